Source: an optimization exercise on an open RTL-to-GDS flow (aim: small area). Production flows keep margins and buffers that such runs may drop. RTL that was checked went through simulation tests only; none was proved equivalent to the original. Runs are listed by start time; runs that overlapped did not see each other's results, and the first one shown may already differ from the original design. The series may have gaps, and a smaller design here may also do less where the tests do not look. Function not checked in runs 7 and 8: the RTL went through the layout flow alone. Power and IR drop assume default switching activity. The clock port is modelled as an ideal driver; clocking choices that lean on that would not hold on a real chip.

`flow/config.mk`:
```
export PLATFORM = sky130hd
export DESIGN_NAME = aes_round_key_cache
export DESIGN_NICKNAME = aes_round_key_cache
export VERILOG_FILES = /design/flow/design.v
export SDC_FILE = /design/flow/constraint.sdc
export NUM_CORES = 4
export LEC_CHECK = 0
export CAP_MARGIN = 20
export CORE_MARGIN = 2
export CORE_UTILIZATION = 40
export SLEW_MARGIN = 20
```
`flow/constraint.sdc`:
```
create_clock -name core_clock -period 5.0 [get_ports {CLK}]
set_input_delay 1.0000 -clock core_clock [delete_from_list [all_inputs] [get_ports {CLK}]]
set_output_delay 1.0000 -clock core_clock [all_outputs]
set_load 0.01 [all_outputs]
```
`flow/design.v`:
```
module aes_round_key_cache #(
    parameter int unsigned MAX_KEYS = 15,
    parameter int unsigned IDX_W    = 4
) (
    input  logic               CLK,
    input  logic               RST_N,
    input  logic               start,
    input  logic [1:0]         mode,
    input  logic [255:0]       key,
    output logic               exp_load,
    output logic               exp_revers,
    output logic [1:0]         exp_mode,
    output logic [255:0]       exp_key,
    input  logic [127:0]       exp_round_key,
    input  logic [4:0]         exp_round,
    output logic               busy,
    output logic               keys_valid,
    input  logic               rd_en,
    input  logic               rd_inverse,
    input  logic [IDX_W-1:0]   rd_idx,
    output logic [127:0]       rd_key,
    output logic               rd_valid,
    output logic               err
);
    typedef enum logic [1:0] {
        ST_IDLE,
        ST_LOAD,
        ST_FILL,
        ST_DONE
    } state_e;
    state_e             state_q;
    logic [1:0]         mode_q;
    logic [255:0]       key_q;
    logic [IDX_W-1:0]   cnt_q;
    logic               desync_q;
    logic               exp_load_q;
    logic               busy_q;
    logic               keys_valid_q;
    logic [127:0]       rd_key_q;
    logic               rd_valid_q;
    logic               err_q;
    logic [127:0]       mem_q [MAX_KEYS];
    logic [IDX_W-1:0]   nr;
    logic               can_start;
    logic               start_ok;
    logic               start_bad;
    logic               rd_ok;
    logic               rd_bad;
    logic [IDX_W-1:0]   rd_phys;
    logic               desync_hit;
    function automatic logic [IDX_W-1:0] nr_of(input logic [1:0] m);
        case (m)
            2'd0:    nr_of = IDX_W'(10);
            2'd1:    nr_of = IDX_W'(12);
            default: nr_of = IDX_W'(14);
        endcase
    endfunction
    always_comb begin
        nr         = nr_of(mode_q);
        can_start  = (state_q == ST_IDLE) || (state_q == ST_DONE);
        start_ok   = start && can_start && (mode != 2'd3);
        start_bad  = start && can_start && (mode == 2'd3);
        rd_ok      = rd_en && (state_q == ST_DONE) && (rd_idx <= nr);
        rd_bad     = rd_en && !rd_ok;
        rd_phys    = rd_inverse ? (nr - rd_idx) : rd_idx;
        desync_hit = (state_q == ST_FILL) && (exp_round != 5'(cnt_q));
    end
    always_ff @(posedge CLK or negedge RST_N) begin
        if (!RST_N) begin
            state_q      <= ST_IDLE;
            mode_q       <= 2'd0;
            key_q        <= '0;
            cnt_q        <= '0;
            desync_q     <= 1'b0;
            exp_load_q   <= 1'b0;
            busy_q       <= 1'b0;
            keys_valid_q <= 1'b0;
            rd_key_q     <= '0;
            rd_valid_q   <= 1'b0;
            err_q        <= 1'b0;
        end else begin
            exp_load_q <= 1'b0;
            rd_valid_q <= 1'b0;
            err_q      <= start_bad | rd_bad;
            if (rd_ok) begin
                rd_key_q   <= mem_q[rd_phys];
                rd_valid_q <= 1'b1;
            end else if (rd_bad) begin
                rd_key_q   <= '0;
            end
            case (state_q)
                ST_IDLE, ST_DONE: begin
                    if (start_ok) begin
                        mode_q       <= mode;
                        key_q        <= key;
                        desync_q     <= 1'b0;
                        exp_load_q   <= 1'b1;
                        busy_q       <= 1'b1;
                        keys_valid_q <= 1'b0;
                        state_q      <= ST_LOAD;
                    end
                end
                ST_LOAD: begin
                    cnt_q   <= '0;
                    state_q <= ST_FILL;
                end
                ST_FILL: begin
                    cnt_q <= cnt_q + IDX_W'(1);
                    if (desync_hit) begin
                        desync_q <= 1'b1;
                        if (!desync_q) begin
                            err_q <= 1'b1;
                        end
                    end
                    if (cnt_q == nr) begin
                        busy_q       <= 1'b0;
                        keys_valid_q <= 1'b1;
                        state_q      <= ST_DONE;
                    end
                end
                default: state_q <= ST_IDLE;
            endcase
        end
    end
    always_ff @(posedge CLK) begin
        if (state_q == ST_FILL) begin
            mem_q[cnt_q] <= exp_round_key;
        end
    end
    assign exp_load   = exp_load_q;
    assign exp_revers = 1'b0;
    assign exp_mode   = mode_q;
    assign exp_key    = key_q;
    assign busy       = busy_q;
    assign keys_valid = keys_valid_q;
    assign rd_key     = rd_key_q;
    assign rd_valid   = rd_valid_q;
    assign err        = err_q;
endmodule
```
`flow/run.sh`:
```
#!/bin/bash
# synth_recipe.tcl (not shown) runs the flow's synth.tcl, then flattens the netlist and writes it again
# the make line also repeats each setting of config.mk as NAME=value (left out here)
make -C /OpenROAD-flow-scripts/flow DESIGN_CONFIG=/design/flow/config.mk WORK_HOME=/design/flow/orfs CLKGATE_MAP_FILE= SYNTH_SCRIPT=/design/flow/synth_recipe.tcl finish
```
==> impl_metrics.json, run 1 <==
{
  "r2r-end": "rd_key_q[58]$_DFFE_PN0P_",
  "synthDistinctLibCells": 42,
  "r2r_start": "mode_q[1]$_DFFE_PN0P_",
  "hold_buffers": 0,
  "endpoint": "rd_key_q[58]$_DFFE_PN0P_",
  "syn_avg_cell_area_um2": 19.17,
  "clockRootBuffer": "clkbuf_16",
  "path_class": "reg -> reg",
  "critPathTopFamily": "buffers and inverters",
  "crit_fanout": 34,
  "fin_util": 0.4931,
  "area_growth_pct": 22.71,
  "synth-seq-cells": 2318,
  "postRouteAntennaNets": 0,
  "irDropWorstVdd_v": 0.0003675,
  "drc": 0,
  "cts.clk_slew.worst_paths_ns": 0.06,
  "placementRows": 172,
  "syn_area_um2": 88210,
  "numPortBuffers": 790,
  "rsz0062_at_grt": "false",
  "antenna_found_initial": 80,
  "synth_warnings": 1,
  "period_needed_ns": 3.631,
  "routed_wl_mm": 253.9,
  "syn_nets": 5014,
  "hold_class": "in -> async",
  "initial_core_util": 0.4018,
  "place_congestion": 0.8376,
  "vias_per_cell": 5.389,
  "status": "finished clean",
  "htree_levels": 4,
  "topRoutingLayerUsed": "met5",
  "fp.dieW_um": 473.6,
  "leakagePower_nw": 37.82,
  "core_area_um2": 219500,
  "drt_iter0_markers": 3821,
  "wl_met2_mm": 131.0,
  "syn_inst": 4602,
  "grt_overflow_total": 0,
  "drive_above_1_share": 0.1898,
  "worst_pin_slew_ns": 1.096,
  "grt_pass1_vias": 48237,
  "synth_area_leader_cell": "edfxtp_1",
  "wl_per_cell_um": 29.44,
  "slew_viol_final": 0,
  "cts_setup_buffers": 0,
  "p_per_area_nw_per_um2": 496.1,
  "slew_headroom": 0.2678,
  "die_h_um": 473.6,
  "die-area_um2": 224300,
  "synth_common_cells": "edfxtp_1 (1920), nand2_1 (912), dfrtp_1 (398), mux4_2 (384), mux2i_1 (257)",
  "boundaryPins": 792,
  "synth_top_area_frac": 0.6536,
  "firstDrtPassIters": 5,
  "period_share": 0.7262,
  "grt_pass1_wl_mm": 357.8,
  "path_cells": "nand2b_1 -> inv_1 -> fa_1 -> xor2_1 -> mux2i_4 -> buf_12 -> buf_4 -> mux4_2 -> mux2i_1 -> o221ai_1",
  "reg2reg_slack_ns": 1.37,
  "place_hpwl_mm": 149.7,
  "crit_slowest_cell": "fa_1",
  "finClkSkew_ns": 0.06564,
  "cts_buffers": 234,
  "report.final.setup_viol": 0,
  "reg2reg_depth": 10,
  "nets": 5927,
  "wl_met1_mm": 97.66,
  "clock.fmax_mhz": 275.4,
  "start_kind": "flip-flop",
  "grt_max_degree": 190,
  "synth.most_common_cell": "edfxtp_1",
  "cts_tree": "built",
  "vias": 46479,
  "ys.flop_type": "edfxtp_1",
  "drv_cap": 0,
  "grt_usage": 0.2236,
  "critical-path-max-stage-delay_ns": 0.46,
  "crit_buf_inv": 3,
  "worstSetupPathDepth": 10,
  "setup_ws_ns": 1.369,
  "synth_area_leaders": "edfxtp_1 (65%), dfrtp_1 (11%), mux4_2 (9.8%), nand2_1 (3.9%), mux2i_1 (2.9%)",
  "n_fill_cell": 18006,
  "dr_wl_met3_mm": 17.64,
  "cts_resized": 0,
  "crit_required_ns": 5.63,
  "clk_latency_ns": 0.86,
  "dpl_worst_slack_ns": 0.8333,
  "synthArstFlopShare": 0.1717,
  "crit_arrival_ns": 4.26,
  "synth_edf_count": 1920,
  "clock_path_buffers": 3,
  "end_kind": "flip-flop",
  "cts_sinks": 2318,
  "finalHoldViolations": 0,
  "startpoint": "mode_q[1]$_DFFE_PN0P_",
  "ys_seq_area_frac": 0.7665
}
==> per-layer routing <==
layer	global-route usage	vias up
met3	0.05288	396
li1	-	19832
met2	0.3892	1593
met1	0.2727	24616
met5	0	-
met4	0.07501	42
==> layout by cell type, fill, tap and decap left out, drive strengths merged, types with 2 or more instances in the layout <==
cell type	instances
a21oi	5
a22o	2
buf	133
bufinv	18
clkbuf	332
clkdlybuf4s50	788
clkinv	80
clkinvlp	7
dfrtp	398
diode	32
edfxtp	1920
ha	11
inv	18
mux2	256
mux2i	258
mux4	384
nand2	912
nand2b	12
nand3	3
nor2	23
nor3	5
o21ai	6
o221ai	129
or2	2
xnor2	4
xor2	2
==> power breakdown <==
group | switching (mW) | leakage, nW | internal (mW) | total (mW)
Combinational | 6.65 | 11.7 | 5.70 | 12.3
Clock | 7.52 | 3.76 | 9.97 | 17.5
Sequential | 1.08 | 22.3 | 22.8 | 23.8
==> sequential cells by signal, summed over array words and instances (netlist names) <==
signal / count
keys_valid_q: 1
rd_valid_q: 1
mode_q: 2
mem_q: 1920
err_q: 1
busy_q: 1
rd_key_q: 128
state_q: 2
cnt_q: 4
key_q: 256
desync_q: 1
exp_load_q: 1
==> stage by stage <==
stage	TNS [ns]	area, µm²	hold WS [ns]	std cells	power (mW)
2_1_floorplan	-3715.79	88220	0.4935	4602	30.52
3_3_place_gp	0	100300	0.4564	8148	36.58
3_5_place_dp	0	100400	0.4618	8150	36.72
4_1_cts	0	108200	0.1247	8593	54.27
5_1_grt	0	108200	0.1257	8617	55.94
6_report	0	108200	0.09065	8625	53.69
==> area by class of cell <==
cell class	count	area (µm²)	share of cell area
Antenna cell	32	80.08	0.0007398
Multi-Input combinational cell	2028	19430	0.1795
Clock buffer	332	6455	0.05964
Sequential cell	2318	67610	0.6247
Clock inverter	111	1324	0.01223
Inverter	12	57.56	0.0005317
Timing Repair Buffer	921	9684	0.08947
Tap cell	2871	3592	0.03319
==> logic make-up (layout without fill, tap and decap cells) <==
family | count (synthesis) | in the layout | share of synthesized area
flip-flops | 2318 | 2318 | 0.7665
AND/OR/NAND/NOR | 961 | 961 | 0.04152
multiplexers | 898 | 898 | 0.1601
buffers and inverters | 256 | 1376 | 0.01499
AO/OA/AOI/OAI | 150 | 150 | 0.01440
adder cells (fa/ha/maj) | 12 | 12 | 0.001787
XOR/XNOR | 6 | 6 | 0.0005957
other | 1 | 33 | 0.00004251
==> worst min-delay path by stage <==
stage	from	endpoint	slack [ns]	depth (start not counted)
global route	RST_N	key_q[236]$_DFFE_PN0P_	0.13	1
finish	RST_N	key_q[243]$_DFFE_PN0P_	0.09	1
detailed placement	key_q[107]$_DFFE_PN0P_	key_q[107]$_DFFE_PN0P_	0.46	2
global placement	key_q[103]$_DFFE_PN0P_	key_q[103]$_DFFE_PN0P_	0.46	2
floorplan	desync_q$_DFFE_PN0P_	desync_q$_DFFE_PN0P_	0.49	1
CTS	RST_N	key_q[243]$_DFFE_PN0P_	0.12	1
==> run 2, diff against run 1 <==
==> flow/design.v (replaced) <==
module aes_round_key_cache #(
    parameter int unsigned MAX_KEYS = 15,
    parameter int unsigned IDX_W    = 4
) (
    input  logic               CLK,
    input  logic               RST_N,
    input  logic               start,
    input  logic [1:0]         mode,
    input  logic [255:0]       key,
    output logic               exp_load,
    output logic               exp_revers,
    output logic [1:0]         exp_mode,
    output logic [255:0]       exp_key,
    input  logic [127:0]       exp_round_key,
    input  logic [4:0]         exp_round,
    output logic               busy,
    output logic               keys_valid,
    input  logic               rd_en,
    input  logic               rd_inverse,
    input  logic [IDX_W-1:0]   rd_idx,
    output logic [127:0]       rd_key,
    output logic               rd_valid,
    output logic               err
);
    logic               exp_load_q;
    logic               busy_q;
    logic               keys_valid_q;
    logic               rd_valid_q;
    logic               err_q;
    logic               desync_q;
    logic [1:0]         mode_q;
    logic [255:0]       key_q;
    logic [3:0]         cnt_q;       
    logic [3:0]         sel_q;       
    logic [127:0]       ring_q [MAX_KEYS];
    logic               fill;
    logic               can_start;
    logic               start_ok;
    logic               start_bad;
    logic               rd_ok;
    logic               rd_bad;
    logic               desync_hit;
    logic [3:0]         nr;
    logic [3:0]         cnt_d;
    logic [3:0]         lidx;
    logic [4:0]         pos;
    logic [3:0]         sel_d;
    function automatic logic [3:0] nr_of(input logic [1:0] m);
        case (m)
            2'd0:    nr_of = 4'd10;
            2'd1:    nr_of = 4'd12;
            default: nr_of = 4'd14;
        endcase
    endfunction
    always_comb begin
        nr         = nr_of(mode_q);
        fill       = busy_q && !exp_load_q;
        can_start  = !busy_q;
        start_ok   = start && can_start && (mode != 2'd3);
        start_bad  = start && can_start && (mode == 2'd3);
        rd_ok      = rd_en && keys_valid_q && (rd_idx <= nr);
        rd_bad     = rd_en && !rd_ok;
        desync_hit = fill && (exp_round != {1'b0, cnt_q});
        if (exp_load_q)          cnt_d = 4'd0;
        else if (cnt_q == 4'd14) cnt_d = 4'd0;
        else                     cnt_d = cnt_q + 4'd1;
        lidx       = rd_inverse ? (nr - rd_idx) : rd_idx;
        pos        = {1'b0, cnt_d} + 5'd14 - {1'b0, lidx};    
        sel_d      = (pos >= 5'd15) ? 4'(pos - 5'd15) : pos[3:0];
    end
    always_ff @(posedge CLK or negedge RST_N) begin
        if (!RST_N) begin
            exp_load_q   <= 1'b0;
            busy_q       <= 1'b0;
            keys_valid_q <= 1'b0;
            rd_valid_q   <= 1'b0;
            err_q        <= 1'b0;
        end else begin
            exp_load_q <= start_ok;
            rd_valid_q <= rd_ok;
            err_q      <= start_bad | rd_bad | (desync_hit & !desync_q);
            if (start_ok) begin
                busy_q       <= 1'b1;
                keys_valid_q <= 1'b0;
            end else if (fill && (cnt_q == nr)) begin
                busy_q       <= 1'b0;
                keys_valid_q <= 1'b1;
            end
        end
    end
    always_ff @(posedge CLK) begin
        key_q <= key;
        if (start_ok) begin
            mode_q <= mode;
        end
        if (start_ok) begin
            desync_q <= 1'b0;
        end else if (desync_hit) begin
            desync_q <= 1'b1;
        end
        cnt_q <= cnt_d;
        sel_q <= sel_d;
    end
    always_ff @(posedge CLK) begin
        ring_q[0] <= fill ? exp_round_key : ring_q[MAX_KEYS-1];
        for (int i = 1; i < MAX_KEYS; i++) begin
            ring_q[i] <= ring_q[i-1];
        end
    end
    always_comb begin
        rd_key = '0;
        for (int i = 0; i < MAX_KEYS; i++) begin
            rd_key = rd_key | (ring_q[i] & {128{rd_valid_q && (sel_q == 4'(i))}});
        end
    end
    assign exp_load   = exp_load_q;
    assign exp_revers = 1'b0;
    assign exp_mode   = mode_q;
    assign exp_key    = key_q;
    assign busy       = busy_q;
    assign keys_valid = keys_valid_q;
    assign rd_valid   = rd_valid_q;
    assign err        = err_q;
endmodule
==> run 2 against run 1 <==
Net effect: still clean on timing, DRC and antenna; total power fell by 14%; die area fell by 35%; largest power group unchanged; final cell count fell by 20%; count of clock-buffer cells in the layout fell by 16; fmax fell by 24%; critical endpoint is now rd_key[5]; sequential power rose by 12%; hold slack improved by 0.23 ns.
==> impl_metrics.json, run 2 <==
{
  "status": "finished clean",
  "synth_warnings": 2,
  "largest_register_ffs": 1920,
  "wl_per_cell_um": 22.63,
  "syn_area_um2": 56810,
  "slew_viol_final": 0,
  "place_hpwl_mm": 90.72,
  "synth_comb_area_leader": "compound AO/OA/AOI/OAI gates",
  "synth_top_area_frac": 0.7700,
  "htree_levels": 4,
  "clock_power_share": 0.339,
  "firstDrtPassIters": 6,
  "synthMuxAreaShare": 0.02575,
  "vias": 35298,
  "slew_headroom": 0.3554,
  "wl_met1_mm": 70.47,
  "synth_area_leaders": "dfxtp_1 (77%), a22oi_1 (10%), mux2_2 (2.6%), nand2_1 (1.4%), nand4_1 (1.3%)",
  "irDropWorstVdd_v": 0.0003868,
  "cts_sinks": 2192,
  "wl_met2_mm": 71.47,
  "boundaryPins": 792,
  "crit_arrival_ns": 3.79,
  "cts.clk_slew.worst_paths_ns": 0.06,
  "setup_ws_ns": 0.2061,
  "initial_core_util": 0.4022,
  "synthArstFlopShare": 0.002281,
  "synth_edf_count": 2,
  "vias_per_cell": 5.094,
  "synthDistinctLibCells": 51,
  "die_h_um": 380.9,
  "pwr-share-seq": 0.576,
  "grt_overflow_total": 0,
  "synth-seq-cells": 2192,
  "swShare": 0.2483,
  "whs_ns": 0.3251,
  "finClkSkew_ns": 0.02802,
  "routed_wl_mm": 156.8,
  "topRoutingLayerUsed": "met5",
  "synth-compound-area-share": 0.1265,
  "worst_pin_slew_ns": 0.9646,
  "synth.most_common_cell": "dfxtp_1",
  "clock_path_buffers": 3,
  "rsz0062_at_grt": "false",
  "stdcell_count": 6930,
  "die-area_um2": 145000,
  "synth_xor_area_frac": 0.001388,
  "postRouteAntennaNets": 0,
  "synth_common_cells": "dfxtp_1 (2185), a22oi_1 (771), nand2_1 (206), mux2_2 (129), nand4_1 (115)",
  "report.final.setup_viol": 0,
  "drv_cap": 0,
  "cts_buffers": 208,
  "drt_iter0_markers": 2449,
  "n_fill_cell": 11972,
  "clock.fmax_mhz": 208.6,
  "reg_top3": "ring_q: 1920 flops, key_q: 256 flops",
  "start_kind": "flip-flop",
  "grt_pass1_wl_mm": 232.2,
  "p_per_area_nw_per_um2": 625.4,
  "switchingPower_mw": 11.49,
  "yosys.area_share.simple": 0.04909,
  "p_int_mw": 34.79,
  "largest-register": "ring_q",
  "nets": 5296,
  "syn_avg_cell_area_um2": 14.05,
  "path_class": "reg -> out",
  "grt_pass1_vias": 36429,
  "dr_wl_met3_mm": 11.39,
  "numPortBuffers": 790,
  "cts_tree": "built",
  "ys.flop_type": "dfxtp_1",
  "crit_fanout": 23,
  "syn_nets": 4458,
  "ys_seq_area_frac": 0.7733,
  "end_kind": "output port",
  "setup_tns_ns": 0,
  "power_frac_comb": 0.084,
  "period_share": 0.9588,
  "period_needed_ns": 4.794,
  "finalHoldViolations": 0,
  "placementRows": 138,
  "syn_inst": 4043,
  "dp.cells": 6558,
  "fp.dieW_um": 380.9,
  "placed_cell_area_um2": 67050,
  "grt_max_degree": 73,
  "drive_above_1_share": 0.1050,
  "hold_class": "reg -> reg",
  "dpl_worst_slack_ns": 0.8549,
  "place_congestion": 0.7970,
  "antenna_found_initial": 18,
  "clockRootBuffer": "clkbuf_16",
  "leakagePower_nw": 29.23,
  "final_common_cell": "dfxtp_1",
  "core_area_um2": 141200,
  "synthAdderAreaFrac": 0.003568,
  "finish.instance_area_um2": 74000,
  "synth_area_leader_cell": "dfxtp_1",
  "clk_latency_ns": 0.81,
  "drc": 0,
  "area_growth_pct": 30.26,
  "grt_usage": 0.2092,
  "final_cell_mix": "dfxtp_1 (2185), clkdlybuf4s50_1 (790), a22oi_1 (771)",
  "crit_required_ns": 4.00
}
run 2: metrics by stage:
step                      total power [mW]  utilization
after global routing                 48.20       0.5239
final                                46.28       0.5239
after CTS                            46.56       0.5237
after global placement               30.67       0.4747
after floorplan                      27.83            -
after detailed placement             30.76       0.4747
run 2: logic make-up after synthesis:
family	Yosys count
and+or+nand+nor	503
xor gates and xnor gates	9
other	1
AOI/OAI and AO/OA	942
buffers and inverters	251
DFF	2192
muxes	130
adders and majority gates	15
run 2: what timing repair did:
item,4_1_cts,5_1_grt
setup buffers,0,3
hold buffers,0,0
endpoints found under the setup margin,0,2
resized for setup,0,1
run 2: final cells by class:
type,instances,area [µm²],area share
inverters,26,97.59,0.001319
diodes,2,5.005,0.00006764
clock inverters,51,668.1,0.009029
flip-flops and latches,2192,43930,0.5936
clock buffers,316,6247,0.08443
well taps,1890,2365,0.03196
multi-input cells,1600,11820,0.1597
repair buffers,853,8869,0.1199
run 2: routing by layer:
layer | vias up | GRT usage
met1 | 17408 | 0.2818
met5 | - | 0
met4 | 28 | 0.06046
met2 | 1153 | 0.3287
met3 | 277 | 0.05726
li1 | 16432 | -
run 2: path summary, 6_finish.rpt:
check / start / endpoint / slack (ns) / depth (start not counted)
max: sel_q[1]$_DFF_P_ / rd_key[5] / 0.21 / 8
min: ring_q[6][35]$_DFF_P_ / ring_q[7][35]$_DFF_P_ / 0.33 / 0
max reg2reg: mode_q[1]$_DFFE_PP_ / sel_q[1]$_DFF_P_ / 1.79 / 11
min reg2reg: ring_q[6][35]$_DFF_P_ / ring_q[7][35]$_DFF_P_ / 0.33 / 0
max in group asynchronous: RST_N / rd_valid_q$_DFF_PN0_ / 4.34 / 1
min in group asynchronous: RST_N / keys_valid_q$_DFFE_PN0P_ / 0.43 / 1
run 2: power groups by stage:
stage / clock network, mW / logic, mW / registers [mW]
finish: 15.7 / 3.89 / 26.7
detailed placement: 0 / 3.91 / 26.8
CTS: 16.0 / 3.94 / 26.6
global placement: 0 / 3.90 / 26.8
global route: 16.7 / 4.17 / 27.3
floorplan: 0 / 1.97 / 25.9
run 2: worst max-delay path, stage by stage, from the launching register on:
cell	delay (ns)
dfxtp_1	0.36
nand3b_1	0.41
nor2_4	0.68
buf_12	0.30
buf_4	0.24
a22oi_1	0.09
and4_1	0.22
nand4_1	0.11
clkdlybuf4s50_1	0.55
==> run 3, diff against run 2 <==
--- a/flow/config.mk
+++ b/flow/config.mk
@@ -8,4 +8,5 @@
 export CAP_MARGIN = 20
 export CORE_MARGIN = 2
-export CORE_UTILIZATION = 40
+export CORE_UTILIZATION = 60
+export CTS_BUF_LIST = sky130_fd_sc_hd__clkbuf_4
 export SLEW_MARGIN = 20
==> run 3 against run 2 <==
Net effect: clock skew is 0.032 ns higher; sequential share of layout area is 0.48 points higher; flip-flop and latch count stayed put; wire length is 3.4% higher; design area is 0.80% lower; hold slack worse by 0.12 ns; core utilization rose by 26 points; count of clock-buffer cells in the layout up 442; critical endpoint is now rd_key[40]; largest power group unchanged.
==> impl_metrics.json, run 3 <==
{
  "status": "finished clean",
  "boundaryPins": 792,
  "synth.most_common_cell": "dfxtp_1",
  "swShare": 0.2612,
  "synth_edf_count": 2,
  "topRoutingLayerUsed": "met5",
  "clock_path_buffers": 4,
  "synth_warnings": 2,
  "hold_class": "in -> reg",
  "synth_area_leader_cell": "dfxtp_1",
  "drive_above_1_share": 0.1913,
  "wl_met2_mm": 76.50,
  "rsz0062_at_grt": "true",
  "placementRows": 112,
  "r2r_start": "cnt_q[0]$_DFF_P_",
  "grt_pass1_wl_mm": 239.2,
  "wl_met1_mm": 68.70,
  "ys.flop_type": "dfxtp_1",
  "clockRootBuffer": "clkbuf_4",
  "grt_overflow_total": 0,
  "clock.fmax_mhz": 204.1,
  "min_to": "key_q[113]$_DFF_P_",
  "antenna_found_initial": 22,
  "vias": 38393,
  "synthArstFlopShare": 0.002281,
  "pwr-share-seq": 0.596,
  "place_hpwl_mm": 92.87,
  "start_kind": "flip-flop",
  "setup_ws_ns": 0.1000,
  "numPortBuffers": 790,
  "core_area_um2": 93610,
  "ys_seq_area_frac": 0.7733,
  "firstDrtPassIters": 6,
  "vias_per_cell": 5.597,
  "reg2reg_slack_ns": 1.73,
  "syn_area_um2": 56810,
  "htree_levels": 6,
  "reg2reg_depth": 11,
  "clk_latency_ns": 1.24,
  "clock_power_share": 0.316,
  "r2r-end": "sel_q[1]$_DFF_P_",
  "cts_buffers": 536,
  "p_total_mw": 44.88,
  "synth-seq-cells": 2192,
  "postRouteAntennaNets": 0,
  "synth_common_cells": "dfxtp_1 (2185), a22oi_1 (771), nand2_1 (206), mux2_2 (129), nand4_1 (115)",
  "grt_max_degree": 94,
  "final_common_cell": "dfxtp_1",
  "cts.clk_slew.worst_paths_ns": 0.07,
  "synthDistinctLibCells": 51,
  "drc": 0,
  "leakagePower_nw": 30.24,
  "p_per_area_nw_per_um2": 611.4,
  "worst_pin_slew_ns": 0.7876,
  "period_needed_ns": 4.900,
  "syn_nets": 4458,
  "final_cell_mix": "dfxtp_1 (2185), clkdlybuf4s50_1 (775), a22oi_1 (771)",
  "cts_tree": "built",
  "grt_usage": 0.3215,
  "initial_core_util": 0.6068,
  "dr_wl_met3_mm": 13.74,
  "die-area_um2": 97160,
  "reg_top3": "ring_q: 1920 flops, key_q: 256 flops",
  "power_frac_comb": 0.088,
  "startpoint": "rd_valid_q$_DFF_PN0_",
  "crit_required_ns": 4.00,
  "synth_area_leaders": "dfxtp_1 (77%), a22oi_1 (10%), mux2_2 (2.6%), nand2_1 (1.4%), nand4_1 (1.3%)",
  "grt_pass1_vias": 40100,
  "die_h_um": 311.7,
  "dpl_worst_slack_ns": 0.8139,
  "crit_arrival_ns": 3.90,
  "drt_iter0_markers": 3356,
  "irDropWorstVdd_v": 0.0005879,
  "fp.dieW_um": 311.7,
  "syn_avg_cell_area_um2": 14.05,
  "p_int_mw": 33.16,
  "largest-register": "ring_q",
  "worstHoldStart": "key[113]",
  "wl_per_cell_um": 23.63,
  "report.final.setup_viol": 0,
  "hold_path_depth": 1,
  "end_kind": "output port",
  "crit_fanout": 35,
  "finalHoldViolations": 0,
  "routed_wl_mm": 162.1,
  "cts_sinks": 2192,
  "synth_top_area_frac": 0.7700,
  "slew_headroom": 0.4737,
  "area_growth_pct": 29.21,
  "slew_viol_final": 0,
  "place_congestion": 0.8610,
  "path_class": "reg -> out",
  "finClkSkew_ns": 0.06037,
  "period_share": 0.9800,
  "nets": 5677,
  "switchingPower_mw": 11.72,
  "syn_inst": 4043,
  "drv_cap": 0,
  "largest_register_ffs": 1920
}
-- run 3: cell counts after synthesis --
No cell type changed its count.
-- run 3: layout make-up --
type	instances	area (µm²)
sequential	2192	43930
fill	6045	20210
multi-input combinational	1601	11850
timing repair buffer	905	9480
clock buffer	758	5690
tap	1254	1569
clock inverter	112	760.7
inverter	26	97.59
antenna	12	30.03
-- run 3: how the worst max path moves through the flow --
| stage | slack, ns | depth (start not counted) | end |
|---|---|---|---|
| final | 0.10 | 7 | rd_key[40] |
| after global routing | -0.04 | 10 | rd_key[78] |
| after CTS | -0.04 | 7 | rd_key[45] |
| after detailed placement | 0.81 | 10 | sel_q[1]$_DFF_P_ |
| after global placement | 0.84 | 10 | sel_q[1]$_DFF_P_ |
| after floorplan | 1.50 | 9 | sel_q[1]$_DFF_P_ |
-- run 3: worst max-delay path: stages (launching register included) --
cell	delay, ns
dfrtp_2	0.42
or3b_4	0.50
nor2_8	0.28
buf_12	0.32
a22oi_1	0.11
and4_1	0.22
nand4_1	0.19
clkdlybuf4s50_1	0.62
-- run 3: cell families after synthesis --
| logic type | Yosys count | share of synthesized area |
|---|---|---|
| simple gates | 503 | 0.04909 |
| buf+inv | 251 | 0.02037 |
| other cells | 1 | 0.00006601 |
| compound gates | 942 | 0.1265 |
| fa+ha+maj | 15 | 0.003568 |
| mux | 130 | 0.02575 |
| xor+xnor | 9 | 0.001388 |
| flops | 2192 | 0.7733 |
-- run 3: repair_timing --
item,4_1_cts,5_1_grt
endpoints found under the setup margin,127,103
pin swaps,11,5
gates cloned,5,3
endpoints found under the hold margin,5,0
resized for setup,22,19
setup buffers,34,5
hold buffers,1,0
-- run 3: layer usage --
metal,global-route usage,vias up
met2,0.5073,1691
met4,0.1120,30
li1,-,17516
met1,0.4257,18915
met5,0,-
met3,0.09157,241
-- run 3: per-stage QoR --
step / utilization / hold slack [ns] / instance area (µm²) / setup TNS [ns] / cells
finish: 0.7841 / 0.2055 / 73400 / 0 / 6860
global route: 0.7840 / 0.1380 / 73390 / -0.1231 / 6857
CTS: 0.7823 / 0.1035 / 73230 / -0.04563 / 6840
detailed placement: 0.7075 / 0.3346 / 66230 / 0 / 5930
global placement: 0.7075 / 0.3314 / 66230 / 0 / 5930
floorplan: - / 0.3231 / 56810 / 0 / 4043
-- run 3: power by group through the flow --
| stage | Sequential (mW) | Clock [mW] | Combinational [mW] |
|---|---|---|---|
| 2_1_floorplan | 25.9 | 0 | 1.97 |
| 3_3_place_gp | 26.7 | 0 | 3.84 |
| 3_5_place_dp | 26.9 | 0 | 3.87 |
| 4_1_cts | 26.6 | 14.4 | 3.94 |
| 5_1_grt | 27.3 | 15.4 | 4.19 |
| 6_report | 26.8 | 14.2 | 3.94 |
==> run 4, diff against run 3 <==
==> flow/flow/run.sh (new file) <==
#!/bin/bash
# Standard layout, with the smallest buffer cell (buf_1) on every input and output port.
set -euo pipefail
bash standard.sh 'BUFFER_PORTS_ARGS=-buffer_cell sky130_fd_sc_hd__buf_1' finish > flow_make.log 2>&1
==> flow/standard.sh (new file) <==
#!/bin/bash
# synth_recipe.tcl (not shown) runs the flow's synth.tcl, then flattens the netlist and writes it again
# the make line also repeats each setting of config.mk as NAME=value (left out here)
make -C /OpenROAD-flow-scripts/flow DESIGN_CONFIG=/design/flow/config.mk WORK_HOME=/design/flow/orfs CLKGATE_MAP_FILE= SYNTH_SCRIPT=/design/flow/synth_recipe.tcl "${@:-finish}"
removed: flow/run.sh
==> run 4 against run 3 <==
Net effect: die area did not move; first-iteration DRC count fell by 7.5%; setup slack improved by 0.076 ns; global-route usage rose by 0.61 points; synthesized cell count did not move; wire length rose by 0.83%; count of clock-buffer cells in the layout fell by 19; highest routed layer unchanged.
==> impl_metrics.json, run 4 <==
{
  "status": "finished clean",
  "place_congestion": 0.9017,
  "synth_common_cells": "dfxtp_1 (2185), a22oi_1 (771), nand2_1 (206), mux2_2 (129), nand4_1 (115)",
  "vias": 39575,
  "hold_class": "in -> reg",
  "syn_inst": 4043,
  "finalHoldViolations": 0,
  "firstDrtPassIters": 8,
  "cts_buffers": 542,
  "final_cell_mix": "dfxtp_1 (2185), buf_1 (790), a22oi_1 (771)",
  "synth_top_area_frac": 0.7700,
  "clock_path_buffers": 4,
  "nets": 6013,
  "synth.most_common_cell": "dfxtp_1",
  "routed_wl_mm": 163.5,
  "syn_avg_cell_area_um2": 14.05,
  "synthDistinctLibCells": 51,
  "reg_top3": "ring_q: 1920 flops, key_q: 256 flops",
  "vias_per_cell": 5.529,
  "stdcell_count": 7158,
  "fp.dieW_um": 311.7,
  "cts.clk_slew.worst_paths_ns": 0.07,
  "antenna_found_initial": 16,
  "drc": 0,
  "cts_sinks": 2192,
  "synth_area_leaders": "dfxtp_1 (77%), a22oi_1 (10%), mux2_2 (2.6%), nand2_1 (1.4%), nand4_1 (1.3%)",
  "grt-busiest-layer": "met2",
  "postRouteAntennaNets": 0,
  "place_hpwl_mm": 90.83,
  "largest_register_ffs": 1920,
  "crit_fanout": 79,
  "cts_tree": "built",
  "htree_levels": 6,
  "irDropWorstVdd_v": 0.0004953,
  "clock.fmax_mhz": 207.3,
  "whs_ns": 0.08089,
  "die-area_um2": 97160,
  "grt_pass1_vias": 41889,
  "numPortBuffers": 790,
  "grt_util_met3": 0.09277,
  "placementRows": 112,
  "synth-seq-cells": 2192,
  "ys.flop_type": "dfxtp_1",
  "synthArstFlopShare": 0.002281,
  "wl_per_cell_um": 22.84,
  "dp.cells": 5920,
  "area_growth_pct": 25.80,
  "synth_area_leader_cell": "dfxtp_1",
  "use_met1": 0.4331,
  "report.final.setup_viol": 0,
  "grt_usage": 0.3276,
  "core_area_um2": 93610,
  "drt_iter0_markers": 3104,
  "globalRouteMet2Util": 0.5122,
  "final_common_cell": "dfxtp_1",
  "p_total_mw": 44.28,
  "drv_cap": 0,
  "grt_max_degree": 109,
  "end_kind": "output port",
  "finClkSkew_ns": 0.05543,
  "clk_latency_ns": 1.23,
  "crit_arrival_ns": 3.82,
  "boundaryPins": 792,
  "start_kind": "flip-flop",
  "slew_headroom": 0.2213,
  "syn_nets": 4458,
  "reg2reg_depth": 13,
  "largest-register": "ring_q",
  "drive_above_1_share": 0.1720,
  "p_per_area_nw_per_um2": 619.7,
  "syn_area_um2": 56810,
  "ys_seq_area_frac": 0.7733,
  "worst_pin_slew_ns": 1.165,
  "grt_pass1_wl_mm": 244.5,
  "leakagePower_nw": 29.09,
  "path_class": "reg -> out",
  "initial_core_util": 0.6068,
  "period_needed_ns": 4.824,
  "reg2reg_slack_ns": 1.72,
  "synth_edf_count": 2,
  "die_h_um": 311.7,
  "synth_warnings": 2,
  "hold_path_depth": 2,
  "slew_viol_final": 0,
  "n_fill_cell": 6211,
  "crit_required_ns": 4.00,
  "period_share": 0.9647,
  "grt_overflow_total": 0,
  "clockRootBuffer": "clkbuf_4"
}
run 4: cell counts after synthesis:
No cell type changed its count.
run 4: kinds of logic (layout without fill, tap and decap cells):
group / Yosys count / count (layout) / synth area share
AO/OA/AOI/OAI: 942 / 942 / 0.1265
XOR/XNOR: 9 / 9 / 0.001388
adder cells (fa/ha/maj): 15 / 15 / 0.003568
buffers and inverters: 251 / 2097 / 0.02037
flip-flops: 2192 / 2192 / 0.7733
multiplexers: 130 / 130 / 0.02575
other: 1 / 15 / 0.00006601
AND/OR/NAND/NOR: 503 / 504 / 0.04909
run 4: final cells by class:
cell class              count  area, µm²  area share
diodes                     14      35.03   0.0004902
clock buffers             739       5548     0.07763
inverters                  26      97.59    0.001366
multi-input cells        1601      11830      0.1655
well taps                1254       1569     0.02195
clock inverters            97      744.5     0.01042
repair buffers           1235       7717      0.1080
flip-flops and latches   2192      43930      0.6147
run 4: critical path: stages (launching register included):
cell and delay [ns]:
dfrtp_1 0.42, or3b_2 0.67, nor2_4 0.21, clkbuf_16 0.47
a22oi_1 0.17, and4_1 0.18, nand4_1 0.26, buf_1 0.20
run 4: metrics by stage:
step / setup slack, ns / cell area, µm² / TNS [ns] / util
2_1_floorplan: 1.501 / 56810 / 0 / -
3_3_place_gp: 1.192 / 61220 / 0 / 0.6540
3_5_place_dp: 1.192 / 61220 / 0 / 0.6540
4_1_cts: 0.003079 / 71240 / 0 / 0.7611
5_1_grt: -0.03313 / 71450 / -0.07283 / 0.7633
6_report: 0.1763 / 71460 / 0 / 0.7634
run 4: timing repair:
item                                   4_1_cts  5_1_grt
setup endpoints to repair                   18       23
gates cloned                                 1        0
hold buffers                               363        0
endpoints found under the hold margin      367        0
resized for setup                            2        4
setup buffers                                7       17
pin swaps                                    2        5
run 4: path summary, 6_finish.rpt:
check / start / to
min in group asynchronous: RST_N / keys_valid_q$_DFFE_PN0P_
worst min register to register: ring_q[0][57]$_DFF_P_ / ring_q[1][57]$_DFF_P_
worst max register to register: mode_q[1]$_DFFE_PP_ / sel_q[1]$_DFF_P_
max in group asynchronous: RST_N / rd_valid_q$_DFF_PN0_
worst min-delay path: exp_round_key[22] / ring_q[0][22]$_DFF_P_
worst max-delay path: rd_valid_q$_DFF_PN0_ / rd_key[29]
run 4: power by group:
| group | total [mW] | leakage (nW) | internal (mW) | switching (mW) |
|---|---|---|---|---|
| registers | 26.7 | 18.5 | 23.6 | 3.17 |
| logic | 3.53 | 6.83 | 1.59 | 1.94 |
| clock network | 14.0 | 3.74 | 7.36 | 6.65 |
run 4: metal layers:
metal / vias to the layer above / part of all wire
met5: - / 0.00078
met4: 20 / 0.023
met3: 261 / 0.084
met2: 1697 / 0.46
met1: 19458 / 0.43
li1: 18139 / -
==> run 5, diff against run 4 <==
--- a/flow/design.v
+++ b/flow/design.v
@@ -32,5 +32,5 @@
     logic [255:0]       key_q;
     logic [3:0]         cnt_q;       
-    logic [3:0]         sel_q;       
+    logic [MAX_KEYS-1:0] sel_q;      
     logic [127:0]       ring_q [MAX_KEYS];
     logic               fill;
@@ -100,5 +100,7 @@
         end
         cnt_q <= cnt_d;
-        sel_q <= sel_d;
+        for (int i = 0; i < MAX_KEYS; i++) begin
+            sel_q[i] <= rd_ok && (sel_d == 4'(i));
+        end
     end
     always_ff @(posedge CLK) begin
@@ -111,5 +113,5 @@
         rd_key = '0;
         for (int i = 0; i < MAX_KEYS; i++) begin
-            rd_key = rd_key | (ring_q[i] & {128{rd_valid_q && (sel_q == 4'(i))}});
+            rd_key = rd_key | (ring_q[i] & {128{sel_q[i]}});
         end
     end
==> flow/flow/run.sh (replaced) <==
#!/bin/bash
# Standard layout (standard.sh, standard synthesis unchanged) with two changes:
#  - every input and output port gets a buf_1 buffer instead of the default port buffer cell;
#  - the clock tree uses clkbuf_16 with larger sink clusters and no dummy loads.
set -euo pipefail
CTS="-sink_clustering_enable -repair_clock_nets -buf_list sky130_fd_sc_hd__clkbuf_16 -sink_clustering_size 30 -sink_clustering_max_diameter 80 -dont_use_dummy_load"
bash standard.sh 'BUFFER_PORTS_ARGS=-buffer_cell sky130_fd_sc_hd__buf_1' "CTS_ARGS=$CTS" finish > flow_make.log 2>&1
--- a/flow/config.mk
+++ b/flow/config.mk
@@ -8,5 +8,4 @@
 export CAP_MARGIN = 20
 export CORE_MARGIN = 2
-export CORE_UTILIZATION = 60
-export CTS_BUF_LIST = sky130_fd_sc_hd__clkbuf_4
+export CORE_UTILIZATION = 50
 export SLEW_MARGIN = 20
==> run 5 against run 4 <==
Net effect: flip-flop and latch count grew 11; global-route usage shrank 8.5 points; setup slack gained 0.88 ns; via count shrank 15%.
==> impl_metrics.json, run 5 <==
{
  "irDropWorstVdd_v": 0.0004007,
  "hold_buffers": 0,
  "cts_buffers": 84,
  "grt_pass1_wl_mm": 214.7,
  "reg2reg_slack_ns": 1.30,
  "numPortBuffers": 790,
  "wl_per_cell_um": 23.91,
  "fin_util": 0.5637,
  "largest_register_ffs": 1920,
  "drc": 0,
  "r2r_start": "cnt_q[0]$_DFF_P_",
  "grt_overflow_total": 0,
  "synth_area_leader_cell": "dfxtp_1",
  "multiInputGateArea_um2": 11190,
  "cts_tree": "built",
  "initial_core_util": 0.5025,
  "critical-path-max-stage-delay_ns": 0.95,
  "core_area_um2": 112000,
  "report.final.setup_viol": 0,
  "postRouteAntennaNets": 0,
  "period_needed_ns": 3.941,
  "period_share": 0.7881,
  "place_congestion": 0.7959,
  "synth.most_common_cell": "dfxtp_1",
  "critPathTopFamily": "flip-flops",
  "slew_headroom": 0.3625,
  "area_growth_pct": 12.19,
  "setup_tns_ns": 0,
  "place_hpwl_mm": 86.20,
  "drv_cap": 0,
  "n_fill_cell": 9260,
  "grt_usage": 0.2424,
  "final_common_cell": "dfxtp_1",
  "slew_viol_final": 0,
  "syn_area_um2": 56290,
  "regArea_um2": 44200,
  "synth_common_cells": "dfxtp_1 (2196), a22oi_1 (512), clkbuf_1 (169), and3_1 (129), mux2_2 (129)",
  "crit_arrival_ns": 2.94,
  "syn_inst": 3836,
  "synthDistinctLibCells": 47,
  "status": "finished clean",
  "crit_required_ns": 4.00,
  "grt_pass1_vias": 34208,
  "crit_fanout": 40,
  "leakagePower_nw": 23.80,
  "crit_buf_inv": 2,
  "syn_nets": 4251,
  "synth_warnings": 2,
  "finClkSkew_ns": 0.04776,
  "synth_top_area_frac": 0.7809,
  "ys_seq_area_frac": 0.7842,
  "synth_area_leaders": "dfxtp_1 (78%), a22oi_1 (6.8%), mux2_2 (2.6%), a222oi_1 (2.3%), a221oi_1 (2.0%)",
  "nets": 4957,
  "die-area_um2": 115300,
  "r2r-end": "sel_q[6]$_DFF_P_",
  "synth_edf_count": 2,
  "clockRootBuffer": "clkbuf_16",
  "firstDrtPassIters": 8,
  "htree_levels": 3,
  "crit_slowest_cell": "dfxtp_4",
  "worst_pin_slew_ns": 0.9562,
  "antenna_found_initial": 16,
  "vias": 33828,
  "boundaryPins": 792,
  "rsz0062_at_grt": "false",
  "synth-seq-cells": 2203,
  "start_kind": "flip-flop",
  "path_class": "reg -> out",
  "reg2reg_depth": 12,
  "clock.fmax_mhz": 253.8,
  "die_h_um": 339.5,
  "drive_above_1_share": 0.06432,
  "drt_iter0_markers": 3038,
  "syn_avg_cell_area_um2": 14.68,
  "fp.dieW_um": 339.5,
  "placementRows": 123,
  "ys.flop_type": "dfxtp_1",
  "cts_setup_buffers": 0,
  "path_cells": "buf_4 -> a22oi_1 -> and3_1 -> nand4_1 -> buf_1",
  "reg_top3": "ring_q: 1920 flops, key_q: 256 flops, sel_q: 15 flops",
  "vias_per_cell": 5.596,
  "routed_wl_mm": 144.6,
  "cts_sinks": 2203,
  "grt_max_degree": 69,
  "clk_latency_ns": 0.70,
  "cts_resized": 0,
  "hold_class": "in -> async",
  "synthArstFlopShare": 0.002270,
  "finalHoldViolations": 0,
  "clock_path_buffers": 3,
  "end_kind": "output port",
  "p_per_area_nw_per_um2": 639.7,
  "final_cell_mix": "dfxtp_1 (2181), buf_1 (790), a22oi_1 (512)",
  "largest-register": "ring_q",
  "cts.clk_slew.worst_paths_ns": 0.11
}
run 5: changes by cell type in the layout (fill, tap and decap cells not counted), moves of 69 or more:
cell and change:
a22o_1 +69, a222oi_1 +102, a22oi_1 -259, clkbuf_16 +83, nand2_1 -199, clkbuf_4 -739, a221oi_1 +92, and3_1 +125
dlygate4sd3_1 -363
run 5: through the flow:
step	worst slack [ns]	total power, mW	hold slack, ns	instance area [µm²]	cells
global route	0.9814	42.31	0.1227	63150	6043
CTS	1.046	40.65	0.1040	63140	6040
finish	1.059	40.40	0.1367	63160	6045
detailed placement	0.8474	32.73	0.3355	61040	5956
global placement	0.8801	32.69	0.3321	61040	5956
floorplan	1.343	29.22	0.3304	56290	3836
run 5: per-layer routing:
layer	vias up	routed length (µm)	part of all wire	global-route usage
met1	16908	64300	0.44	0.3352
met5	-	168	0.0012	0
li1	15610	-	-	-
met2	1109	67370	0.47	0.3947
met3	177	10110	0.070	0.04536
met4	24	2606	0.018	0.05881
run 5: report_power, final:
part / internal [mW] / total (mW) / switching [mW]
Sequential: 23.2 / 26.3 / 3.10
Combinational: 2.47 / 6.13 / 3.66
Clock: 3.04 / 8.00 / 4.96
Total: 28.7 / 40.4 / 11.7
run 5: kinds of logic (layout without fill, tap and decap cells):
group	Yosys count	count (layout)	synth area share
other cells	1	6	0.00006661
simple gates	305	305	0.03312
xor+xnor	7	7	0.001089
flops	2203	2203	0.7842
buf+inv	248	952	0.01707
fa+ha+maj	15	15	0.003601
compound gates	922	922	0.1339
mux	135	135	0.02696
run 5: area by class of cell:
cell class / instances / share of cell area
sequential: 2203 / 0.6999
timing repair buffer: 846 / 0.05836
inverter: 22 / 0.001308
tap: 1500 / 0.02972
clock buffer: 84 / 0.03328
multi-input combinational: 1385 / 0.1772
antenna: 5 / 0.0001981
run 5: how the worst max path moves through the flow:
stage / end / slack [ns] / cells past startpoint / startpoint
floorplan: sel_q[1]$_DFF_P_ / 1.34 / 10 / rd_idx[0]
global placement: sel_q[9]$_DFF_P_ / 0.88 / 15 / rd_idx[1]
detailed placement: sel_q[7]$_DFF_P_ / 0.85 / 11 / rd_idx[0]
CTS: rd_key[35] / 1.05 / 5 / sel_q[14]$_DFF_P_
global route: rd_key[36] / 0.98 / 5 / sel_q[14]$_DFF_P_
finish: rd_key[35] / 1.06 / 5 / sel_q[14]$_DFF_P_
==> run 6, diff against run 5 <==
--- a/flow/config.mk
+++ b/flow/config.mk
@@ -8,4 +8,4 @@
 export CAP_MARGIN = 20
 export CORE_MARGIN = 2
-export CORE_UTILIZATION = 50
+export CORE_UTILIZATION = 65
 export SLEW_MARGIN = 20
==> run 6 against run 5 <==
Net effect: sequential power is essentially flat; sequential share of layout area grew 0.60 points; non-clock buffer count shrank 12; core utilization grew 17 points; final cell count shrank 6.1%; largest cell class unchanged; critical endpoint is now rd_key[7]; flip-flop and latch count is the same; count of clock-buffer cells in the layout shrank 1; area after synthesis is the same; still clean on timing, DRC and antenna; clock skew shrank 0.016 ns.
==> impl_metrics.json, run 6 <==
{
  "clock_path_buffers": 3,
  "leakagePower_nw": 23.72,
  "place_congestion": 0.8440,
  "final_common_cell": "dfxtp_1",
  "drv_cap": 0,
  "dr_wl_met3_mm": 9.785,
  "slew_headroom": 0.2745,
  "setup_tns_ns": 0,
  "routed_wl_mm": 140.4,
  "die_h_um": 298.3,
  "die-area_um2": 88980,
  "cts.clk_slew.worst_paths_ns": 0.11,
  "synth.most_common_cell": "dfxtp_1",
  "drt_iter0_markers": 3253,
  "syn_nets": 4251,
  "firstDrtPassIters": 9,
  "grt_usage": 0.3038,
  "cts_resized": 0,
  "path_cells": "buf_12 -> a22oi_1 -> and3_1 -> nand4_1 -> buf_1",
  "synth_warnings": 2,
  "crit_fanout": 56,
  "boundaryPins": 792,
  "antenna_found_initial": 11,
  "finClkSkew_ns": 0.03152,
  "path_class": "reg -> out",
  "p_per_area_nw_per_um2": 643.6,
  "grt_overflow_total": 0,
  "stdcell_count": 5679,
  "synth_common_cells": "dfxtp_1 (2196), a22oi_1 (512), clkbuf_1 (169), and3_1 (129), mux2_2 (129)",
  "worst_pin_slew_ns": 1.088,
  "grt_max_degree": 94,
  "synth_area_leaders": "dfxtp_1 (78%), a22oi_1 (6.8%), mux2_2 (2.6%), a222oi_1 (2.3%), a221oi_1 (2.0%)",
  "crit_arrival_ns": 2.89,
  "dpl_worst_slack_ns": 0.8393,
  "finalHoldViolations": 0,
  "irDropWorstVdd_v": 0.0004274,
  "status": "finished clean",
  "start_kind": "flip-flop",
  "hold_class": "in -> async",
  "crit_slowest_cell": "dfxtp_4",
  "place_hpwl_mm": 83.82,
  "synth_area_leader_cell": "dfxtp_1",
  "dp.cells": 5588,
  "end_kind": "output port",
  "numPortBuffers": 790,
  "hold_buffers": 0,
  "fp.dieW_um": 298.3,
  "grt_pass1_vias": 34200,
  "vias": 33967,
  "largest_register_ffs": 1920,
  "cts_sinks": 2203,
  "vias_per_cell": 5.981,
  "htree_levels": 3,
  "n_fill_cell": 5833,
  "core_area_um2": 85550,
  "period_share": 0.7771,
  "area_growth_pct": 11.23,
  "largest-register": "ring_q",
  "regArea_um2": 44200,
  "crit_buf_inv": 2,
  "critical-path-max-stage-delay_ns": 0.95,
  "postRouteAntennaNets": 0,
  "wl_per_cell_um": 24.72,
  "initial_core_util": 0.6580,
  "final_cell_mix": "dfxtp_1 (2181), buf_1 (790), a22oi_1 (512)",
  "synthDistinctLibCells": 47,
  "drive_above_1_share": 0.06163,
  "report.final.setup_viol": 0,
  "syn_avg_cell_area_um2": 14.68,
  "wl_met2_mm": 64.65,
  "placementRows": 107,
  "wl_met1_mm": 62.03,
  "grt_pass1_wl_mm": 208.4,
  "crit_required_ns": 4.00,
  "critPathTopFamily": "flip-flops",
  "period_needed_ns": 3.885,
  "ys_seq_area_frac": 0.7842,
  "nets": 4944,
  "synth_top_area_frac": 0.7809,
  "cts_tree": "built",
  "ys.flop_type": "dfxtp_1",
  "clock.fmax_mhz": 257.4,
  "drc": 0,
  "syn_area_um2": 56290,
  "syn_inst": 3836,
  "multiInputGateArea_um2": 11190,
  "clockRootBuffer": "clkbuf_16",
  "slew_viol_final": 0,
  "synthArstFlopShare": 0.002270,
  "rsz0062_at_grt": "false",
  "topRoutingLayerUsed": "met5",
  "cts_buffers": 83,
  "reg_top3": "ring_q: 1920 flops, key_q: 256 flops, sel_q: 15 flops",
  "setup_ws_ns": 1.115,
  "cts_setup_buffers": 0,
  "whs_ns": 0.1773,
  "clk_latency_ns": 0.67,
  "synth_edf_count": 2,
  "fin_util": 0.7319,
  "synth-seq-cells": 2203
}
## run 6: cell types whose count changed in the layout (fill, tap and decap cells not counted), sizes merged
cell and change:
clkbuf -1, buf -12, diode +3
## run 6: final timing paths
check	startpoint	to	slack, ns	depth (start not counted)
min in group core_clock	ring_q[1][11]$_DFF_P_	ring_q[2][11]$_DFF_P_	0.32	0
max in group asynchronous	RST_N	exp_load_q$_DFF_PN0_	4.58	1
worst min register to register	ring_q[1][11]$_DFF_P_	ring_q[2][11]$_DFF_P_	0.32	0
worst max register to register	cnt_q[0]$_DFF_P_	sel_q[3]$_DFF_P_	1.29	12
worst min-delay path	RST_N	err_q$_DFF_PN0_	0.18	1
worst max-delay path	sel_q[2]$_DFF_P_	rd_key[7]	1.11	5
## run 6: cell type report
type,instances,share of cell area
Antenna cell,8,0.0003197
Tap cell,1144,0.02286
Timing Repair Buffer,834,0.05763
Clock buffer,83,0.03317
Inverter,22,0.001319
Multi-Input combinational cell,1385,0.1788
Sequential cell,2203,0.7059
## run 6: per-layer routing
metal,global-route usage,up-vias
li1,-,15560
met1,0.4359,16930
met2,0.4816,1252
met3,0.04222,217
met4,0.09344,8
met5,0,-
## run 6: metrics by stage
stage	cell area (µm²)	power, mW
finish	62620	40.30
global route	62610	42.00
CTS	62600	40.33
detailed placement	60520	32.63
global placement	60520	32.49
floorplan	56290	29.22
## run 6: power by group
part	switching [mW]	internal [mW]	leakage, nW
clock network	4.88	3.01	1.02
logic	3.60	2.45	4.08
registers	3.19	23.2	18.6
total	11.7	28.6	23.7
## run 6: cell families (layout without fill, tap and decap cells)
| group | count (synthesis) | after routing | synth area share |
|---|---|---|---|
| buf+inv | 248 | 939 | 0.01707 |
| fa+ha+maj | 15 | 15 | 0.003601 |
| xor+xnor | 7 | 7 | 0.001089 |
| flops | 2203 | 2203 | 0.7842 |
| compound gates | 922 | 922 | 0.1339 |
| simple gates | 305 | 305 | 0.03312 |
| other cells | 1 | 9 | 0.00006661 |
| mux | 135 | 135 | 0.02696 |
## run 6: worst register-to-register path, cell delays in order (launching register included)
cell and delay, ns:
dfxtp_1 0.47, inv_1 0.08, ha_1 0.23, and3_1 0.19
or3_1 0.33, ha_1 0.29, inv_1 0.04, ha_1 0.21
fa_1 0.44, xnor2_1 0.37, o211ai_1 0.19, o221ai_1 0.63
nor3_1 0.11
==> run 7, diff against run 6 <==
--- a/flow/design.v
+++ b/flow/design.v
@@ -110,10 +110,17 @@
         end
     end
-    always_comb begin
-        rd_key = '0;
-        for (int i = 0; i < MAX_KEYS; i++) begin
-            rd_key = rd_key | (ring_q[i] & {128{sel_q[i]}});
-        end
+    logic [127:0] grp_n [5];
+    for (genvar g = 0; g < 5; g++) begin : g_grp
+        rkc_aoi3 u_aoi (
+            .a(ring_q[3*g]),   .sa(sel_q[3*g]),
+            .b(ring_q[3*g+1]), .sb(sel_q[3*g+1]),
+            .c(ring_q[3*g+2]), .sc(sel_q[3*g+2]),
+            .y(grp_n[g])
+        );
     end
+    rkc_nand5 u_or (
+        .a(grp_n[0]), .b(grp_n[1]), .c(grp_n[2]), .d(grp_n[3]), .e(grp_n[4]),
+        .y(rd_key)
+    );
     assign exp_load   = exp_load_q;
     assign exp_revers = 1'b0;
@@ -125,2 +132,23 @@
     assign err        = err_q;
 endmodule
+module rkc_aoi3 (
+    input  logic [127:0] a,
+    input  logic         sa,
+    input  logic [127:0] b,
+    input  logic         sb,
+    input  logic [127:0] c,
+    input  logic         sc,
+    output logic [127:0] y
+);
+    assign y = ~((a & {128{sa}}) | (b & {128{sb}}) | (c & {128{sc}}));
+endmodule
+module rkc_nand5 (
+    input  logic [127:0] a,
+    input  logic [127:0] b,
+    input  logic [127:0] c,
+    input  logic [127:0] d,
+    input  logic [127:0] e,
+    output logic [127:0] y
+);
+    assign y = ~(a & b & c & d & e);
+endmodule
--- a/flow/config.mk
+++ b/flow/config.mk
@@ -10,2 +10,3 @@
 export CORE_UTILIZATION = 65
 export SLEW_MARGIN = 20
+export SYNTH_HIERARCHICAL = 1
==> run 7 against run 6 <==
Net effect: clock power about the same; die area increased by 0.10%; count of clock-buffer cells in the layout stayed put; setup slack worse by 0.0018 ns; via count down 2.7%; final cell count is 4.5% lower; highest routed layer unchanged.
==> impl_metrics.json, run 7 <==
{
  "fin_util": 0.7179,
  "grt_pass1_wl_mm": 198.9,
  "synth_top_area_frac": 0.7801,
  "p_int_mw": 28.70,
  "path_class": "reg -> out",
  "finClkSkew_ns": 0.05922,
  "synthArstFlopShare": 0.002270,
  "wl_per_cell_um": 24.49,
  "multiInputGateArea_um2": 10100,
  "synth_area_leader_cell": "dfxtp_1",
  "cts_buffers": 83,
  "slew_headroom": 0.2918,
  "boundaryPins": 792,
  "postRouteAntennaNets": 0,
  "largest_register_ffs": 1920,
  "vias_per_cell": 6.094,
  "drt_iter0_markers": 5062,
  "clk_latency_ns": 0.67,
  "swShare": 0.2854,
  "dp.cells": 5339,
  "firstDrtPassIters": 10,
  "fp.dieW_um": 298.4,
  "slew_viol_final": 0,
  "grt_usage": 0.2857,
  "p_total_mw": 40.16,
  "syn_avg_cell_area_um2": 15.72,
  "leakagePower_nw": 23.79,
  "routed_wl_mm": 132.8,
  "clock.fmax_mhz": 257.3,
  "synth_edf_count": 2,
  "placementRows": 107,
  "nets": 4695,
  "ys.flop_type": "dfxtp_1",
  "htree_levels": 3,
  "largest-register": "ring_q",
  "rsz0062_at_grt": "false",
  "synth.most_common_cell": "dfxtp_1",
  "regArea_um2": 44200,
  "place_congestion": 0.7945,
  "final_cell_mix": "dfxtp_1 (2181), buf_1 (790), a222oi_1 (640)",
  "worst_pin_slew_ns": 1.062,
  "stdcell_count": 5424,
  "die-area_um2": 89070,
  "crit_required_ns": 4.00,
  "report.final.setup_viol": 0,
  "clock_power_share": 0.196,
  "cts.clk_slew.worst_paths_ns": 0.10,
  "place_hpwl_mm": 76.98,
  "clock_path_buffers": 3,
  "drc": 0,
  "syn_inst": 3585,
  "cts_sinks": 2203,
  "synthDistinctLibCells": 46,
  "end_kind": "output port",
  "cts_tree": "built",
  "irDropWorstVdd_v": 0.0005927,
  "n_fill_cell": 5898,
  "cts_resized": 0,
  "hold_class": "in -> async",
  "power_frac_comb": 0.151,
  "clockRootBuffer": "clkbuf_16",
  "start_kind": "flip-flop",
  "ys_seq_area_frac": 0.7834,
  "synth_area_leaders": "dfxtp_1 (78%), a222oi_1 (11%), buf_6 (2.8%), mux2_2 (2.6%), and3_1 (1.4%)",
  "core_area_um2": 85550,
  "antenna_found_initial": 5,
  "grt_overflow_total": 0,
  "final_common_cell": "dfxtp_1",
  "finalHoldViolations": 0,
  "period_share": 0.7774,
  "grt_pass1_vias": 32925,
  "die_h_um": 298.4,
  "drive_above_1_share": 0.06685,
  "period_needed_ns": 3.887,
  "numPortBuffers": 790,
  "status": "finished clean",
  "synth-seq-cells": 2203,
  "synth_common_cells": "dfxtp_1 (2196), a222oi_1 (640), buf_6 (141), nand3_1 (130), and3_1 (129)",
  "area_growth_pct": 8.979,
  "vias": 33054,
  "syn_area_um2": 56350,
  "synth_warnings": 10,
  "setup_tns_ns": 0,
  "switchingPower_mw": 11.46,
  "pwr-share-seq": 0.653,
  "initial_core_util": 0.6587,
  "grt_max_degree": 106,
  "reg_top3": "ring_q: 1920 flops, key_q: 256 flops, sel_q: 15 flops",
  "syn_nets": 4000,
  "crit_arrival_ns": 2.89,
  "drv_cap": 0,
  "p_per_area_nw_per_um2": 653.9,
  "cts_setup_buffers": 0,
  "crit_fanout": 52,
  "hold_buffers": 0
}
==> run 7: changes by cell type after synthesis, sizes merged, moves of 3 or more <==
cell / delta
a222oi: +512
a22oi: -512
buf: +165
clkbuf: -163
a221oi: -128
nand3: +128
a22o: -127
nand4: -125
nor3: -12
nor2: +4
nor3b: +4
o21ai: -3
==> run 7: per-layer routing <==
metal	routed length, µm	GRT usage
met1	58110	0.4071
met4	3387	0.08363
met5	13	0
met3	9780	0.03969
met2	61550	0.4587
==> run 7: per-stage QoR <==
step | hold WS (ns) | worst slack, ns | area [µm²]
after floorplan | 0.3304 | 1.323 | 56350
after global routing | 0.2293 | 1.021 | 61410
after detailed placement | 0.3345 | 0.9473 | 59330
after global placement | 0.3314 | 0.9405 | 59330
final | 0.2202 | 1.113 | 61410
after CTS | 0.1938 | 1.082 | 61410
==> run 7: area by class of cell <==
type                            instances  area share
Clock buffer                           83     0.03382
Sequential cell                      2203      0.7198
Tap cell                             1144     0.02331
Timing Repair Buffer                  838     0.05701
Antenna cell                            2  0.00008150
Multi-Input combinational cell       1130      0.1645
Inverter                               24    0.001467
==> run 7: worst paths after layout <==
| check | startpoint | cells after the start | end | slack, ns |
|---|---|---|---|---|
| worst max-delay path | sel_q[3]$_DFF_P_ | 5 | rd_key[31] | 1.11 |
| worst min-delay path | RST_N | 1 | busy_q$_DFFE_PN0P_ | 0.22 |
| worst max register to register | mode_q[0]$_DFFE_PP_ | 13 | sel_q[12]$_DFF_P_ | 1.48 |
| worst min register to register | ring_q[10][126]$_DFF_P_ | 0 | ring_q[11][126]$_DFF_P_ | 0.31 |
| max in group asynchronous | RST_N | 1 | rd_valid_q$_DFF_PN0_ | 4.57 |
| min in group core_clock | ring_q[10][126]$_DFF_P_ | 0 | ring_q[11][126]$_DFF_P_ | 0.31 |
==> run 7: power groups by stage <==
stage | logic (mW) | clock network (mW) | registers, mW
after floorplan | 4.21 | 0 | 25.3
after global placement | 6.06 | 0 | 26.3
after detailed placement | 6.07 | 0 | 26.4
after CTS | 6.12 | 7.99 | 26.1
after global routing | 6.53 | 8.58 | 26.8
final | 6.08 | 7.86 | 26.2
==> run 7: modules after synthesis (local to each module, per instance) <==
| module | copies in the design | cells |
|---|---|---|
| rkc_aoi3 | 5 | 170 |
| aes_round_key_cache | 1 | 2479 |
| rkc_nand5 | 1 | 256 |
==> run 7: critical path: stages (launching register included) <==
cell and delay [ns]:
dfxtp_4 0.98, buf_4 0.47, a222oi_1 0.16, and3_1 0.20, nand3_1 0.22, buf_1 0.19
==> run 7: kinds of logic (layout without fill, tap and decap cells) <==
| group | after synthesis | count (layout) | synth area share |
|---|---|---|---|
| and+or+nand+nor | 307 | 307 | 0.03082 |
| AOI/OAI and AO/OA | 667 | 667 | 0.1169 |
| other | 1 | 3 | 0.00006655 |
| DFF | 2203 | 2203 | 0.7834 |
| muxes | 133 | 133 | 0.02664 |
| xor gates and xnor gates | 7 | 7 | 0.001088 |
| buffers and inverters | 252 | 945 | 0.03741 |
| adders and majority gates | 15 | 15 | 0.003597 |
==> run 8, diff against run 7 <==
--- a/flow/design.v
+++ b/flow/design.v
@@ -104,6 +104,12 @@
         end
     end
+    logic [127:0] ring_in;
+    rkc_ao22 u_in (
+        .a(exp_round_key),        .sa(fill),
+        .b(ring_q[MAX_KEYS-1]),   .sb(!fill),
+        .y(ring_in)
+    );
     always_ff @(posedge CLK) begin
-        ring_q[0] <= fill ? exp_round_key : ring_q[MAX_KEYS-1];
+        ring_q[0] <= ring_in;
         for (int i = 1; i < MAX_KEYS; i++) begin
             ring_q[i] <= ring_q[i-1];
@@ -153,2 +159,11 @@
     assign y = ~(a & b & c & d & e);
 endmodule
+module rkc_ao22 (
+    input  logic [127:0] a,
+    input  logic         sa,
+    input  logic [127:0] b,
+    input  logic         sb,
+    output logic [127:0] y
+);
+    assign y = (a & {128{sa}}) | (b & {128{sb}});
+endmodule
==> run 8 against run 7 <==
Net effect: wire length up 2.1%; area after synthesis down 0.18%; largest cell class unchanged; global-route usage up 0.44 points; largest power group unchanged; combinational power down 2%; via count up 1.3%; synthesized cell count up 0.42%; critical path type unchanged; register-to-register slack worse by 0.17 ns; still clean; total power up 6.3%.
==> impl_metrics.json, run 8 <==
{
  "drive_above_1_share": 0.03688,
  "rsz0062_at_grt": "false",
  "syn_avg_cell_area_um2": 15.62,
  "cts_buffers": 83,
  "ys.flop_type": "dfxtp_1",
  "cts.clk_slew.worst_paths_ns": 0.11,
  "synth_edf_count": 2,
  "grt_usage": 0.2901,
  "finalHoldViolations": 0,
  "crit_required_ns": 4.00,
  "placementRows": 107,
  "reg_top3": "ring_q: 1920 flops, key_q: 256 flops, sel_q: 15 flops",
  "crit_slowest_cell": "dfxtp_4",
  "status": "finished clean",
  "synth_area_leader_cell": "dfxtp_1",
  "clk_latency_ns": 0.67,
  "finClkSkew_ns": 0.03655,
  "globalRouteMet2Util": 0.4529,
  "syn_area_um2": 56250,
  "drc": 0,
  "hold_buffers": 0,
  "synth_area_leaders": "dfxtp_1 (78%), a222oi_1 (11%), buf_6 (3.3%), a22o_1 (2.0%), and3_1 (1.4%)",
  "r2r-end": "sel_q[10]$_DFF_P_",
  "grt_pass1_wl_mm": 201.1,
  "cts_tree": "built",
  "period_needed_ns": 3.896,
  "core_area_um2": 85410,
  "p_total_mw": 42.71,
  "synth_top_area_frac": 0.7816,
  "syn_inst": 3600,
  "initial_core_util": 0.6585,
  "largest_register_ffs": 1920,
  "crit_fanout": 41,
  "clock_path_buffers": 3,
  "crit_arrival_ns": 2.90,
  "slew_headroom": 0.2874,
  "vias": 33475,
  "synth.most_common_cell": "dfxtp_1",
  "stdcell_count": 5429,
  "grt-busiest-layer": "met2",
  "grt_util_met3": 0.04499,
  "worst_pin_slew_ns": 1.069,
  "synth_warnings": 10,
  "final_common_cell": "dfxtp_1",
  "numPortBuffers": 790,
  "r2r_start": "mode_q[0]$_DFFE_PP_",
  "synthArstFlopShare": 0.002270,
  "antenna_found_initial": 4,
  "hold_class": "in -> async",
  "boundaryPins": 792,
  "vias_per_cell": 6.166,
  "firstDrtPassIters": 8,
  "cts_setup_buffers": 0,
  "slew_viol_final": 0,
  "leakagePower_nw": 23.62,
  "endpoint": "rd_key[91]",
  "n_fill_cell": 5920,
  "clock.fmax_mhz": 256.6,
  "place_congestion": 0.8360,
  "startpoint": "sel_q[12]$_DFF_P_",
  "wl_per_cell_um": 24.97,
  "die-area_um2": 88910,
  "synth_common_cells": "dfxtp_1 (2196), a222oi_1 (640), buf_6 (165), nand3_1 (131), and3_1 (129)",
  "whs_ns": 0.1874,
  "die_h_um": 298.2,
  "reg2reg_slack_ns": 1.31,
  "synthDistinctLibCells": 43,
  "drt_iter0_markers": 5440,
  "final_cell_mix": "dfxtp_1 (2181), buf_1 (790), a222oi_1 (640)",
  "ys_seq_area_frac": 0.7849,
  "largest-register": "ring_q",
  "start_kind": "flip-flop",
  "report.final.setup_viol": 0,
  "grt_pass1_vias": 33262,
  "routed_wl_mm": 135.6,
  "path_cells": "buf_4 -> a222oi_1 -> nand3_1 -> buf_1",
  "fp.dieW_um": 298.2,
  "htree_levels": 3,
  "dp.cells": 5345,
  "syn_nets": 4015,
  "area_growth_pct": 8.611,
  "dpl_worst_slack_ns": 0.8187,
  "drv_cap": 0,
  "place_hpwl_mm": 78.10,
  "grt_overflow_total": 0,
  "synth-seq-cells": 2203,
  "clockRootBuffer": "clkbuf_16",
  "grt_max_degree": 113,
  "irDropWorstVdd_v": 0.0004701,
  "p_per_area_nw_per_um2": 699.1,
  "path_class": "reg -> out",
  "postRouteAntennaNets": 0,
  "setup_ws_ns": 1.104,
  "setup_tns_ns": 0,
  "cts_resized": 0,
  "use_met1": 0.4265,
  "cts_sinks": 2203,
  "period_share": 0.7793,
  "reg2reg_depth": 13,
  "critical-path-max-stage-delay_ns": 0.86,
  "end_kind": "output port",
  "nets": 4701
}
run 8: power by group:
part / internal (mW) / switching, mW
clock: 3.01 / 4.90
sequential: 24.9 / 3.96
combinational: 2.28 / 3.65
total: 30.2 / 12.5
run 8: through the flow:
stage	cell area, µm²	utilization
6_report	61090	0.7152
5_1_grt	61090	0.7152
4_1_cts	61090	0.7152
3_5_place_dp	59010	0.6909
3_3_place_gp	59010	0.6909
2_1_floorplan	56250	-
run 8: area by class of cell:
cell class	count	area [µm²]	area share
tap	1144	1431	0.02343
antenna	1	2.502	0.00004096
timing repair buffer	841	3523	0.05767
multi-input combinational	1133	9762	0.1598
inverter	24	92.59	0.001516
clock buffer	83	2077	0.03400
sequential	2203	44200	0.7236
run 8: logic make-up after synthesis:
logic type | Yosys count | share of synthesized area
compound gates | 793 | 0.1366
other cells | 1 | 0.00006667
flops | 2203 | 0.7849
buf+inv | 264 | 0.04173
fa+ha+maj | 15 | 0.003604
simple gates | 312 | 0.03114
mux | 5 | 0.0009120
xor+xnor | 7 | 0.001090
run 8: per-layer routing:
metal	vias up	routed length, µm
li1	15195	-
met5	-	21
met4	4	2377
met3	154	10950
met2	1429	61920
met1	16693	60300
run 8: worst min path at each step:
stage	slack (ns)	cells past startpoint	startpoint	to
global route	0.19	1	RST_N	keys_valid_q$_DFFE_PN0P_
global placement	0.33	0	ring_q[4][28]$_DFF_P_	ring_q[5][28]$_DFF_P_
finish	0.19	1	RST_N	keys_valid_q$_DFFE_PN0P_
floorplan	0.33	0	ring_q[10][0]$_DFF_P_	ring_q[11][0]$_DFF_P_
detailed placement	0.33	0	ring_q[11][62]$_DFF_P_	ring_q[12][62]$_DFF_P_
CTS	0.17	1	RST_N	keys_valid_q$_DFFE_PN0P_
run 8: per-module statistics from Yosys, one instance, submodules excluded:
module / flops+latches / cell area, µm² / cells / times used
rkc_aoi3: 0 / 1667 / 170 / 5
aes_round_key_cache: 2203 / 45030 / 2338 / 1
rkc_ao22: 0 / 1440 / 156 / 1
rkc_nand5: 0 / 1441 / 256 / 1
run 8: critical path: cells and delay by family, from the launching register on:
family | cells | cell delay [ns]
buf+inv | 2 | 0.83
compound gates | 1 | 0.21
flops | 1 | 0.86
simple gates | 1 | 0.31
==> run 9, diff against run 8 <==
--- a/flow/design.v
+++ b/flow/design.v
@@ -30,5 +30,4 @@
     logic               desync_q;
     logic [1:0]         mode_q;
-    logic [255:0]       key_q;
     logic [3:0]         cnt_q;       
     logic [MAX_KEYS-1:0] sel_q;      
@@ -46,4 +45,6 @@
     logic [4:0]         pos;
     logic [3:0]         sel_d;
+    logic               hit0;
+    logic               hit1;
     function automatic logic [3:0] nr_of(input logic [1:0] m);
         case (m)
@@ -68,4 +69,6 @@
         pos        = {1'b0, cnt_d} + 5'd14 - {1'b0, lidx};    
         sel_d      = (pos >= 5'd15) ? 4'(pos - 5'd15) : pos[3:0];
+        hit0       = start_ok && (sel_d == 4'd0);
+        hit1       = start_ok && (sel_d == 4'd1);
     end
     always_ff @(posedge CLK or negedge RST_N) begin
@@ -90,5 +93,4 @@
     end
     always_ff @(posedge CLK) begin
-        key_q <= key;
         if (start_ok) begin
             mode_q <= mode;
@@ -101,16 +103,32 @@
         cnt_q <= cnt_d;
         for (int i = 0; i < MAX_KEYS; i++) begin
-            sel_q[i] <= rd_ok && (sel_d == 4'(i));
+            sel_q[i] <= rd_ok && ((hit0 || hit1) ? (i == 2) : (sel_d == 4'(i)));
         end
     end
-    logic [127:0] ring_in;
-    rkc_ao22 u_in (
+    logic [127:0] ring_in0;
+    logic [127:0] ring_in1;
+    logic [127:0] ring_in2;
+    rkc_ao222 u_in0 (
         .a(exp_round_key),        .sa(fill),
-        .b(ring_q[MAX_KEYS-1]),   .sb(!fill),
-        .y(ring_in)
+        .b(key[127:0]),           .sb(start_ok),
+        .c(ring_q[MAX_KEYS-1]),   .sc(!fill && !start_ok),
+        .y(ring_in0)
+    );
+    rkc_ao22 u_in1 (
+        .a(key[255:128]),         .sa(start_ok),
+        .b(ring_q[0]),            .sb(!start_ok),
+        .y(ring_in1)
+    );
+    rkc_ao222 u_in2 (
+        .a(ring_q[MAX_KEYS-1]),   .sa(hit0),
+        .b(ring_q[0]),            .sb(hit1),
+        .c(ring_q[1]),            .sc(!hit0 && !hit1),
+        .y(ring_in2)
     );
     always_ff @(posedge CLK) begin
-        ring_q[0] <= ring_in;
-        for (int i = 1; i < MAX_KEYS; i++) begin
+        ring_q[0] <= ring_in0;
+        ring_q[1] <= ring_in1;
+        ring_q[2] <= ring_in2;
+        for (int i = 3; i < MAX_KEYS; i++) begin
             ring_q[i] <= ring_q[i-1];
         end
@@ -132,5 +150,5 @@
     assign exp_revers = 1'b0;
     assign exp_mode   = mode_q;
-    assign exp_key    = key_q;
+    assign exp_key    = {ring_q[1], ring_q[0]};
     assign busy       = busy_q;
     assign keys_valid = keys_valid_q;
@@ -168,2 +186,13 @@
     assign y = (a & {128{sa}}) | (b & {128{sb}});
 endmodule
+module rkc_ao222 (
+    input  logic [127:0] a,
+    input  logic         sa,
+    input  logic [127:0] b,
+    input  logic         sb,
+    input  logic [127:0] c,
+    input  logic         sc,
+    output logic [127:0] y
+);
+    assign y = (a & {128{sa}}) | (b & {128{sb}}) | (c & {128{sc}});
+endmodule
==> run 9 against run 8 <==
Net effect: largest cell class unchanged; critical path depth increased by 12; register-to-register slack worse by 0.79 ns; design area fell by 2.4%; hold slack improved by 0.061 ns; clock power shrank 11%; synthesized cell count up 9.9%; highest routed layer unchanged.
==> impl_metrics.json, run 9 <==
{
  "area_growth_pct": 7.279,
  "synth_common_cells": "dfxtp_1 (1940), a222oi_1 (896), inv_1 (281), buf_6 (222), nand3_1 (133)",
  "clock_power_share": 0.154,
  "p_total_mw": 45.85,
  "hold_class": "in -> async",
  "pwr-share-seq": 0.648,
  "n_fill_cell": 6169,
  "placementRows": 107,
  "synth_edf_count": 2,
  "syn_area_um2": 55570,
  "place_hpwl_mm": 97.09,
  "place_congestion": 0.8534,
  "grt_usage": 0.3418,
  "drv_cap": 0,
  "largest-register": "ring_q",
  "wl_per_cell_um": 27.85,
  "p_per_area_nw_per_um2": 769.1,
  "synth_warnings": 10,
  "crit_arrival_ns": 5.08,
  "switchingPower_mw": 15.82,
  "worst_pin_slew_ns": 1.157,
  "core_area_um2": 84880,
  "cts_sinks": 1947,
  "period_share": 0.8969,
  "power_frac_comb": 0.198,
  "cts_resized": 0,
  "ys_seq_area_frac": 0.7022,
  "grt_pass1_vias": 36527,
  "grt_max_degree": 140,
  "reg2reg_depth": 16,
  "drive_above_1_share": 0.03558,
  "nets": 4970,
  "rsz0062_at_grt": "false",
  "drc": 0,
  "status": "finished clean",
  "multiInputGateArea_um2": 12510,
  "synth.most_common_cell": "dfxtp_1",
  "crit_required_ns": 5.60,
  "clock.fmax_mhz": 223.0,
  "reg_top3": "ring_q: 1920 flops, sel_q: 15 flops, cnt_q: 4 flops",
  "grt_overflow_total": 0,
  "leakagePower_nw": 23.97,
  "die-area_um2": 87850,
  "end_kind": "flip-flop",
  "firstDrtPassIters": 11,
  "synth_top_area_frac": 0.6989,
  "final_common_cell": "dfxtp_1",
  "path_class": "reg -> reg",
  "finClkSkew_ns": 0.04659,
  "boundaryPins": 792,
  "start_kind": "flip-flop",
  "drt_iter0_markers": 7564,
  "clk_latency_ns": 0.66,
  "irDropWorstVdd_v": 0.0004425,
  "hold_buffers": 0,
  "largest_register_ffs": 1920,
  "swShare": 0.3451,
  "endpoint": "ring_q[2][103]$_DFF_P_",
  "synthArstFlopShare": 0.002568,
  "period_needed_ns": 4.485,
  "regArea_um2": 39080,
  "crit_fanout": 72,
  "htree_levels": 3,
  "syn_nets": 4373,
  "report.final.setup_viol": 0,
  "initial_core_util": 0.6547,
  "vias": 38455,
  "fp.dieW_um": 296.4,
  "synth_area_leader_cell": "dfxtp_1",
  "grt_pass1_wl_mm": 228.4,
  "synthDistinctLibCells": 50,
  "clockRootBuffer": "clkbuf_16",
  "synth-seq-cells": 1947,
  "die_h_um": 296.4,
  "r2r-end": "ring_q[2][103]$_DFF_P_",
  "startpoint": "mode_q[0]$_DFFE_PP_",
  "r2r_start": "mode_q[0]$_DFFE_PP_",
  "reg2reg_slack_ns": 0.52,
  "synth_area_leaders": "dfxtp_1 (70%), a222oi_1 (16%), buf_6 (4.5%), a22o_1 (2.0%), inv_1 (1.9%)",
  "syn_avg_cell_area_um2": 14.04,
  "p_int_mw": 30.03,
  "slew_viol_final": 0,
  "cts.clk_slew.worst_paths_ns": 0.11,
  "ys.flop_type": "dfxtp_1",
  "routed_wl_mm": 158.8,
  "cts_buffers": 74,
  "fin_util": 0.7024,
  "cts_tree": "built",
  "antenna_found_initial": 7,
  "slew_headroom": 0.2269,
  "cts_setup_buffers": 0,
  "syn_inst": 3958,
  "finalHoldViolations": 0,
  "postRouteAntennaNets": 0,
  "clock_path_buffers": 3,
  "numPortBuffers": 790,
  "vias_per_cell": 6.744,
  "final_cell_mix": "dfxtp_1 (1925), a222oi_1 (896), buf_1 (790)"
}
-- run 9: worst min-delay path by stage --
stage	slack (ns)	endpoint	startpoint
2_1_floorplan	0.33	ring_q[11][0]$_DFF_P_	ring_q[10][0]$_DFF_P_
3_3_place_gp	0.33	ring_q[13][75]$_DFF_P_	ring_q[12][75]$_DFF_P_
3_5_place_dp	0.33	ring_q[13][89]$_DFF_P_	ring_q[12][89]$_DFF_P_
4_1_cts	0.24	keys_valid_q$_DFFE_PN0P_	RST_N
5_1_grt	0.25	busy_q$_DFFE_PN0P_	RST_N
6_report	0.25	busy_q$_DFFE_PN0P_	RST_N
-- run 9: power groups by stage --
stage | logic (mW) | clock network [mW] | registers, mW
floorplan | 5.77 | 0 | 27.7
global placement | 8.88 | 0 | 29.6
detailed placement | 9.00 | 0 | 29.6
CTS | 9.05 | 7.13 | 29.4
global route | 9.85 | 7.64 | 30.4
finish | 9.10 | 7.06 | 29.7
-- run 9: critical path, stage by stage, from the launching register on --
cell and delay (ns):
edfxtp_1 0.42, or2_2 0.33, ha_1 0.32, nor2b_1 0.14, o21ai_0 0.18, xnor2_1 0.11, ha_1 0.28, inv_1 0.04
ha_1 0.35, a21oi_1 0.32, nand3b_2 0.24, a31o_1 0.32, a21o_1 0.25, a211oi_4 0.37, buf_12 0.44, a222oi_1 0.21
inv_1 0.08
-- run 9: layout make-up --
class                           count  share of cell area
Antenna cell                        5           0.0002099
Inverter                          281             0.01782
Tap cell                         1144             0.02401
Multi-Input combinational cell   1404              0.2099
Timing Repair Buffer              847             0.06153
Clock buffer                       74             0.03106
Sequential cell                  1947              0.6555
-- run 9: logic make-up (layout without fill, tap and decap cells) --
| kind of cell | Yosys count | after routing | share of synthesized area |
|---|---|---|---|
| xor gates and xnor gates | 9 | 9 | 0.001419 |
| other | 1 | 6 | 0.00006748 |
| DFF | 1947 | 1947 | 0.7022 |
| and+or+nand+nor | 307 | 307 | 0.03118 |
| AOI/OAI and AO/OA | 1069 | 1069 | 0.1871 |
| buffers and inverters | 607 | 1202 | 0.07376 |
| adders and majority gates | 15 | 15 | 0.003648 |
| muxes | 3 | 3 | 0.0005854 |
-- run 9: per-stage QoR --
stage               hold slack [ns]  instance area [µm²]  worst slack, ns  instances  setup TNS [ns]
global placement             0.3313                57750          0.07331       5623               0
finish                       0.2489                59620           0.5155       5702               0
global route                 0.2492                59610           0.2278       5699               0
detailed placement           0.3345                57750         -0.03394       5623         -0.3044
CTS                          0.2411                59600           0.5205       5697               0
floorplan                    0.3304                55570           0.6627       3958               0
-- run 9: per-layer routing --
metal	share of wire	routed length, µm	track usage
met2	0.47	74870	0.5564
met5	0.00032	51	0
met4	0.030	4769	0.1086
met3	0.10	16290	0.05723
met1	0.40	62810	0.4685
-- run 9: Yosys stat by module (local to each module, per instance) --
module	times used	flops+latches	cells inside	cell area (µm²)
aes_round_key_cache	1	1947	2100	40060
rkc_ao22	1	0	156	1440
rkc_nand5	1	0	256	1441
rkc_ao222	2	0	298	2147
rkc_aoi3	5	0	170	1667
==> run 10, diff against run 9 <==
--- a/flow/config.mk
+++ b/flow/config.mk
@@ -8,5 +8,5 @@
 export CAP_MARGIN = 20
 export CORE_MARGIN = 2
-export CORE_UTILIZATION = 65
+export CORE_UTILIZATION = 55
 export SLEW_MARGIN = 20
 export SYNTH_HIERARCHICAL = 1
==> run 10 against run 9 <==
Net effect: still clean; total power rose by 0.45%; critical path depth did not move; clock skew fell by 0.0049 ns; clock power rose by 2%; count of clock-buffer cells in the layout rose by 1; critical endpoint is now ring_q[2][93]$_DFF_P_; largest power group unchanged; highest routed layer unchanged.
==> impl_metrics.json, run 10 <==
{
  "status": "finished clean",
  "clk_latency_ns": 0.67,
  "worst_pin_slew_ns": 1.171,
  "syn_inst": 3958,
  "whs_ns": 0.1497,
  "hold_buffers": 0,
  "synthArstFlopShare": 0.002568,
  "grt_overflow_total": 0,
  "cts_sinks": 1947,
  "nets": 4984,
  "slew_viol_final": 0,
  "place_congestion": 0.8289,
  "die_h_um": 321.9,
  "hold_class": "in -> async",
  "period_share": 0.9157,
  "synth_common_cells": "dfxtp_1 (1940), a222oi_1 (896), inv_1 (281), buf_6 (222), nand3_1 (133)",
  "synth_area_leader_cell": "dfxtp_1",
  "die-area_um2": 103600,
  "largest-register": "ring_q",
  "synth.most_common_cell": "dfxtp_1",
  "ys.flop_type": "dfxtp_1",
  "final_common_cell": "dfxtp_1",
  "largest_register_ffs": 1920,
  "numPortBuffers": 790,
  "initial_core_util": 0.5549,
  "synth-seq-cells": 1947,
  "boundaryPins": 792,
  "ys_seq_area_frac": 0.7022,
  "end_kind": "flip-flop",
  "firstDrtPassIters": 12,
  "finalHoldViolations": 0,
  "drc": 0,
  "syn_avg_cell_area_um2": 14.04,
  "synthDistinctLibCells": 50,
  "reg2reg_depth": 16,
  "place_hpwl_mm": 101.5,
  "final_cell_mix": "dfxtp_1 (1925), a222oi_1 (896), buf_1 (790)",
  "routed_wl_mm": 166.0,
  "fp.dieW_um": 321.9,
  "slew_headroom": 0.2193,
  "grt_pass1_vias": 36230,
  "htree_levels": 3,
  "start_kind": "flip-flop",
  "report.final.setup_viol": 0,
  "clock_path_buffers": 3,
  "placementRows": 116,
  "cts.clk_slew.worst_paths_ns": 0.11,
  "cts_resized": 0,
  "p_per_area_nw_per_um2": 768.8,
  "cts_setup_buffers": 0,
  "antenna_found_initial": 6,
  "clock.fmax_mhz": 218.4,
  "irDropWorstVdd_v": 0.0004993,
  "grt_pass1_wl_mm": 239.7,
  "path_class": "reg -> reg",
  "n_fill_cell": 8196,
  "finClkSkew_ns": 0.04171,
  "crit_arrival_ns": 5.14,
  "area_growth_pct": 7.810,
  "grt_max_degree": 128,
  "wl_per_cell_um": 28.30,
  "rsz0062_at_grt": "false",
  "drt_iter0_markers": 7104,
  "synth_warnings": 10,
  "reg_top3": "ring_q: 1920 flops, sel_q: 15 flops, cnt_q: 4 flops",
  "crit_fanout": 57,
  "vias": 38474,
  "clockRootBuffer": "clkbuf_16",
  "synth_top_area_frac": 0.6989,
  "drive_above_1_share": 0.03854,
  "postRouteAntennaNets": 0,
  "leakagePower_nw": 24.05,
  "cts_tree": "built",
  "cts_buffers": 75,
  "grt_usage": 0.3053,
  "vias_per_cell": 6.558,
  "syn_area_um2": 55570,
  "synth_edf_count": 2,
  "setup_tns_ns": 0,
  "syn_nets": 4373,
  "period_needed_ns": 4.578,
  "crit_required_ns": 5.56,
  "synth_area_leaders": "dfxtp_1 (70%), a222oi_1 (16%), buf_6 (4.5%), a22o_1 (2.0%), inv_1 (1.9%)",
  "core_area_um2": 100100,
  "drv_cap": 0
}
## run 10: critical path: stages, from the launching register on
cell	delay (ns)
edfxtp_1	0.43
or2_2	0.33
ha_1	0.32
nor2b_1	0.15
o21ai_0	0.19
xnor2_1	0.10
ha_1	0.28
inv_1	0.04
ha_1	0.35
a21oi_1	0.32
a21bo_1	0.33
nand4_1	0.14
a21o_1	0.28
a211o_4	0.49
buf_12	0.26
a222oi_1	0.31
inv_1	0.08
## run 10: where the power goes
part	switching [mW]	internal [mW]	total (mW)	leakage, nW
Combinational	5.55	3.58	9.13	6.68
Sequential	5.95	23.8	29.7	16.4
Clock	4.46	2.72	7.19	0.924
Total	16.0	30.1	46.1	24.1
## run 10: metrics by stage
step	std cells	power [mW]	instance area [µm²]	utilization	setup WS, ns
2_1_floorplan	3958	33.47	55570	-	0.6627
3_3_place_gp	5790	38.74	58030	0.5795	0.1098
3_5_place_dp	5790	38.80	58030	0.5795	-0.0002993
4_1_cts	5865	45.97	59910	0.5982	0.4627
5_1_grt	5865	48.32	59910	0.5982	0.1023
6_report	5867	46.06	59910	0.5983	0.4217
## run 10: per-module statistics from Yosys, one instance, submodules excluded
| module | area (µm²) | copies in the design | cells inside |
|---|---|---|---|
| aes_round_key_cache | 40060 | 1 | 2100 |
| rkc_ao22 | 1440 | 1 | 156 |
| rkc_ao222 | 2147 | 2 | 298 |
| rkc_aoi3 | 1667 | 5 | 170 |
| rkc_nand5 | 1441 | 1 | 256 |
## run 10: worst paths after layout
| check | from | endpoint | slack [ns] |
|---|---|---|---|
| worst min-delay path | RST_N | keys_valid_q$_DFFE_PN0P_ | 0.15 |
| min in group core_clock | ring_q[9][98]$_DFF_P_ | ring_q[10][98]$_DFF_P_ | 0.31 |
| worst max register to register | mode_q[0]$_DFFE_PP_ | ring_q[2][93]$_DFF_P_ | 0.42 |
| worst max-delay path | mode_q[0]$_DFFE_PP_ | ring_q[2][93]$_DFF_P_ | 0.42 |
| worst min register to register | ring_q[9][98]$_DFF_P_ | ring_q[10][98]$_DFF_P_ | 0.31 |
| max in group asynchronous | RST_N | busy_q$_DFFE_PN0P_ | 4.64 |
## run 10: routing by layer
metal | track usage | share of wire
met1 | 0.4368 | 0.42
met2 | 0.4818 | 0.46
met3 | 0.04540 | 0.096
met4 | 0.08629 | 0.023
met5 | 0 | 0.00026
## run 10: cell families (layout without fill, tap and decap cells)
logic type | count (synthesis) | count (layout) | synth area share
xor+xnor | 9 | 9 | 0.001419
simple gates | 307 | 307 | 0.03118
compound gates | 1069 | 1069 | 0.1871
flops | 1947 | 1947 | 0.7022
buf+inv | 607 | 1216 | 0.07376
other cells | 1 | 3 | 0.00006748
fa+ha+maj | 15 | 15 | 0.003648
mux | 3 | 3 | 0.0005854
## run 10: cell type report
cell class	instances	area (µm²)	area share
clock buffers	75	1877	0.03133
well taps	1298	1624	0.02711
diodes	2	5.005	0.00008354
multi-input cells	1404	12510	0.2088
repair buffers	860	3754	0.06265
flip-flops and latches	1947	39080	0.6523
inverters	281	1062	0.01773
==> run 11, diff against run 10 <==
==> flow/flow/run.sh (replaced) <==
#!/bin/bash
# Standard layout (standard.sh, standard synthesis unchanged) with three changes:
#  - every input and output port gets a buf_1 buffer instead of the default port buffer cell;
#  - the clock tree uses clkbuf_16 with larger sink clusters and no dummy loads;
#  - after global routing, power recovery downsizes cells on all paths that keep positive slack.
set -euo pipefail
CTS="-sink_clustering_enable -repair_clock_nets -buf_list sky130_fd_sc_hd__clkbuf_16 -sink_clustering_size 30 -sink_clustering_max_diameter 80 -dont_use_dummy_load"
bash standard.sh 'BUFFER_PORTS_ARGS=-buffer_cell sky130_fd_sc_hd__buf_1' "CTS_ARGS=$CTS" RECOVER_POWER=100 finish > flow_make.log 2>&1
--- a/flow/config.mk
+++ b/flow/config.mk
@@ -8,5 +8,5 @@
 export CAP_MARGIN = 20
 export CORE_MARGIN = 2
-export CORE_UTILIZATION = 55
+export CORE_UTILIZATION = 65
 export SLEW_MARGIN = 20
 export SYNTH_HIERARCHICAL = 1
==> run 11 against run 10 <==
Net effect: the layout now fails its checks (max-capacitance violations, max-slew violations); first-iteration DRC count up 9.3%; critical path depth shrank 11; area after synthesis unchanged; fmax fell by 1.2%; core utilization up 10 points.
==> impl_metrics.json, run 11 <==
{
  "synth_common_cells": "dfxtp_1 (1940), a222oi_1 (896), inv_1 (281), buf_6 (222), nand3_1 (133)",
  "die_h_um": 296.4,
  "drt_iter0_markers": 7765,
  "synthArstFlopShare": 0.002568,
  "period_share": 0.9265,
  "crit_buf_inv": 2,
  "syn_area_um2": 55570,
  "slew_viol_final": 267,
  "cts_resized": 0,
  "area_growth_pct": 7.137,
  "core_area_um2": 84880,
  "ys_seq_area_frac": 0.7022,
  "hold_class": "in -> async",
  "cts_tree": "built",
  "r2r-end": "ring_q[0][1]$_DFF_P_",
  "grt_max_degree": 140,
  "cts_sinks": 1947,
  "clock.fmax_mhz": 215.9,
  "vias": 38505,
  "report.final.setup_viol": 0,
  "worst_pin_slew_ns": 1.836,
  "crit_required_ns": 4.00,
  "reg2reg_depth": 6,
  "clockRootBuffer": "clkbuf_16",
  "fin_util": 0.7015,
  "grt_pass1_vias": 36527,
  "initial_core_util": 0.6547,
  "path_cells": "clkbuf_2 -> a222oi_1 -> and3_1 -> nand3_1 -> buf_1",
  "synth-seq-cells": 1947,
  "path_class": "reg -> out",
  "irDropWorstVdd_v": 0.0004453,
  "drv_cap": 3,
  "crit_slowest_cell": "dfxtp_2",
  "hold_buffers": 0,
  "synth.most_common_cell": "dfxtp_1",
  "drive_above_1_share": 0.03426,
  "reg2reg_slack_ns": 0.38,
  "htree_levels": 3,
  "stdcell_count": 5701,
  "finClkSkew_ns": 0.04518,
  "clock_path_buffers": 3,
  "setup_ws_ns": 0.3674,
  "crit_arrival_ns": 3.63,
  "synth_top_area_frac": 0.6989,
  "placementRows": 107,
  "period_needed_ns": 4.633,
  "synthDistinctLibCells": 50,
  "dp.cells": 5623,
  "placed_cell_area_um2": 57750,
  "fp.dieW_um": 296.4,
  "p_per_area_nw_per_um2": 769.4,
  "grt_overflow_total": 0,
  "routed_wl_mm": 159.1,
  "clk_latency_ns": 0.66,
  "p_total_mw": 45.81,
  "ys.flop_type": "dfxtp_1",
  "place_hpwl_mm": 97.09,
  "reg_top3": "ring_q: 1920 flops, sel_q: 15 flops, cnt_q: 4 flops",
  "synth_area_leader_cell": "dfxtp_1",
  "status": "complete, but fails checks",
  "syn_nets": 4373,
  "synth_edf_count": 2,
  "critPathTopFamily": "flip-flops",
  "cts_setup_buffers": 0,
  "dpl_worst_slack_ns": -0.03394,
  "die-area_um2": 87850,
  "grt_usage": 0.3418,
  "finalHoldViolations": 0,
  "cts_buffers": 74,
  "syn_inst": 3958,
  "nets": 4970,
  "postRouteAntennaNets": 0,
  "syn_avg_cell_area_um2": 14.04,
  "grt_pass1_wl_mm": 228.4,
  "start_kind": "flip-flop",
  "largest-register": "ring_q",
  "whs_ns": 0.2651,
  "r2r_start": "busy_q$_DFFE_PN0P_",
  "setup_tns_ns": 0,
  "critical-path-max-stage-delay_ns": 1.58,
  "boundaryPins": 792,
  "drc": 0,
  "largest_register_ffs": 1920,
  "final_cell_mix": "dfxtp_1 (1925), a222oi_1 (896), buf_1 (778)",
  "numPortBuffers": 790,
  "crit_fanout": 60,
  "synth_area_leaders": "dfxtp_1 (70%), a222oi_1 (16%), buf_6 (4.5%), a22o_1 (2.0%), inv_1 (1.9%)",
  "vias_per_cell": 6.754,
  "firstDrtPassIters": 12,
  "cts.clk_slew.worst_paths_ns": 0.11,
  "final_common_cell": "dfxtp_1",
  "finish.instance_area_um2": 59540,
  "synth_warnings": 10,
  "rsz0062_at_grt": "false",
  "leakagePower_nw": 23.95,
  "antenna_found_initial": 7,
  "wl_per_cell_um": 27.91,
  "so_faults": "max-capacitance violations, max-slew violations",
  "end_kind": "output port",
  "slew_headroom": -0.2241,
  "place_congestion": 0.8534
}
## run 11: power breakdown
part	switching, mW	internal, mW
logic	5.53	3.51
clock network	4.37	2.69
registers	5.91	23.8
## run 11: cells by family (layout without fill, tap and decap cells)
| family | count (synthesis) | after routing | synth area share |
|---|---|---|---|
| adder cells (fa/ha/maj) | 15 | 15 | 0.003648 |
| flip-flops | 1947 | 1947 | 0.7022 |
| other | 1 | 5 | 0.00006748 |
| AO/OA/AOI/OAI | 1069 | 1069 | 0.1871 |
| XOR/XNOR | 9 | 9 | 0.001419 |
| buffers and inverters | 607 | 1202 | 0.07376 |
| AND/OR/NAND/NOR | 307 | 307 | 0.03118 |
| multiplexers | 3 | 3 | 0.0005854 |
## run 11: cell type report
cell class / instances / area, µm²
fill: 6189 / 25340
inverter: 281 / 1062
antenna: 4 / 10.01
multi-input combinational: 1404 / 12480
clock buffer: 74 / 1852
sequential: 1947 / 39080
tap: 1144 / 1431
timing repair buffer: 847 / 3628
## run 11: per-module statistics from Yosys (local to each module, per instance)
module	flip-flops and latches	cells
aes_round_key_cache	1947	2100
rkc_ao22	0	156
rkc_ao222	0	298
rkc_aoi3	0	170
rkc_nand5	0	256
## run 11: worst max path at each step
stage,from,end,slack (ns),depth (start not counted)
floorplan,rd_idx[1],ring_q[2][106]$_DFF_P_,0.66,18
global placement,rd_idx[2],ring_q[2][126]$_DFF_P_,0.07,17
detailed placement,rd_idx[2],ring_q[2][118]$_DFF_P_,-0.03,17
CTS,mode_q[0]$_DFFE_PP_,ring_q[2][103]$_DFF_P_,0.52,16
global route,mode_q[0]$_DFFE_PP_,ring_q[2][32]$_DFF_P_,0.19,16
finish,sel_q[6]$_DFF_P_,rd_key[69],0.37,5
## run 11: routing by layer
| layer | global-route usage | part of all wire | vias to the layer above |
|---|---|---|---|
| li1 | - | - | 16843 |
| met1 | 0.4685 | 0.39 | 19092 |
| met2 | 0.5564 | 0.47 | 2317 |
| met3 | 0.05723 | 0.10 | 245 |
| met4 | 0.1086 | 0.031 | 8 |
| met5 | 0 | 0.00032 | - |
==> run 12, diff against run 11 <==
--- a/flow/design.v
+++ b/flow/design.v
@@ -67,6 +67,6 @@
         else                     cnt_d = cnt_q + 4'd1;
         lidx       = rd_inverse ? (nr - rd_idx) : rd_idx;
-        pos        = {1'b0, cnt_d} + 5'd14 - {1'b0, lidx};    
-        sel_d      = (pos >= 5'd15) ? 4'(pos - 5'd15) : pos[3:0];
+        pos        = {1'b0, cnt_q} - {1'b0, lidx};
+        sel_d      = pos[4] ? 4'(pos + 5'd15) : pos[3:0];
         hit0       = start_ok && (sel_d == 4'd0);
         hit1       = start_ok && (sel_d == 4'd1);
==> flow/flow/run.sh (replaced) <==
#!/bin/bash
# Standard layout (standard.sh, standard synthesis unchanged) with two changes:
#  - every input and output port gets a buf_1 buffer instead of the default port buffer cell;
#  - the clock tree uses clkbuf_16 with larger sink clusters and no dummy loads.
set -euo pipefail
CTS="-sink_clustering_enable -repair_clock_nets -buf_list sky130_fd_sc_hd__clkbuf_16 -sink_clustering_size 30 -sink_clustering_max_diameter 80 -dont_use_dummy_load"
bash standard.sh 'BUFFER_PORTS_ARGS=-buffer_cell sky130_fd_sc_hd__buf_1' "CTS_ARGS=$CTS" finish > flow_make.log 2>&1
==> run 12 against run 11 <==
Net effect: non-clock buffer count rose by 12; largest power group unchanged; now clean on timing, DRC and antenna; sequential power hardly changed; sequential share of layout area barely moved; final cell count fell by 0.28%; first-iteration DRC count hardly changed.
==> impl_metrics.json, run 12 <==
{
  "status": "finished clean",
  "n_fill_cell": 6206,
  "largest-register": "ring_q",
  "finClkSkew_ns": 0.04173,
  "synthDistinctLibCells": 52,
  "syn_inst": 3931,
  "r2r-end": "ring_q[2][92]$_DFF_P_",
  "nets": 4955,
  "ys.flop_type": "dfxtp_1",
  "initial_core_util": 0.6527,
  "final_common_cell": "dfxtp_1",
  "setup_ws_ns": 0.7744,
  "switchingPower_mw": 14.79,
  "ys_seq_area_frac": 0.7044,
  "place_congestion": 0.8632,
  "synth-seq-cells": 1947,
  "reg2reg_depth": 14,
  "crit_fanout": 110,
  "routed_wl_mm": 160.7,
  "finalHoldViolations": 0,
  "wl_per_cell_um": 28.27,
  "clockRootBuffer": "clkbuf_16",
  "cts_buffers": 75,
  "drv_cap": 0,
  "slew_viol_final": 0,
  "swShare": 0.3343,
  "setup_tns_ns": 0,
  "die-area_um2": 87580,
  "postRouteAntennaNets": 0,
  "antenna_found_initial": 3,
  "synth_common_cells": "dfxtp_1 (1940), a222oi_1 (896), inv_1 (267), buf_6 (221), nand3_1 (130)",
  "period_needed_ns": 4.226,
  "core_area_um2": 84880,
  "r2r_start": "mode_q[1]$_DFFE_PP_",
  "final_cell_mix": "dfxtp_1 (1925), a222oi_1 (896), buf_1 (790)",
  "p_int_mw": 29.44,
  "reg_top3": "ring_q: 1920 flops, sel_q: 15 flops, cnt_q: 4 flops",
  "firstDrtPassIters": 14,
  "cts_sinks": 1947,
  "grt_pass1_wl_mm": 231.6,
  "diodes": 0,
  "cts_tree": "built",
  "clock_path_buffers": 3,
  "period_share": 0.8451,
  "numPortBuffers": 790,
  "synth_warnings": 10,
  "p_total_mw": 44.23,
  "die_h_um": 295.9,
  "drive_above_1_share": 0.03898,
  "hold_class": "in -> async",
  "syn_area_um2": 55400,
  "placementRows": 107,
  "cts_setup_buffers": 0,
  "drt_iter0_markers": 7769,
  "cts_resized": 0,
  "clk_latency_ns": 0.65,
  "crit_required_ns": 5.53,
  "p_per_area_nw_per_um2": 743.3,
  "syn_avg_cell_area_um2": 14.09,
  "path_class": "reg -> reg",
  "reg2reg_slack_ns": 0.77,
  "drc": 0,
  "power_frac_comb": 0.163,
  "end_kind": "flip-flop",
  "grt_max_degree": 111,
  "dpl_worst_slack_ns": 0.3002,
  "cts.clk_slew.worst_paths_ns": 0.11,
  "htree_levels": 3,
  "grt_overflow_total": 0,
  "rsz0062_at_grt": "false",
  "area_growth_pct": 7.419,
  "fp.dieW_um": 295.9,
  "synth_area_leaders": "dfxtp_1 (70%), a222oi_1 (16%), buf_6 (4.5%), a22o_1 (2.0%), inv_1 (1.8%)",
  "regArea_um2": 39080,
  "report.final.setup_viol": 0,
  "synthArstFlopShare": 0.002568,
  "crit_arrival_ns": 4.76,
  "grt_usage": 0.3480,
  "multiInputGateArea_um2": 12380,
  "synth_top_area_frac": 0.7010,
  "leakagePower_nw": 23.96,
  "clock.fmax_mhz": 236.7,
  "largest_register_ffs": 1920,
  "synth.most_common_cell": "dfxtp_1",
  "boundaryPins": 792,
  "start_kind": "flip-flop",
  "syn_nets": 4343,
  "grt_pass1_vias": 36650,
  "slew_headroom": 0.2476,
  "irDropWorstVdd_v": 0.0004356,
  "pwr-share-seq": 0.675,
  "fin_util": 0.7011,
  "synth_area_leader_cell": "dfxtp_1",
  "vias_per_cell": 6.814,
  "place_hpwl_mm": 98.69,
  "vias": 38738,
  "worst_pin_slew_ns": 1.129,
  "synth_edf_count": 2,
  "hold_buffers": 0,
  "clock_power_share": 0.161
}
[run 12: changes by cell type after synthesis, moves of 3 or more]
cell / change
inv_1: -14
a21oi_1: -5
a211oi_1: -4
nor2_1: +4
a31oi_1: -3
ha_1: -3
nand2_1: +3
nand3_1: -3
[run 12: worst max-delay path: stages, from the launching register on]
cell and delay, ns:
edfxtp_1 0.42, or2_2 0.31, ha_1 0.32, nor2b_1 0.14, o21ai_0 0.18, xor2_1 0.18
ha_1 0.32, nor2_1 0.20, a21oi_2 0.08, or3_1 0.46, xor2_2 0.27, nand4_1 0.25
buf_12 0.36, a222oi_1 0.40, inv_1 0.08
[run 12: modules after synthesis, one instance, submodules excluded]
| module | cell area [µm²] | cells | times used |
|---|---|---|---|
| rkc_nand5 | 1441 | 256 | 1 |
| rkc_aoi3 | 1667 | 170 | 5 |
| rkc_ao222 | 2147 | 298 | 2 |
| rkc_ao22 | 1440 | 156 | 1 |
| aes_round_key_cache | 39890 | 2073 | 1 |
[run 12: per-stage QoR]
stage	hold WS [ns]	area [µm²]	instances
global route	0.1934	59510	5685
floorplan	0.3304	55400	3931
finish	0.1989	59510	5685
global placement	0.3314	57630	5610
CTS	0.1750	59510	5685
detailed placement	0.3346	57630	5610
[run 12: worst max path at each step]
stage                              startpoint                      to  slack (ns)  cells after the start
after detailed placement            rd_idx[1]   ring_q[2][79]$_DFF_P_        0.30                     16
after floorplan                     rd_idx[1]  ring_q[2][100]$_DFF_P_        0.99                     16
after global routing      mode_q[1]$_DFFE_PP_   ring_q[2][31]$_DFF_P_        0.57                     15
after CTS                 mode_q[1]$_DFFE_PP_   ring_q[2][92]$_DFF_P_        0.87                     14
after global placement              rd_idx[1]   ring_q[2][66]$_DFF_P_        0.49                     16
final                     mode_q[1]$_DFFE_PP_   ring_q[2][92]$_DFF_P_        0.77                     14
[run 12: layer usage]
metal / global-route usage / share of wire / wire, µm
met1: 0.4870 / 0.40 / 63560
met4: 0.1270 / 0.034 / 5513
met2: 0.5483 / 0.46 / 73470
met5: 0 / 0.00025 / 40
met3: 0.05726 / 0.11 / 18150
[run 12: area by class of cell]
class | count | share of cell area
inverters | 268 | 0.01703
flip-flops and latches | 1947 | 0.6567
repair buffers | 859 | 0.06274
well taps | 1144 | 0.02405
multi-input cells | 1392 | 0.2080
clock buffers | 75 | 0.03154
[run 12: kinds of logic (layout without fill, tap and decap cells)]
logic type | after synthesis | in the layout | synth area share
and+or+nand+nor | 313 | 313 | 0.03144
xor gates and xnor gates | 10 | 10 | 0.001988
other | 1 | 1 | 0.00006769
AOI/OAI and AO/OA | 1051 | 1051 | 0.1854
muxes | 5 | 5 | 0.0009486
adders and majority gates | 12 | 12 | 0.002981
buffers and inverters | 592 | 1202 | 0.07281
DFF | 1947 | 1947 | 0.7044
[run 12: power by group through the flow]
| stage | Combinational, mW | Clock, mW | Sequential, mW |
|---|---|---|---|
| 6_report | 7.23 | 7.13 | 29.9 |
| 5_1_grt | 7.84 | 7.73 | 30.5 |
| 4_1_cts | 7.17 | 7.19 | 29.6 |
| 3_5_place_dp | 7.14 | 0 | 29.8 |
| 3_3_place_gp | 7.03 | 0 | 29.7 |
| 2_1_floorplan | 4.36 | 0 | 27.8 |
==> run 13, diff against run 12 <==
==> flow/flow/run.sh (replaced) <==
#!/bin/bash
# Standard layout (standard.sh, standard synthesis unchanged) with two changes:
#  - every input and output port gets a buf_1 buffer instead of the default port buffer cell;
#  - the clock tree uses clkbuf_16 with larger sink clusters and no dummy loads.
set -euo pipefail
CTS="-sink_clustering_enable -repair_clock_nets -buf_list sky130_fd_sc_hd__clkbuf_16 -sink_clustering_size 32 -sink_clustering_max_diameter 90 -dont_use_dummy_load"
bash standard.sh 'BUFFER_PORTS_ARGS=-buffer_cell sky130_fd_sc_hd__buf_1' "CTS_ARGS=$CTS" finish > flow_make.log 2>&1
==> run 13 against run 12 <==
Net effect: still clean; sequential share of layout area increased by 0.14 points; fmax decreased by 0.24%; synthesized cell count unchanged; clock power decreased by 3%; total power decreased by 0.57%; global-route usage decreased by 0.096 points; critical endpoint is now ring_q[2][53]$_DFF_P_.
==> impl_metrics.json, run 13 <==
{
  "status": "finished clean",
  "path_class": "reg -> reg",
  "firstDrtPassIters": 14,
  "nets": 4950,
  "place_hpwl_mm": 98.69,
  "cts_setup_buffers": 0,
  "dpl_worst_slack_ns": 0.3002,
  "grt_pass1_wl_mm": 230.9,
  "largest_register_ffs": 1920,
  "period_share": 0.8472,
  "synth_area_leaders": "dfxtp_1 (70%), a222oi_1 (16%), buf_6 (4.5%), a22o_1 (2.0%), inv_1 (1.8%)",
  "placementRows": 107,
  "synth_top_area_frac": 0.7010,
  "grt_usage": 0.3470,
  "p_per_area_nw_per_um2": 740.6,
  "wl_met2_mm": 73.43,
  "reg2reg_slack_ns": 0.76,
  "synth.most_common_cell": "dfxtp_1",
  "reg_top3": "ring_q: 1920 flops, sel_q: 15 flops, cnt_q: 4 flops",
  "slew_viol_final": 0,
  "hold_buffers": 0,
  "synth_warnings": 10,
  "crit_slowest_cell": "or3_1",
  "clockRootBuffer": "clkbuf_16",
  "grt_pass1_vias": 36367,
  "syn_nets": 4343,
  "antenna_found_initial": 3,
  "setup_ws_ns": 0.7642,
  "routed_wl_mm": 160.0,
  "die_h_um": 295.9,
  "ys_seq_area_frac": 0.7044,
  "clock_path_buffers": 3,
  "cp_common_cell": "ha_1",
  "finClkSkew_ns": 0.04408,
  "critical-path-max-stage-delay_ns": 0.46,
  "clock.fmax_mhz": 236.1,
  "area_growth_pct": 7.193,
  "irDropWorstVdd_v": 0.0003869,
  "crit_arrival_ns": 4.76,
  "hold_class": "in -> async",
  "pwr-share-seq": 0.678,
  "drt_iter0_markers": 7743,
  "wl_met1_mm": 64.09,
  "power_frac_comb": 0.164,
  "syn_area_um2": 55400,
  "fp.dieW_um": 295.9,
  "crit_required_ns": 5.53,
  "cts_resized": 0,
  "setup_tns_ns": 0,
  "report.final.setup_viol": 0,
  "vias_per_cell": 6.785,
  "synthArstFlopShare": 0.002568,
  "drc": 0,
  "numPortBuffers": 790,
  "synth_edf_count": 2,
  "p_int_mw": 29.27,
  "dr_wl_met3_mm": 17.34,
  "synthDistinctLibCells": 52,
  "htree_levels": 3,
  "reg2reg_depth": 14,
  "place_congestion": 0.8632,
  "boundaryPins": 792,
  "r2r-end": "ring_q[2][53]$_DFF_P_",
  "switchingPower_mw": 14.71,
  "rsz0062_at_grt": "false",
  "finalHoldViolations": 0,
  "synth_area_leader_cell": "dfxtp_1",
  "topRoutingLayerUsed": "met5",
  "cts_sinks": 1947,
  "start_kind": "flip-flop",
  "core_area_um2": 84880,
  "period_needed_ns": 4.236,
  "r2r_start": "mode_q[1]$_DFFE_PP_",
  "drv_cap": 0,
  "clock_power_share": 0.158,
  "grt_max_degree": 111,
  "grt_overflow_total": 0,
  "initial_core_util": 0.6527,
  "swShare": 0.3345,
  "clk_latency_ns": 0.66,
  "crit_fanout": 110,
  "wl_per_cell_um": 28.18,
  "die-area_um2": 87580,
  "cts_tree": "built",
  "synth-seq-cells": 1947,
  "final_cell_mix": "dfxtp_1 (1925), a222oi_1 (896), buf_1 (790)",
  "diodes": 0,
  "path_cells": "or2_2 -> ha_1 -> nor2b_1 -> o21ai_0 -> xor2_1 -> ha_1 -> nor2_1 -> a21oi_2 -> or3_1 -> xor2_2 -> nand4_1 -> buf_12 -> a222oi_1 -> inv_1",
  "end_kind": "flip-flop",
  "syn_inst": 3931,
  "final_common_cell": "dfxtp_1",
  "vias": 38538,
  "synth_common_cells": "dfxtp_1 (1940), a222oi_1 (896), inv_1 (267), buf_6 (221), nand3_1 (130)",
  "fin_util": 0.6996,
  "worst_pin_slew_ns": 1.157,
  "drive_above_1_share": 0.03792,
  "ys.flop_type": "dfxtp_1",
  "slew_headroom": 0.2286,
  "leakagePower_nw": 23.90,
  "syn_avg_cell_area_um2": 14.09,
  "postRouteAntennaNets": 0,
  "cts_buffers": 70,
  "largest-register": "ring_q",
  "cts.clk_slew.worst_paths_ns": 0.11
}
[run 13: per-layer routing]
metal  up-vias  global-route usage
met1     19141              0.4895
met3       244             0.05651
li1      16784                   -
met2      2363              0.5478
met5         -                   0
met4         6              0.1163
[run 13: worst max-delay path by stage]
stage,from,to,slack [ns],depth (start not counted)
after floorplan,rd_idx[1],ring_q[2][100]$_DFF_P_,0.99,16
after global placement,rd_idx[1],ring_q[2][66]$_DFF_P_,0.49,16
after detailed placement,rd_idx[1],ring_q[2][79]$_DFF_P_,0.30,16
after CTS,mode_q[1]$_DFFE_PP_,ring_q[2][79]$_DFF_P_,0.86,14
after global routing,mode_q[1]$_DFFE_PP_,ring_q[2][31]$_DFF_P_,0.55,15
final,mode_q[1]$_DFFE_PP_,ring_q[2][53]$_DFF_P_,0.76,14
[run 13: power groups by stage]
stage	Combinational (mW)	Sequential [mW]	Clock, mW
finish	7.22	29.8	6.93
global route	7.83	30.5	7.51
CTS	7.17	29.6	6.99
detailed placement	7.14	29.8	0
global placement	7.03	29.7	0
floorplan	4.36	27.8	0
[run 13: Yosys stat by module (local to each module, per instance)]
| module | copies in the design | flip-flops and latches |
|---|---|---|
| rkc_nand5 | 1 | 0 |
| rkc_ao222 | 2 | 0 |
| rkc_ao22 | 1 | 0 |
| rkc_aoi3 | 5 | 0 |
| aes_round_key_cache | 1 | 1947 |
[run 13: logic make-up (layout without fill, tap and decap cells)]
kind of cell | Yosys count | in the layout | synth area share
muxes | 5 | 5 | 0.0009486
and+or+nand+nor | 313 | 313 | 0.03144
adders and majority gates | 12 | 12 | 0.002981
other | 1 | 1 | 0.00006769
AOI/OAI and AO/OA | 1051 | 1051 | 0.1854
DFF | 1947 | 1947 | 0.7044
xor gates and xnor gates | 10 | 10 | 0.001988
buffers and inverters | 592 | 1197 | 0.07281
[run 13: cell type report]
cell class | instances | area [µm²]
timing repair buffer | 859 | 3734
sequential | 1947 | 39080
fill | 6207 | 25490
tap | 1144 | 1431
multi-input combinational | 1392 | 12380
clock buffer | 70 | 1752
inverter | 268 | 1013
[run 13: per-stage QoR]
| stage | power [mW] | std cells | hold slack, ns | cell area [µm²] |
|---|---|---|---|---|
| floorplan | 32.19 | 3931 | 0.3304 | 55400 |
| global placement | 36.72 | 5610 | 0.3314 | 57630 |
| detailed placement | 36.89 | 5610 | 0.3346 | 57630 |
| CTS | 43.73 | 5680 | 0.1823 | 59380 |
| global route | 45.86 | 5680 | 0.1951 | 59380 |
| finish | 43.98 | 5680 | 0.1942 | 59380 |
[run 13: worst max-delay path: cells and delay by family, from the launching register on]
| kind | cells | cell delay [ns] |
|---|---|---|
| buf+inv | 2 | 0.43 |
| simple gates | 5 | 1.36 |
| flops | 1 | 0.43 |
| fa+ha+maj | 2 | 0.64 |
| xor+xnor | 2 | 0.46 |
| compound gates | 3 | 0.67 |

==> what the ideal ports hide <==
The flow's constraints put no driver on any port. The routed layouts listed below were extracted and timed again, unchanged, in two steps. Step 1 assumes that a clkbuf_16 drives the clock port and a buf_2 every other input. Step 2 adds t to the input delays and takes it off the output delays; t is the mean of the earliest and latest rising clock arrival at the registers after step 1. Input paths then give back, and output paths get back, about the clock's delay inside the block. Slacks: ideal ports / drivers / drivers and shift; pairs: ideal ports / drivers.
| run | shift t [ns] | slack for setup (ns) | worst setup path at the end | pins driven straight from the clock port |
|---|---|---|---|---|
| run 1 | 0.929 | 1.369 / 1.369 / 0.808 | input to register | 1 |
| run 2 | 0.873 | 0.206 / 0.131 / 0.860 | input to register | 1 |
| run 3 | 1.272 | 0.100 / 0.029 / 0.758 | input to register | 1 |
| run 4 | 1.258 | 0.176 / 0.106 / 1.141 | input to register | 1 |
| run 5 | 0.752 | 1.059 / 0.982 / 0.832 | input to register | 1 |
| run 6 | 0.726 | 1.115 / 1.044 / 0.828 | input to register | 1 |
| run 7 | 0.718 | 1.113 / 1.039 / 0.937 | input to register | 1 |
| run 8 | 0.722 | 1.104 / 1.035 / 0.715 | input to register | 1 |
| run 9 | 0.711 | 0.515 / 0.515 / -0.079 | input to register | 1 |
| run 10 | 0.736 | 0.422 / 0.422 / -0.145 | input to register | 1 |
| run 11 | 0.711 | 0.367 / 0.294 / -0.225 | input to register | 1 |
| run 12 | 0.711 | 0.774 / 0.774 / 0.190 | input to register | 1 |
| run 13 | 0.716 | 0.764 / 0.764 / 0.177 | input to register | 1 |
The setup slack of run 9, which loses most, moves by 0.000 ns with the drivers and by -0.594 ns with both steps.
